This design comes from an exercise in tuning for small area, a short achievable clock period and few clock cycles per item on the open sky130 flow, not from production work. Where RTL was checked, it was by simulation tests only, not by an equivalence proof against the original. Runs are listed by start time; runs that overlapped did not see each other's results, and the first one shown may already differ from the original design. Some runs may be left out. An edit can pass the tests and still lose a function that they never use. Function not checked in run 4: the RTL went through the layout flow alone. Power and IR drop assume default switching activity.

==> design.v <==
package exec_pkg;
    localparam int DATA_WIDTH = 64;
    localparam int ADDR_WIDTH = 64;
    localparam int REG_ADDR_W = 5;
    typedef enum logic [3:0] {
        ALU_ADD  = 4'b0000,
        ALU_SUB  = 4'b0001,
        ALU_SLL  = 4'b0010,
        ALU_SLT  = 4'b0011,
        ALU_SLTU = 4'b0100,
        ALU_XOR  = 4'b0101,
        ALU_SRL  = 4'b0110,
        ALU_SRA  = 4'b0111,
        ALU_OR   = 4'b1000,
        ALU_AND  = 4'b1001
    } alu_op_e;
    typedef enum logic [2:0] {
        BR_EQ  = 3'd0,
        BR_NE  = 3'd1,
        BR_LT  = 3'd4,
        BR_GE  = 3'd5,
        BR_LTU = 3'd6,
        BR_GEU = 3'd7
    } branch_cond_e;
    typedef struct packed {
        logic [ADDR_WIDTH-1:0] pc;
        logic [DATA_WIDTH-1:0] rs1_data;
        logic [DATA_WIDTH-1:0] rs2_data;
        logic [DATA_WIDTH-1:0] imm_ext;
        logic [REG_ADDR_W-1:0] rd_addr;
        alu_op_e               alu_op;
        branch_cond_e          func3;
        logic                  alu_src;
        logic                  branch;
        logic                  jump;
        logic                  pc_target_src;
        logic                  reg_we;
        logic                  mem_we;
    } uop_t;
    typedef struct packed {
        logic [DATA_WIDTH-1:0] alu_result;
        logic [DATA_WIDTH-1:0] write_data;
        logic [ADDR_WIDTH-1:0] pc_plus4;
        logic [ADDR_WIDTH-1:0] pc_target;
        logic [REG_ADDR_W-1:0] rd_addr;
        logic                  pc_src;
        logic                  reg_we;
        logic                  mem_we;
    } exec_result_t;
    localparam int RES_W = 2*DATA_WIDTH + 2*ADDR_WIDTH + REG_ADDR_W + 3;
endpackage
module alu (
    input  exec_pkg::alu_op_e                i_alu_op,
    input  logic [exec_pkg::DATA_WIDTH-1:0]  i_src_1,
    input  logic [exec_pkg::DATA_WIDTH-1:0]  i_src_2,
    output logic [exec_pkg::DATA_WIDTH-1:0]  o_alu_result,
    output logic                             o_zero_flag,
    output logic                             o_lt_flag,
    output logic                             o_ltu_flag
);
    localparam int DW      = exec_pkg::DATA_WIDTH;
    localparam int SHAMT_W = $clog2(DW);
    logic [SHAMT_W-1:0] s_shamt;
    logic [DW-1:0]      s_sum;
    logic [DW-1:0]      s_diff;
    assign s_shamt = i_src_2[SHAMT_W-1:0];
    assign s_sum   = i_src_1 + i_src_2;
    assign s_diff  = i_src_1 - i_src_2;
    assign o_lt_flag  = $signed(i_src_1) < $signed(i_src_2);
    assign o_ltu_flag = i_src_1 < i_src_2;
    always_comb begin
        case (i_alu_op)
            exec_pkg::ALU_ADD: begin
                o_alu_result = s_sum;
            end
            exec_pkg::ALU_SUB: begin
                o_alu_result = s_diff;
            end
            exec_pkg::ALU_SLL: begin
                o_alu_result = i_src_1 << s_shamt;
            end
            exec_pkg::ALU_SLT: begin
                o_alu_result = {{(DW-1){1'b0}}, o_lt_flag};
            end
            exec_pkg::ALU_SLTU: begin
                o_alu_result = {{(DW-1){1'b0}}, o_ltu_flag};
            end
            exec_pkg::ALU_XOR: begin
                o_alu_result = i_src_1 ^ i_src_2;
            end
            exec_pkg::ALU_SRL: begin
                o_alu_result = i_src_1 >> s_shamt;
            end
            exec_pkg::ALU_SRA: begin
                o_alu_result = $signed(i_src_1) >>> s_shamt;
            end
            exec_pkg::ALU_OR: begin
                o_alu_result = i_src_1 | i_src_2;
            end
            exec_pkg::ALU_AND: begin
                o_alu_result = i_src_1 & i_src_2;
            end
            default: begin
                o_alu_result = '0;
            end
        endcase
    end
    assign o_zero_flag = (o_alu_result == '0);
endmodule
module exec_lane (
    input  logic                   i_clk,
    input  logic                   i_rst,
    input  logic                   i_valid,
    input  exec_pkg::uop_t         i_uop,
    output logic                   o_ready,
    input  logic                   i_take,
    output logic                   o_valid,
    output exec_pkg::exec_result_t o_res
);
    localparam int DW = exec_pkg::DATA_WIDTH;
    localparam int AW = exec_pkg::ADDR_WIDTH;
    logic [DW-1:0]          s_src_b;
    logic [DW-1:0]          s_alu_result;
    logic                   s_zero_flag;
    logic                   s_lt_flag;
    logic                   s_ltu_flag;
    logic [AW-1:0]          s_pc_plus_imm;
    logic [AW-1:0]          s_alu_target;
    logic                   s_cond;
    logic                   s_load;
    exec_pkg::exec_result_t s_res;
    exec_pkg::exec_result_t r_res;
    logic                   r_valid;
    assign s_src_b = i_uop.alu_src ? i_uop.imm_ext : i_uop.rs2_data;
    alu alu_i (
        .i_alu_op     (i_uop.alu_op),
        .i_src_1      (i_uop.rs1_data),
        .i_src_2      (s_src_b),
        .o_alu_result (s_alu_result),
        .o_zero_flag  (s_zero_flag),
        .o_lt_flag    (s_lt_flag),
        .o_ltu_flag   (s_ltu_flag)
    );
    assign s_pc_plus_imm = i_uop.pc + AW'(i_uop.imm_ext);
    assign s_alu_target  = {s_alu_result[AW-1:1], 1'b0};
    always_comb begin
        case (i_uop.func3)
            exec_pkg::BR_EQ:  s_cond = s_zero_flag;
            exec_pkg::BR_NE:  s_cond = ~s_zero_flag;
            exec_pkg::BR_LT:  s_cond = s_lt_flag;
            exec_pkg::BR_GE:  s_cond = ~s_lt_flag;
            exec_pkg::BR_LTU: s_cond = s_ltu_flag;
            exec_pkg::BR_GEU: s_cond = ~s_ltu_flag;
            default:          s_cond = 1'b0;
        endcase
    end
    always_comb begin
        s_res.alu_result = s_alu_result;
        s_res.write_data = i_uop.rs2_data;
        s_res.pc_plus4   = i_uop.pc + AW'(4);
        s_res.pc_target  = i_uop.pc_target_src ? s_alu_target : s_pc_plus_imm;
        s_res.rd_addr    = i_uop.rd_addr;
        s_res.pc_src     = i_uop.jump | (i_uop.branch & s_cond);
        s_res.reg_we     = i_uop.reg_we;
        s_res.mem_we     = i_uop.mem_we;
    end
    assign o_ready = ~r_valid | i_take;
    assign s_load  = i_valid & o_ready;
    always_ff @(posedge i_clk) begin
        if (i_rst) begin
            r_valid <= 1'b0;
        end else if (s_load) begin
            r_valid <= 1'b1;
        end else if (i_take) begin
            r_valid <= 1'b0;
        end
    end
    always_ff @(posedge i_clk) begin
        if (s_load) begin
            r_res <= s_res;
        end
    end
    assign o_valid = r_valid;
    assign o_res   = r_res;
endmodule
module dispatch_unit #(
    parameter int NUM_LANES = 4
) (
    input  logic                 i_clk,
    input  logic                 i_rst,
    input  logic                 i_uop_valid,
    input  exec_pkg::uop_t       i_uop,
    output logic                 o_uop_ready,
    output logic [NUM_LANES-1:0] o_lane_valid,
    output exec_pkg::uop_t       o_lane_uop,
    input  logic [NUM_LANES-1:0] i_lane_ready
);
    localparam int PTR_W = $clog2(NUM_LANES);
    logic [PTR_W-1:0] r_ptr;
    logic             s_xfer;
    always_comb begin
        o_lane_valid        = '0;
        o_lane_valid[r_ptr] = i_uop_valid;
    end
    assign o_lane_uop  = i_uop;
    assign o_uop_ready = i_lane_ready[r_ptr];
    assign s_xfer      = i_uop_valid & o_uop_ready;
    always_ff @(posedge i_clk) begin
        if (i_rst) begin
            r_ptr <= '0;
        end else if (s_xfer) begin
            if (r_ptr == PTR_W'(NUM_LANES - 1)) begin
                r_ptr <= '0;
            end else begin
                r_ptr <= r_ptr + 1'b1;
            end
        end
    end
endmodule
module result_merger #(
    parameter int NUM_LANES = 4
) (
    input  logic                                   i_clk,
    input  logic                                   i_rst,
    input  logic [NUM_LANES-1:0]                   i_lane_valid,
    input  logic [NUM_LANES-1:0][exec_pkg::RES_W-1:0] i_lane_res,
    output logic [NUM_LANES-1:0]                   o_lane_take,
    output logic                                   o_res_valid,
    output exec_pkg::exec_result_t                 o_res,
    input  logic                                   i_res_ready
);
    localparam int PTR_W = $clog2(NUM_LANES);
    logic [PTR_W-1:0] r_ptr;
    logic             s_xfer;
    assign o_res_valid = i_lane_valid[r_ptr];
    assign o_res       = i_lane_res[r_ptr];
    assign s_xfer      = o_res_valid & i_res_ready;
    always_comb begin
        o_lane_take        = '0;
        o_lane_take[r_ptr] = s_xfer;
    end
    always_ff @(posedge i_clk) begin
        if (i_rst) begin
            r_ptr <= '0;
        end else if (s_xfer) begin
            if (r_ptr == PTR_W'(NUM_LANES - 1)) begin
                r_ptr <= '0;
            end else begin
                r_ptr <= r_ptr + 1'b1;
            end
        end
    end
endmodule
module exec_cluster #(
    parameter int NUM_LANES = 4
) (
    input  logic        i_clk,
    input  logic        i_rst,
    input  logic        i_uop_valid,
    input  logic [63:0] i_pc,
    input  logic [63:0] i_rs1_data,
    input  logic [63:0] i_rs2_data,
    input  logic [63:0] i_imm_ext,
    input  logic [4:0]  i_rd_addr,
    input  logic [3:0]  i_alu_op,
    input  logic [2:0]  i_func3,
    input  logic        i_alu_src,
    input  logic        i_branch,
    input  logic        i_jump,
    input  logic        i_pc_target_src,
    input  logic        i_reg_we,
    input  logic        i_mem_we,
    output logic        o_uop_ready,
    output logic        o_res_valid,
    output logic [63:0] o_alu_result,
    output logic [63:0] o_write_data,
    output logic [63:0] o_pc_plus4,
    output logic [63:0] o_pc_target,
    output logic [4:0]  o_rd_addr,
    output logic        o_pc_src,
    output logic        o_reg_we,
    output logic        o_mem_we,
    input  logic        i_res_ready
);
    exec_pkg::uop_t         s_uop;
    exec_pkg::exec_result_t s_res;
    always_comb begin
        s_uop.pc            = i_pc;
        s_uop.rs1_data      = i_rs1_data;
        s_uop.rs2_data      = i_rs2_data;
        s_uop.imm_ext       = i_imm_ext;
        s_uop.rd_addr       = i_rd_addr;
        s_uop.alu_op        = exec_pkg::alu_op_e'(i_alu_op);
        s_uop.func3         = exec_pkg::branch_cond_e'(i_func3);
        s_uop.alu_src       = i_alu_src;
        s_uop.branch        = i_branch;
        s_uop.jump          = i_jump;
        s_uop.pc_target_src = i_pc_target_src;
        s_uop.reg_we        = i_reg_we;
        s_uop.mem_we        = i_mem_we;
    end
    assign o_alu_result = s_res.alu_result;
    assign o_write_data = s_res.write_data;
    assign o_pc_plus4   = s_res.pc_plus4;
    assign o_pc_target  = s_res.pc_target;
    assign o_rd_addr    = s_res.rd_addr;
    assign o_pc_src     = s_res.pc_src;
    assign o_reg_we     = s_res.reg_we;
    assign o_mem_we     = s_res.mem_we;
    logic [NUM_LANES-1:0]                   s_lane_in_valid;
    exec_pkg::uop_t                         s_lane_uop;
    logic [NUM_LANES-1:0]                   s_lane_ready;
    logic [NUM_LANES-1:0]                   s_lane_out_valid;
    logic [NUM_LANES-1:0][exec_pkg::RES_W-1:0] s_lane_res;
    logic [NUM_LANES-1:0]                   s_lane_take;
    dispatch_unit #(
        .NUM_LANES (NUM_LANES)
    ) dispatch_i (
        .i_clk        (i_clk),
        .i_rst        (i_rst),
        .i_uop_valid  (i_uop_valid),
        .i_uop        (s_uop),
        .o_uop_ready  (o_uop_ready),
        .o_lane_valid (s_lane_in_valid),
        .o_lane_uop   (s_lane_uop),
        .i_lane_ready (s_lane_ready)
    );
    for (genvar g = 0; g < NUM_LANES; g++) begin : g_lane
        exec_lane lane_i (
            .i_clk   (i_clk),
            .i_rst   (i_rst),
            .i_valid (s_lane_in_valid[g]),
            .i_uop   (s_lane_uop),
            .o_ready (s_lane_ready[g]),
            .i_take  (s_lane_take[g]),
            .o_valid (s_lane_out_valid[g]),
            .o_res   (s_lane_res[g])
        );
    end
    result_merger #(
        .NUM_LANES (NUM_LANES)
    ) merger_i (
        .i_clk        (i_clk),
        .i_rst        (i_rst),
        .i_lane_valid (s_lane_out_valid),
        .i_lane_res   (s_lane_res),
        .o_lane_take  (s_lane_take),
        .o_res_valid  (o_res_valid),
        .o_res        (s_res),
        .i_res_ready  (i_res_ready)
    );
endmodule
==> run.sh <==
#!/bin/bash
# synth_recipe.tcl (not shown) runs the flow's synth.tcl, then flattens the netlist and writes it again
# the make line also repeats each setting of config.mk as NAME=value (left out here)
make -C /OpenROAD-flow-scripts/flow DESIGN_CONFIG=/design/flow/config.mk WORK_HOME=/design/flow/orfs CLKGATE_MAP_FILE= SYNTH_SCRIPT=/design/flow/synth_recipe.tcl finish
==> config.mk <==
export PLATFORM = sky130hd
export DESIGN_NAME = exec_cluster
export DESIGN_NICKNAME = exec_cluster
export VERILOG_FILES = /design/flow/design.v
export SDC_FILE = /design/flow/constraint.sdc
export NUM_CORES = 4
export LEC_CHECK = 0
export CAP_MARGIN = 20
export CORE_MARGIN = 2
export CORE_UTILIZATION = 40
export SETUP_SLACK_MARGIN = 0.4
export SLEW_MARGIN = 20
==> constraint.sdc <==
create_clock -name core_clock -period 7.0 [get_ports {i_clk}]
set_input_delay 1.4000 -clock core_clock [delete_from_list [all_inputs] [get_ports {i_clk}]]
set_output_delay 1.4000 -clock core_clock [all_outputs]
set_load 0.01 [all_outputs]
==> key figures, run 1 <==
Cells and area
  – Most common cell after layout, fill and taps aside: buf_4
  – Nets: 7937
  – Final core occ: 55.6%
  – Multi-input logic area: 32100 sq um
  – Reg area: 31900 sq um
  – Final Instance Area: 90200 sq um
  – Fillers: 14000
  – Area growth syn-to-layout: 38.6%
  – Layout cell share with drive strength beyond 1: 32.0%
  – Most frequent cells in the layout: buf_4, edfxtp_1, clkdlybuf4s50_1

Logic synthesis
  – Mapped cell area: 65100 sq um
  – Top FF cell, synth: edfxtp_1
  – Cells after Synth: 5433
  – Synthesized net count: 5976
  – Asr flop ratio synth: 0%
  – Synth Warn #: 5
  – #FFs+latches synth: 1064
  – Mapped Avg Cell Area: 12.0 sq um
  – Number of synthesized flops with an enable pin: 1056
  – Yosys cell types: 93
  – Sequential area share after synthesis: 48.9%

Global route
  – GRT overflow: 0
  – Vias in the first global route: 57800
  – Largest net degree at the start of global routing: 116
  – Antenna violations before repair: 22
  – First-pass GRT wire length: 440 mm
  – Total track usage: 37.3%

Critical path
  – FF-to-FF End: g_lane[0].lane_i.r_res[79]$_DFFE_PP_
  – Worst Reg-to-Reg Cells: 7
  – Crit path launch type: input pin
  – Kind of critical path: in2reg
  – Setup crit end kind: flip-flop
  – Crit Path Max Fanout: 33
  – CP arrival: 7150 ps
  – Flop-to-flop setup slack: 3520 ps
  – Reg2reg start: merger_i.r_ptr[1]$_SDFFE_PP0P_
  – Critical path required time: 7590 ps
  – Setup crit start: i_imm_ext[1]
  – Crit path to: g_lane[1].lane_i.r_res[2]$_DFFE_PP_

Routing
  – DRC viols: 0
  – Drt pass-1 iters: 6
  – WL final: 318 mm
  – Total number of vias: 59600
  – Initial DRC count: 7190
  – Wirelength per Cell: 32.9 um
  – Vias/cell: 6.17
  – Post-route ant nets: 0

Power
  – Pwr Total: 20.3 mW
  – Peak supply drop: 0.203 mV
  – Pwr dens: 225 nW/um^2
  – Leak: 34.6 nW

Placed design
  – Routability congestion estimate: 1.07
  – DP Area: 85300 sq um
  – Port bufs: 543
  – DP HPWL: 253 mm

STA
  – Final min period: 6560 ps
  – Hold Violations, Final: 0
  – Endpoints failing setup: 0
  – Worst-Margin Slew: 1090 ps
  – Period utilisation layout: 93.7%
  – Slew HR: 26.5%
  – Max Clk Rate: 152 MHz
  – Final slew viol count: 0
  – Setup Skew: 57.6 ps
  – Unrepaired setup endpoints after global routing: false

Status
  – Status: finished clean

Floorplan
  – Boundary pin count: 544
  – Rows: 148
  – Die area: 166000 sq um
  – Core area: 162000 sq um
  – Starting Density: 40.1%
  – Die Y: 407 um
  – Chip Width: 407 um

Clocking
  – Hold-fix buffers at CTS: 0
  – Clock transition at path regs: 60 ps
  – CTS max path bufs: 3
  – Root buffer cell: clkbuf_16
  – Clock sinks: 1064
  – Total CTS buffers: 106
  – H-tree levels: 3
  – TritonCTS clock tree: done
  – Clock latency on the worst-skew pair: 780 ps

Worst hold path
  – Type of the worst min-delay path: reg2reg

Flow run
  – Max-Cap Viols: 0
-- how the worst min path moves through the flow --
stage,start,end,slack (ps),cells after the start
CTS,dispatch_i.r_ptr[0]$_SDFFE_PP0P_,dispatch_i.r_ptr[0]$_SDFFE_PP0P_,540,2
global route,g_lane[1].lane_i.r_valid$_SDFFE_PP0P_,g_lane[1].lane_i.r_valid$_SDFFE_PP0P_,610,2
global placement,dispatch_i.r_ptr[0]$_SDFFE_PP0P_,dispatch_i.r_ptr[0]$_SDFFE_PP0P_,510,2
floorplan,dispatch_i.r_ptr[0]$_SDFFE_PP0P_,dispatch_i.r_ptr[0]$_SDFFE_PP0P_,490,2
finish,dispatch_i.r_ptr[0]$_SDFFE_PP0P_,dispatch_i.r_ptr[0]$_SDFFE_PP0P_,540,2
detailed placement,dispatch_i.r_ptr[0]$_SDFFE_PP0P_,dispatch_i.r_ptr[0]$_SDFFE_PP0P_,530,2
-- Yosys cell counts (all sizes together) (39+ instances only) --
| library cell | n | share of area (%) |
|---|---|---|
| nand4 | 60 | 0.58 |
| buf | 122 | 0.88 |
| o31ai | 48 | 0.55 |
| a21o | 87 | 1.0 |
| edfxtp | 1056 | 49 |
| mux2i | 237 | 3.7 |
| nor3 | 110 | 0.85 |
| clkbuf | 217 | 1.3 |
| a31oi | 47 | 0.45 |
| nor2 | 379 | 2.2 |
| o211ai | 59 | 0.68 |
| a211oi | 72 | 0.83 |
| a21oi | 381 | 2.9 |
| nor4 | 49 | 0.47 |
| inv | 243 | 1.4 |
| ha | 262 | 5.0 |
| xnor2 | 90 | 1.2 |
| o21ai | 256 | 2.0 |
| mux4 | 358 | 12 |
| a221oi | 49 | 0.69 |
| o22ai | 89 | 0.86 |
| nand2 | 406 | 2.3 |
| nand3 | 116 | 0.89 |
| xor2 | 50 | 0.67 |
| a22oi | 39 | 0.45 |
-- registers in the layout (all words and copies together) (netlist names) --
register / flops
merger_i.r_ptr: 2
dispatch_i.r_ptr: 2
g_lane.lane_i.r_res: 1056
g_lane.lane_i.r_valid: 4
-- layout make-up --
class                           instances  area share [%]
Clock buffer                          125            3.04
Antenna cell                            9          0.0250
Tap cell                             2175            3.02
Timing Repair Buffer                 2192            21.1
Multi-Input combinational cell       3786            35.6
Inverter                              244            1.02
Clock inverter                         68           0.876
Sequential cell                      1064            35.3
-- layer usage --
metal  track usage, %  wire (um)
met4             17.1      17600
met5                0         63
met2             54.3     135000
met3             7.84      32300
met1             53.3     133000
-- cell families (layout without fill, tap and decap cells) --
logic type,count (synthesis),after routing,synth area share (%)
compound gates,1444,1444,14.7
simple gates,1326,1326,9.49
flops,1064,1064,48.9
mux,611,611,16.3
buf+inv,583,2629,3.54
fa+ha+maj,265,265,5.13
xor+xnor,140,140,1.88
other cells,0,9,0
-- timing repair --
| action | in CTS | in global routing |
|---|---|---|
| endpoints found under the hold margin | 0 | 0 |
| endpoints found under the setup margin | 4 | 5 |
| cloned | 3 | 2 |
| setup buffers | 24 | 11 |
| pin swaps | 14 | 36 |
| resized for setup | 77 | 138 |
-- metrics by stage --
stage	hold WS (ps)	setup TNS [ps]	cells	worst slack (ps)
after floorplan	487	0	5433	196
after global placement	509	-6180	9420	-1170
after detailed placement	534	-5280	9421	-1200
after CTS	542	0	9641	402
after global routing	609	0	9660	373
final	537	0	9663	440
-- critical path, stage by stage --
cell,delay [ps]
clkdlybuf4s50_1,470
mux2i_4,250
buf_4,220
buf_12,240
buf_4,360
mux2i_1,310
a31oi_1,370
buf_4,180
o221ai_1,110
a21o_1,170
a221oi_2,290
buf_4,180
o221ai_1,250
nor4_4,250
nand2b_1,160
nor4_4,330
buf_4,160
nand4_1,100
buf_4,180
or4_4,500
or4_1,430
nand3_2,120
-- where the power goes --
group          internal, mW  total [mW]  switching (mW)
Sequential             7.52        7.60          0.0762
Clock                  3.30        5.77            2.47
Combinational          3.03        6.95            3.92
Testbench counts, summed over its fixed seeds: cycles 13,767, items 12,000.
==> run 2: changes to the inputs <==
==> design.v (replaced) <==
package exec_pkg;
    localparam int DATA_WIDTH = 64;
    localparam int ADDR_WIDTH = 64;
    localparam int REG_ADDR_W = 5;
    typedef enum logic [3:0] {
        ALU_ADD  = 4'b0000,
        ALU_SUB  = 4'b0001,
        ALU_SLL  = 4'b0010,
        ALU_SLT  = 4'b0011,
        ALU_SLTU = 4'b0100,
        ALU_XOR  = 4'b0101,
        ALU_SRL  = 4'b0110,
        ALU_SRA  = 4'b0111,
        ALU_OR   = 4'b1000,
        ALU_AND  = 4'b1001
    } alu_op_e;
    typedef enum logic [2:0] {
        BR_EQ  = 3'd0,
        BR_NE  = 3'd1,
        BR_LT  = 3'd4,
        BR_GE  = 3'd5,
        BR_LTU = 3'd6,
        BR_GEU = 3'd7
    } branch_cond_e;
    typedef struct packed {
        logic [ADDR_WIDTH-1:0] pc;
        logic [DATA_WIDTH-1:0] rs1_data;
        logic [DATA_WIDTH-1:0] rs2_data;
        logic [DATA_WIDTH-1:0] imm_ext;
        logic [REG_ADDR_W-1:0] rd_addr;
        alu_op_e               alu_op;
        branch_cond_e          func3;
        logic                  alu_src;
        logic                  branch;
        logic                  jump;
        logic                  pc_target_src;
        logic                  reg_we;
        logic                  mem_we;
    } uop_t;
    typedef struct packed {
        logic [DATA_WIDTH-1:0] alu_result;
        logic [DATA_WIDTH-1:0] write_data;
        logic [ADDR_WIDTH-1:0] pc_plus4;
        logic [ADDR_WIDTH-1:0] pc_target;
        logic [REG_ADDR_W-1:0] rd_addr;
        logic                  pc_src;
        logic                  reg_we;
        logic                  mem_we;
    } exec_result_t;
    localparam int RES_W = 2*DATA_WIDTH + 2*ADDR_WIDTH + REG_ADDR_W + 3;
endpackage
module alu (
    input  logic [3:0]                       i_alu_op,
    input  logic [exec_pkg::DATA_WIDTH-1:0]  i_src_1,
    input  logic [exec_pkg::DATA_WIDTH-1:0]  i_src_2,
    output logic [exec_pkg::DATA_WIDTH-1:0]  o_alu_result,
    output logic                             o_lt_flag,
    output logic                             o_ltu_flag
);
    localparam int DW      = exec_pkg::DATA_WIDTH;
    localparam int SHAMT_W = $clog2(DW);
    logic [SHAMT_W-1:0] s_shamt;
    logic [DW-1:0]      s_addsub;
    logic               s_sub;
    logic               s_sll;
    logic               s_fill;
    logic [DW-1:0]      s_sh_in;
    logic [DW-1:0]      s_sh_out;
    logic [DW-1:0]      s_sh_res;
    assign s_shamt = i_src_2[SHAMT_W-1:0];
    assign s_sub   = (i_alu_op == exec_pkg::ALU_SUB);
    assign s_addsub = s_sub ? (i_src_1 - i_src_2) : (i_src_1 + i_src_2);
    assign o_ltu_flag = i_src_1 < i_src_2;
    assign o_lt_flag  = o_ltu_flag ^ i_src_1[DW-1] ^ i_src_2[DW-1];
    assign s_sll  = (i_alu_op == exec_pkg::ALU_SLL);
    assign s_fill = (i_alu_op == exec_pkg::ALU_SRA) & i_src_1[DW-1];
    always_comb begin
        for (int i = 0; i < DW; i++) begin
            s_sh_in[i] = s_sll ? i_src_1[DW-1-i] : i_src_1[i];
        end
    end
    assign s_sh_out = DW'($signed({s_fill, s_sh_in}) >>> s_shamt);
    always_comb begin
        for (int i = 0; i < DW; i++) begin
            s_sh_res[i] = s_sll ? s_sh_out[DW-1-i] : s_sh_out[i];
        end
    end
    always_comb begin
        case (i_alu_op)
            exec_pkg::ALU_ADD,
            exec_pkg::ALU_SUB:  o_alu_result = s_addsub;
            exec_pkg::ALU_SLL,
            exec_pkg::ALU_SRL,
            exec_pkg::ALU_SRA:  o_alu_result = s_sh_res;
            exec_pkg::ALU_SLT:  o_alu_result = {{(DW-1){1'b0}}, o_lt_flag};
            exec_pkg::ALU_SLTU: o_alu_result = {{(DW-1){1'b0}}, o_ltu_flag};
            exec_pkg::ALU_XOR:  o_alu_result = i_src_1 ^ i_src_2;
            exec_pkg::ALU_OR:   o_alu_result = i_src_1 | i_src_2;
            exec_pkg::ALU_AND:  o_alu_result = i_src_1 & i_src_2;
            default:            o_alu_result = '0;
        endcase
    end
endmodule
module exec_cluster (
    input  logic        i_clk,
    input  logic        i_rst,
    input  logic        i_uop_valid,
    input  logic [63:0] i_pc,
    input  logic [63:0] i_rs1_data,
    input  logic [63:0] i_rs2_data,
    input  logic [63:0] i_imm_ext,
    input  logic [4:0]  i_rd_addr,
    input  logic [3:0]  i_alu_op,
    input  logic [2:0]  i_func3,
    input  logic        i_alu_src,
    input  logic        i_branch,
    input  logic        i_jump,
    input  logic        i_pc_target_src,
    input  logic        i_reg_we,
    input  logic        i_mem_we,
    output logic        o_uop_ready,
    output logic        o_res_valid,
    output logic [63:0] o_alu_result,
    output logic [63:0] o_write_data,
    output logic [63:0] o_pc_plus4,
    output logic [63:0] o_pc_target,
    output logic [4:0]  o_rd_addr,
    output logic        o_pc_src,
    output logic        o_reg_we,
    output logic        o_mem_we,
    input  logic        i_res_ready
);
    logic [63:0] s_src_b;
    logic [63:0] s_alu_result;
    logic        s_lt;
    logic        s_ltu;
    logic        s_cmp_cond;
    logic        s_load;
    logic        r_valid;
    logic [63:0] r_alu_result;
    logic [63:0] r_write_data;
    logic [63:0] r_pc_plus4;
    logic [63:0] r_pc_target;
    logic [4:0]  r_rd_addr;
    logic        r_reg_we;
    logic        r_mem_we;
    logic        r_pc_src_cmp;
    logic        r_br_eq;
    logic        r_br_ne;
    assign s_src_b = i_alu_src ? i_imm_ext : i_rs2_data;
    alu alu_i (
        .i_alu_op     (i_alu_op),
        .i_src_1      (i_rs1_data),
        .i_src_2      (s_src_b),
        .o_alu_result (s_alu_result),
        .o_lt_flag    (s_lt),
        .o_ltu_flag   (s_ltu)
    );
    always_comb begin
        case (i_func3)
            exec_pkg::BR_LT:  s_cmp_cond = s_lt;
            exec_pkg::BR_GE:  s_cmp_cond = ~s_lt;
            exec_pkg::BR_LTU: s_cmp_cond = s_ltu;
            exec_pkg::BR_GEU: s_cmp_cond = ~s_ltu;
            default:          s_cmp_cond = 1'b0;
        endcase
    end
    assign o_uop_ready = ~r_valid | i_res_ready;
    assign s_load      = o_uop_ready;
    always_ff @(posedge i_clk) begin
        if (i_rst) begin
            r_valid <= 1'b0;
        end else if (s_load) begin
            r_valid <= i_uop_valid;
        end
    end
    always_ff @(posedge i_clk) begin
        if (s_load) begin
            r_alu_result <= s_alu_result;
            r_write_data <= i_rs2_data;
            r_pc_plus4   <= i_pc + 64'd4;
            r_pc_target  <= i_pc_target_src ? {s_alu_result[63:1], 1'b0}
                                            : i_pc + i_imm_ext;
            r_rd_addr    <= i_rd_addr;
            r_reg_we     <= i_reg_we;
            r_mem_we     <= i_mem_we;
            r_pc_src_cmp <= i_jump | (i_branch & s_cmp_cond);
            r_br_eq      <= i_branch & (i_func3 == exec_pkg::BR_EQ);
            r_br_ne      <= i_branch & (i_func3 == exec_pkg::BR_NE);
        end
    end
    logic s_zero;
    assign s_zero = (r_alu_result == 64'd0);
    assign o_res_valid  = r_valid;
    assign o_alu_result = r_alu_result;
    assign o_write_data = r_write_data;
    assign o_pc_plus4   = r_pc_plus4;
    assign o_pc_target  = r_pc_target;
    assign o_rd_addr    = r_rd_addr;
    assign o_reg_we     = r_reg_we;
    assign o_mem_we     = r_mem_we;
    assign o_pc_src     = r_pc_src_cmp | (r_br_eq & s_zero) | (r_br_ne & ~s_zero);
endmodule
==> run 2 against run 1 <==
Against the previous run:
- still clean
- clock skew down 13 ps
- clock power shrank 68%
- setup slack improved by 110 ps
- fmax up 1.8%
- via count down 43%
- non-clock buffer count shrank 1448
- synthesized cell count is 35% lower
- critical path depth decreased by 6
- sequential share of layout area is 15 points lower
- first-iteration DRC count shrank 30%
- core utilization decreased by 3.9 points
- routed wire length is 45% lower
- largest cell class unchanged
==> key figures, run 2 <==
Routing
  – WL final: 175 mm (was 318 mm)
  – Initial DRC count: 5011 (was 7190)
  – Drt pass-1 iters: 6 (unchanged)
  – Total number of vias: 33900 (was 59600)
  – Vias/cell: 6.62 (was 6.17)
  – DRC viols: 0 (unchanged)
  – Post-route ant nets: 0 (unchanged)
  – Wirelength per Cell: 34.2 um (was 32.9 um)

Clocking
  – Clock transition at path regs: 60 ps (about the same)
  – Clock sinks: 267 (was 1064)
  – Setup bufs post-CTS: 0 (was 24)
  – CTS max path bufs: 3 (unchanged)
  – H-tree levels: 2 (was 3)
  – Clock latency on the worst-skew pair: 560 ps (was 780 ps)
  – TritonCTS clock tree: done (unchanged)
  – Root buffer cell: clkbuf_16 (unchanged)
  – Total CTS buffers: 34 (was 106)

Critical path
  – Worst path bufs/invs: 3 (was 8)
  – CP delay by family, top: compound AO/OA/AOI/OAI gates (was buffers and inverters)
  – Worst path slowest cell: a2111oi_0 (was or4_4)
  – Crit-path most repeated cell: buf_4 (unchanged)
  – Critical path required time: 7310 ps (was 7590 ps)
  – Crit path largest cell delay: 650 ps (was 500 ps)
  – Crit Path Max Fanout: 16 (was 33)
  – Worst path cell trace: buf_4 > buf_4 > mux2i_1 > ha_1 > nor2b_1 > a2111oi_0 > a211oi_1 > nor3_1 > o21ai_0 > buf_4 > a21oi_1 > o21ai_0 > a22o_1 > xnor2_1 > o221ai_1 > mux2_2 (was clkdlybuf4s50_1 > mux2i_4 > buf_4 > buf_12 > buf_4 > mux2i_1 > a31oi_1 > buf_4 > o221ai_1 > a21o_1 > a221oi_2 > buf_4 > o221ai_1 > nor4_4 > nand2b_1 > nor4_4 > buf_4 > nand4_1 > buf_4 > or4_4 > or4_1 > nand3_2)
  – Crit path launch type: input pin (unchanged)
  – Kind of critical path: in2reg (unchanged)
  – CP arrival: 6760 ps (was 7150 ps)
  – Setup crit end kind: flip-flop (unchanged)

Floorplan
  – Rows: 101 (was 148)
  – Die area: 78700 sq um (was 166000 sq um)
  – Chip Width: 281 um (was 407 um)
  – Boundary pin count: 544 (unchanged)
  – Core area: 75800 sq um (was 162000 sq um)
  – Starting Density: 40.4% (was 40.1%)
  – Die Y: 281 um (was 407 um)

Cells and area
  – Most frequent cells in the layout: clkdlybuf4s50_1, a21oi_1, ha_1 (was buf_4, edfxtp_1, clkdlybuf4s50_1)
  – Nets: 4686 (was 7937)
  – Layout cell share with drive strength beyond 1: 10.0% (was 32.0%)
  – Fillers: 7326 (was 14000)
  – Most common cell after layout, fill and taps aside: clkdlybuf4s50_1 (was buf_4)
  – Area growth syn-to-layout: 28.2% (was 38.6%)

Logic synthesis
  – Commonest cells post-synth: a21oi_1, ha_1, edfxtp_1 (was edfxtp_1, nand2_1, a21oi_1)
  – Number of synthesized flops with an enable pin: 266 (was 1056)
  – Mapped Avg Cell Area: 8.65 sq um (was 12.0 sq um)
  – Cells after Synth: 3537 (was 5433)
  – #FFs+latches synth: 267 (was 1064)
  – Synth area leader: edfxtp_1 (unchanged)
  – Synthesized net count: 4105 (was 5976)
  – Top-count cell post-synth: a21oi_1 (was edfxtp_1)
  – Share of the synthesized area in the top cell type: 26.1% (was 48.7%)
  – Yosys cell types: 87 (was 93)
  – Synth Warn #: 2 (was 5)
  – Synth area leaders: edfxtp_1, ha_1, mux2i_1 (was edfxtp_1, mux4_2, ha_1)
  – Sequential area share after synthesis: 26.2% (was 48.9%)
  – Mapped cell area: 30600 sq um (was 65100 sq um)
  – Top FF cell, synth: edfxtp_1 (unchanged)
  – Asr flop ratio synth: 0% (unchanged)

STA
  – Final min period: 6450 ps (was 6560 ps)
  – Slew HR: 17.9% (was 26.5%)
  – Hold Worst Slack: 821 ps (was 537 ps)
  – Max Clk Rate: 155 MHz (was 152 MHz)
  – Final slew viol count: 0 (unchanged)
  – Hold Violations, Final: 0 (unchanged)
  – Endpoints failing setup: 0 (unchanged)
  – Setup Skew: 44.9 ps (was 57.6 ps)
  – Period utilisation layout: 92.1% (was 93.7%)
  – Unrepaired setup endpoints after global routing: false (unchanged)
  – Worst-Margin Slew: 1220 ps (was 1090 ps)

Power
  – Pwr dens: 193 nW/um^2 (was 225 nW/um^2)
  – Leak: 16.1 nW (was 34.6 nW)
  – Pwr Total: 7.55 mW (was 20.3 mW)
  – Peak supply drop: 0.128 mV (was 0.203 mV)

Global route
  – Grt met3 use: 11.5% (was 7.84%)
  – Global routing's busiest layer: met2 (unchanged)
  – Met1 Use GR: 56.7% (was 53.3%)
  – Antenna violations before repair: 13 (was 22)
  – Vias in the first global route: 31400 (was 57800)
  – Grt met2 use: 63.7% (was 54.3%)
  – Total track usage: 42.9% (was 37.3%)
  – First-pass GRT wire length: 241 mm (was 440 mm)
  – Largest net degree at the start of global routing: 77 (was 116)
  – GRT overflow: 0 (unchanged)

Worst hold path
  – Type of the worst min-delay path: reg2reg (unchanged)

Placed design
  – DP HPWL: 145 mm (was 253 mm)
  – Routability congestion estimate: 1.07 (about the same)
  – Port bufs: 543 (unchanged)

Status
  – Status: finished clean (unchanged)

Flow run
  – Max-Cap Viols: 0 (unchanged)
## run 2: what timing repair did
item	4_1_cts	5_1_grt
setup endpoints to repair	0	4
gates resized for setup	0	3
hold buffers	0	0
## run 2: power by group
part / switching [mW] / internal (mW) / total (mW)
sequential: 0.124 / 1.99 / 2.12
combinational: 2.23 / 1.38 / 3.61
clock: 0.744 / 1.08 / 1.83
## run 2: cell families (layout without fill, tap and decap cells)
kind of cell             after synthesis  after routing  synth area share (%)
buffers and inverters                416           1021                  5.30
multiplexers                         305            305                  12.8
other                                  0              6                     0
flip-flops                           267            267                  26.2
AND/OR/NAND/NOR                      970            970                  15.3
AO/OA/AOI/OAI                       1123           1123                  23.8
adder cells (fa/ha/maj)              290            290                  11.9
XOR/XNOR                             166            166                  4.75
## run 2: cell type report
| type | instances | area (sq um) | area share, % |
|---|---|---|---|
| diodes | 6 | 15.0 | 0.0383 |
| flip-flops and latches | 267 | 8010 | 20.4 |
| well taps | 978 | 1220 | 3.12 |
| clock inverters | 23 | 265 | 0.676 |
| inverters | 217 | 820 | 2.09 |
| clock buffers | 37 | 862 | 2.20 |
| multi-input cells | 2854 | 21100 | 53.7 |
| repair buffers | 744 | 6960 | 17.7 |
## run 2: worst register-to-register path: cells and delay by family (launching register included)
kind | cells | cell delay, ps
buffers and inverters | 2 | 1600
flip-flops | 1 | 340
AND/OR/NAND/NOR | 1 | 290
## run 2: layer usage
layer	vias up	routed length (um)
li1	14500	-
met1	16600	69900
met2	2397	73300
met3	453	20500
met4	10	11400
met5	-	69
## run 2: stage by stage
| step | setup TNS (ps) | setup slack [ps] | instances | instance area [sq um] | utilization [%] |
|---|---|---|---|---|---|
| finish | 0 | 553 | 5126 | 39200 | 51.7 |
| global route | 0 | 463 | 5120 | 39200 | 51.7 |
| CTS | 0 | 527 | 5120 | 39200 | 51.7 |
| detailed placement | -57.3 | -57.3 | 5060 | 38100 | 50.2 |
| global placement | -45.1 | -45.1 | 5060 | 38100 | 50.2 |
| floorplan | 0 | 809 | 3537 | 30600 | - |
## run 2: worst paths after layout
check / from / end / slack, ps / cells past startpoint
setup / recovery: i_alu_src / r_pc_target[59]$_DFFE_PP_ / 550 / 16
hold / removal: r_valid$_SDFFE_PP0P_ / r_pc_target[49]$_DFFE_PP_ / 820 / 1
setup reg to reg: r_valid$_SDFFE_PP0P_ / r_alu_result[17]$_DFFE_PP_ / 4280 / 3
hold reg to reg: r_valid$_SDFFE_PP0P_ / r_pc_target[49]$_DFFE_PP_ / 820 / 1
Testbench counts for the RTL of run 2, summed over its fixed seeds: cycles 13,767, items 12,000.
==> run 3: changes to the inputs <==
--- a/design.v
+++ b/design.v
@@ -142,3 +142,4 @@
     logic [63:0] r_pc_plus4;
-    logic [63:0] r_pc_target;
+    logic [63:0] r_pc_imm;
+    logic        r_tgt_alu;
     logic [4:0]  r_rd_addr;
@@ -181,4 +182,4 @@
             r_pc_plus4   <= i_pc + 64'd4;
-            r_pc_target  <= i_pc_target_src ? {s_alu_result[63:1], 1'b0}
-                                            : i_pc + i_imm_ext;
+            r_pc_imm     <= i_pc + i_imm_ext;
+            r_tgt_alu    <= i_pc_target_src;
             r_rd_addr    <= i_rd_addr;
@@ -197,3 +198,3 @@
     assign o_pc_plus4   = r_pc_plus4;
-    assign o_pc_target  = r_pc_target;
+    assign o_pc_target  = r_tgt_alu ? {r_alu_result[63:1], 1'b0} : r_pc_imm;
     assign o_rd_addr    = r_rd_addr;
--- a/config.mk
+++ b/config.mk
@@ -10,3 +10,3 @@
 export CORE_UTILIZATION = 40
-export SETUP_SLACK_MARGIN = 0.4
+export SETUP_SLACK_MARGIN = 3.0
 export SLEW_MARGIN = 20
==> run 3 against run 2 <==
Against the previous run:
- synthesized cell count shrank 0.31%
- setup slack gained 1800 ps
- sequential share of layout area shrank 3.1 points
- routed wire length grew 0.37%
- sequential power grew 4%
- fmax grew 38%
- cell area grew 18%
- non-clock buffer count grew 208
- flip-flop and latch count grew 1
- critical path depth shrank 1
- largest cell class unchanged
- worst hold slack gained 100 ps
- synthesized area shrank 0.26%
==> key figures, run 3 <==
Status
  – Status: finished clean (unchanged)

Routing
  – Initial DRC count: 4729 (was 5011)
  – Total number of vias: 35200 (was 33900)
  – DRC viols: 0 (unchanged)
  – Post-route ant nets: 0 (unchanged)
  – WL final: 176 mm (was 175 mm)
  – Wirelength per Cell: 33.0 um (was 34.2 um)
  – Drt pass-1 iters: 7 (was 6)
  – Vias/cell: 6.62 (about the same)

Logic synthesis
  – #FFs+latches synth: 268 (was 267)
  – Synth area leaders: edfxtp_1, ha_1, mux2i_1 (unchanged)
  – Synthesized net count: 4070 (was 4105)
  – Synth area leader: edfxtp_1 (unchanged)
  – Sequential area share after synthesis: 26.3% (was 26.2%)
  – Share of the synthesized area in the top cell type: 26.3% (was 26.1%)
  – Commonest cells post-synth: nand2_1, a21oi_1, nor2_1 (was a21oi_1, ha_1, edfxtp_1)
  – Synth Warn #: 2 (unchanged)
  – Number of synthesized flops with an enable pin: 267 (was 266)
  – Yosys cell types: 90 (was 87)
  – Top-count cell post-synth: nand2_1 (was a21oi_1)
  – Mapped cell area: 30500 sq um (was 30600 sq um)
  – Asr flop ratio synth: 0% (unchanged)
  – Cells after Synth: 3526 (was 3537)
  – Top FF cell, synth: edfxtp_1 (unchanged)
  – Mapped Avg Cell Area: 8.65 sq um (about the same)

Clocking
  – TritonCTS clock tree: done (unchanged)
  – H-tree levels: 2 (unchanged)
  – Root buffer cell: clkbuf_16 (unchanged)
  – Clock transition at path regs: 60 ps (about the same)
  – Clock sinks: 268 (was 267)
  – CTS max path bufs: 3 (unchanged)
  – Total CTS buffers: 34 (unchanged)
  – Clock latency on the worst-skew pair: 560 ps (about the same)

STA
  – Final TNS setup: 0 ps (unchanged)
  – Final slew viol count: 0 (unchanged)
  – Max Clk Rate: 215 MHz (was 155 MHz)
  – Final WS setup: 2340 ps (was 553 ps)
  – Period utilisation layout: 66.6% (was 92.1%)
  – Slew HR: 19.7% (was 17.9%)
  – Setup Skew: 43.3 ps (was 44.9 ps)
  – Endpoints failing setup: 0 (unchanged)
  – Hold Violations, Final: 0 (unchanged)
  – Unrepaired setup endpoints after global routing: true (was false)
  – Final min period: 4660 ps (was 6450 ps)
  – Worst-Margin Slew: 1200 ps (was 1220 ps)

Global route
  – Antenna violations before repair: 15 (was 13)
  – Total track usage: 42.2% (was 42.9%)
  – Largest net degree at the start of global routing: 155 (was 77)
  – GRT overflow: 0 (unchanged)
  – First-pass GRT wire length: 239 mm (was 241 mm)
  – Vias in the first global route: 32000 (was 31400)

Critical path
  – FF-to-FF End: r_pc_plus4[3]$_DFFE_PP_ (was r_alu_result[17]$_DFFE_PP_)
  – Crit path launch type: input pin (unchanged)
  – CP arrival: 4980 ps (was 6760 ps)
  – Worst Reg-to-Reg Cells: 3 (unchanged)
  – Flop-to-flop setup slack: 4990 ps (was 4280 ps)
  – Reg2reg start: r_valid$_SDFFE_PP0P_ (unchanged)
  – Kind of critical path: in2reg (unchanged)
  – Crit Path Max Fanout: 3 (was 16)
  – Setup crit end kind: flip-flop (unchanged)
  – Critical path required time: 7320 ps (was 7310 ps)

Placed design
  – DP Area: 37500 sq um (was 38100 sq um)
  – Pre-CTS WS: 615 ps (was -57.3 ps)
  – Port bufs: 543 (unchanged)
  – DP HPWL: 133 mm (was 145 mm)
  – Routability congestion estimate: 1.08 (was 1.07)
  – Placed insts: 4945 (was 5060)

Floorplan
  – Die Y: 280 um (was 281 um)
  – Rows: 101 (unchanged)
  – Chip Width: 280 um (was 281 um)
  – Starting Density: 40.3% (was 40.4%)
  – Core area: 75700 sq um (was 75800 sq um)
  – Die area: 78500 sq um (was 78700 sq um)
  – Boundary pin count: 544 (unchanged)

Worst hold path
  – Cells on Worst Hold Path: 1 (unchanged)
  – Hold path endpoint: r_pc_plus4[30]$_DFFE_PP_ (was r_pc_target[49]$_DFFE_PP_)
  – Type of the worst min-delay path: reg2reg (unchanged)
  – Hold Crit Start: r_valid$_SDFFE_PP0P_ (unchanged)

Cells and area
  – Final core occ: 61.3% (was 51.7%)
  – Reg area: 8040 sq um (was 8010 sq um)
  – Fillers: 6581 (was 7326)
  – Most common cell after layout, fill and taps aside: clkdlybuf4s50_1 (unchanged)
  – Final Instance Area: 46400 sq um (was 39200 sq um)
  – Multi-input logic area: 25700 sq um (was 21100 sq um)
  – Area growth syn-to-layout: 52.1% (was 28.2%)
  – Layout cell share with drive strength beyond 1: 29.2% (was 10.0%)
  – Fin cells: 5320 (was 5126)
  – Most frequent cells in the layout: clkdlybuf4s50_1, buf_4, nand2_1, edfxtp_1, nor2_1 (was clkdlybuf4s50_1, a21oi_1, ha_1)
  – Nets: 4848 (was 4686)

Power
  – Leak: 18.1 nW (was 16.1 nW)
  – Peak supply drop: 0.135 mV (was 0.128 mV)
  – Pwr dens: 181 nW/um^2 (was 193 nW/um^2)

Flow run
  – Max-Cap Viols: 0 (unchanged)
run 3: cell count changes after synthesis, moves of 18 or more:
cell,before,now
a21oi_1,324,283
nand2_1,259,286
a22oi_1,38,13
mux2_2,46,71
ha_1,287,263
nand2b_1,44,23
inv_1,209,227
nor2_1,262,280
run 3: where the power goes:
group	switching [mW]	total (mW)	internal [mW]
clock network	0.768	1.75	0.986
registers	0.184	2.20	2.02
logic	2.53	4.47	1.94
run 3: per-stage QoR:
stage          total power, mW  hold WS, ps
3_5_place_dp              5.54         1030
5_1_grt                   8.64          940
6_report                  8.42          925
3_3_place_gp              5.55         1020
2_1_floorplan             3.97         1470
4_1_cts                   7.90          921
run 3: layout make-up:
| type | count | area share [%] |
|---|---|---|
| multi-input combinational | 2813 | 55.4 |
| clock buffer | 39 | 1.89 |
| sequential | 268 | 17.3 |
| antenna | 14 | 0.0755 |
| tap | 978 | 2.64 |
| clock inverter | 21 | 0.407 |
| timing repair buffer | 952 | 20.3 |
| inverter | 235 | 1.97 |
run 3: worst max-delay path by stage:
stage,startpoint,endpoint,slack (ps),cells past startpoint
after floorplan,i_alu_src,r_alu_result[62]$_DFFE_PP_,1990,17
final,i_rs2_data[27],r_alu_result[63]$_DFFE_PP_,2340,15
after CTS,i_alu_src,r_alu_result[56]$_DFFE_PP_,2450,17
after global routing,i_alu_src,r_alu_result[63]$_DFFE_PP_,2260,17
after detailed placement,i_alu_src,r_alu_result[63]$_DFFE_PP_,610,14
after global placement,i_alu_src,r_alu_result[63]$_DFFE_PP_,640,14
run 3: critical path: stages:
cell             delay [ps]
clkdlybuf4s50_1         550
mux2i_4                 230
inv_1                    60
ha_1                    220
a21oi_2                 240
o21ai_2                 100
a311oi_2                380
o211ai_1                150
a311oi_2                250
buf_4                   190
o211ai_1                140
o31a_1                  290
o41ai_2                 330
a2111oi_1               110
a311o_1                 320
run 3: metal layers:
| layer | global-route usage [%] | wire length [um] | up-vias | part of all wire [%] |
|---|---|---|---|---|
| li1 | - | - | 14900 | - |
| met1 | 54.3 | 65900 | 17200 | 37 |
| met2 | 62.0 | 73900 | 2525 | 42 |
| met3 | 13.0 | 22800 | 584 | 13 |
| met4 | 25.4 | 13200 | 8 | 7.5 |
| met5 | 0 | 52 | - | 0.030 |
run 3: cells by family after synthesis:
group	synth area share, %
compound gates	23.7
xor+xnor	4.91
fa+ha+maj	11.0
buf+inv	5.76
flops	26.3
mux	13.6
simple gates	14.7
run 3: repair_timing:
| item | in CTS | in global routing |
|---|---|---|
| hold buffers | 0 | 0 |
| gates resized for setup | 834 | 397 |
| pin swaps | 135 | 153 |
| setup buffers | 142 | 139 |
| endpoints found under the setup margin | 170 | 91 |
| hold endpoints to repair | 0 | 0 |
| gates cloned | 16 | 4 |
Testbench counts for the RTL of run 3, summed over its fixed seeds: cycles 13,767, items 12,000.
==> run 4: changes to the inputs <==
--- a/design.v
+++ b/design.v
@@ -71,3 +71,8 @@
     assign s_sub   = (i_alu_op == exec_pkg::ALU_SUB);
-    assign s_addsub = s_sub ? (i_src_1 - i_src_2) : (i_src_1 + i_src_2);
+    prefix_add #(.W(DW), .KIND(0)) add_i (
+        .i_a   (i_src_1),
+        .i_b   (i_src_2 ^ {DW{s_sub}}),
+        .i_cin (s_sub),
+        .o_sum (s_addsub)
+    );
     assign o_ltu_flag = i_src_1 < i_src_2;
@@ -101,2 +106,46 @@
         endcase
+    end
+endmodule
+module prefix_add #(
+    parameter int W    = 64,
+    parameter int KIND = 0
+) (
+    input  logic [W-1:0] i_a,
+    input  logic [W-1:0] i_b,
+    input  logic         i_cin,
+    output logic [W-1:0] o_sum
+);
+    localparam int LV = $clog2(W);
+    logic [W-1:0] s_g;
+    logic [W-1:0] s_p;
+    logic [W-1:0] s_p0;
+    always_comb begin
+        s_p0 = i_a ^ i_b;
+        s_p  = s_p0;
+        s_g  = i_a & i_b;
+        s_g[0] = s_g[0] | (s_p[0] & i_cin);
+        if (KIND == 0) begin
+            for (int l = 0; l < LV; l++) begin
+                for (int i = 0; i < W; i++) begin
+                    if ((i >> l) & 1) begin
+                        s_g[i] = s_g[i] | (s_p[i] & s_g[((i >> l) << l) - 1]);
+                        s_p[i] = s_p[i] & s_p[((i >> l) << l) - 1];
+                    end
+                end
+            end
+        end else begin
+            for (int l = 0; l < LV; l++) begin
+                for (int i = (2 << l) - 1; i < W; i += (2 << l)) begin
+                    s_g[i] = s_g[i] | (s_p[i] & s_g[i - (1 << l)]);
+                    s_p[i] = s_p[i] & s_p[i - (1 << l)];
+                end
+            end
+            for (int l = LV - 2; l >= 0; l--) begin
+                for (int i = 3 * (1 << l) - 1; i < W; i += (2 << l)) begin
+                    s_g[i] = s_g[i] | (s_p[i] & s_g[i - (1 << l)]);
+                    s_p[i] = s_p[i] & s_p[i - (1 << l)];
+                end
+            end
+        end
+        o_sum = s_p0 ^ {s_g[W-2:0], i_cin};
     end
@@ -138,2 +187,9 @@
     logic        s_load;
+    logic [63:0] s_pc_imm;
+    prefix_add #(.W(64), .KIND(1)) pc_imm_i (
+        .i_a   (i_pc),
+        .i_b   (i_imm_ext),
+        .i_cin (1'b0),
+        .o_sum (s_pc_imm)
+    );
     logic        r_valid;
@@ -182,3 +238,3 @@
             r_pc_plus4   <= i_pc + 64'd4;
-            r_pc_imm     <= i_pc + i_imm_ext;
+            r_pc_imm     <= s_pc_imm;
             r_tgt_alu    <= i_pc_target_src;
==> flow/run.sh (new file) <==
#!/bin/bash
# standard layout, with the port buffers made from the smallest buffer cell.
cp standard.sh standard_sh_copy.txt
cp config.mk config_mk_copy.txt
export BUFFER_PORTS_ARGS="-buffer_cell sky130_fd_sc_hd__buf_1"
bash standard.sh > standard.log 2>&1
==> standard.sh (new file) <==
#!/bin/bash
# synth_recipe.tcl (not shown) runs the flow's synth.tcl, then flattens the netlist and writes it again
# the make line also repeats each setting of config.mk as NAME=value (left out here)
make -C /OpenROAD-flow-scripts/flow DESIGN_CONFIG=/design/flow/config.mk WORK_HOME=/design/flow/orfs CLKGATE_MAP_FILE= SYNTH_SCRIPT=/design/flow/synth_recipe.tcl "${@:-finish}"
removed: run.sh
==> run 4 against run 3 <==
Against the previous run:
- still clean
- setup slack got worse by 76 ps
- combinational power fell by 34%
- critical path depth grew 6
- via count decreased by 25%
- cell count fell by 17%
- total power down 17%
- cell area shrank 20%
- clock power is 8% higher
==> key figures, run 4 <==
Power
  – Leak: 14.9 nW (was 18.1 nW)
  – Switching Power: 2.71 mW (was 3.48 mW)
  – Flop pwr share: 30.8% (was 26.1%)
  – Comb power frac: 42.2% (was 53.1%)
  – Clk pwr share: 27.0% (was 20.8%)
  – Pwr dens: 190 nW/um^2 (was 181 nW/um^2)
  – Sw frac: 38.8% (was 41.3%)
  – Cell Int Power: 4.29 mW (was 4.94 mW)
  – Peak supply drop: 0.183 mV (was 0.135 mV)

Global route
  – Total track usage: 32.1% (was 42.2%)
  – Largest net degree at the start of global routing: 57 (was 155)
  – Vias in the first global route: 25200 (was 32000)
  – Antenna violations before repair: 10 (was 15)
  – First-pass GRT wire length: 169 mm (was 239 mm)
  – GRT overflow: 0 (unchanged)

Placed design
  – Port bufs: 543 (unchanged)
  – DP HPWL: 89.0 mm (was 133 mm)
  – Routability congestion estimate: 1.02 (was 1.08)

Routing
  – Wirelength per Cell: 27.1 um (was 33.0 um)
  – Met3 Wirelength: 11.1 mm (was 22.8 mm)
  – WL met2: 55.3 mm (was 73.9 mm)
  – Post-route ant nets: 0 (unchanged)
  – Drt pass-1 iters: 7 (unchanged)
  – Met1 Wirelength: 47.2 mm (was 65.9 mm)
  – DRC viols: 0 (unchanged)
  – Total number of vias: 26400 (was 35200)
  – Max Used Layer: met5 (unchanged)
  – Initial DRC count: 3000 (was 4729)
  – WL final: 120 mm (was 176 mm)
  – Vias/cell: 5.96 (was 6.62)

STA
  – Worst-Margin Slew: 1080 ps (was 1200 ps)
  – Max Clk Rate: 211 MHz (was 215 MHz)
  – Unrepaired setup endpoints after global routing: true (unchanged)
  – Endpoints failing setup: 0 (unchanged)
  – Slew HR: 27.8% (was 19.7%)
  – Setup Skew: 22.8 ps (was 43.3 ps)
  – Final min period: 4740 ps (was 4660 ps)
  – Hold Violations, Final: 0 (unchanged)
  – Final slew viol count: 0 (unchanged)
  – Period utilisation layout: 67.7% (was 66.6%)
  – Final TNS setup: 0 ps (unchanged)

Logic synthesis
  – Synth area leader: edfxtp_1 (unchanged)
  – Synth Warn #: 4 (was 2)
  – Mapped Avg Cell Area: 10.1 sq um (was 8.65 sq um)
  – Asr flop ratio synth: 0% (unchanged)
  – #FFs+latches synth: 268 (unchanged)
  – Synthesized net count: 3466 (was 4070)
  – Share of the synthesized area in the top cell type: 28.7% (was 26.3%)
  – Mapped cell area: 27900 sq um (was 30500 sq um)
  – Top-count cell post-synth: ha_1 (was nand2_1)
  – Yosys cell types: 83 (was 90)
  – Number of synthesized flops with an enable pin: 267 (unchanged)
  – Synth area leaders: edfxtp_1, ha_1, mux2i_1 (unchanged)
  – Commonest cells post-synth: ha_1, edfxtp_1, inv_1 (was nand2_1, a21oi_1, nor2_1)
  – Sequential area share after synthesis: 28.8% (was 26.3%)
  – Top FF cell, synth: edfxtp_1 (unchanged)
  – Cells after Synth: 2774 (was 3526)

Status
  – Status: finished clean (unchanged)

Floorplan
  – Chip Width: 268 um (was 280 um)
  – Core area: 68800 sq um (was 75700 sq um)
  – Rows: 96 (was 101)
  – Starting Density: 40.5% (was 40.3%)
  – Die Y: 268 um (was 280 um)
  – Boundary pin count: 544 (unchanged)
  – Die area: 71900 sq um (was 78500 sq um)

Cells and area
  – Fillers: 6273 (was 6581)
  – Most frequent cells in the layout: buf_1, ha_1, edfxtp_1 (was clkdlybuf4s50_1, buf_4, nand2_1, edfxtp_1, nor2_1)
  – Most common cell after layout, fill and taps aside: buf_1 (was clkdlybuf4s50_1)
  – Layout cell share with drive strength beyond 1: 22.5% (was 29.2%)
  – Nets: 4166 (was 4848)
  – Multi-input logic area: 21000 sq um (was 25700 sq um)
  – Area growth syn-to-layout: 32.3% (was 52.1%)
  – Final core occ: 53.6% (was 61.3%)
  – Reg area: 8040 sq um (unchanged)

Clocking
  – Clock sinks: 268 (unchanged)
  – Hold-fix buffers at CTS: 0 (unchanged)
  – TritonCTS clock tree: done (unchanged)
  – CTS max path bufs: 3 (unchanged)
  – Clock transition at path regs: 60 ps (about the same)
  – Total CTS buffers: 36 (was 34)
  – Clock latency on the worst-skew pair: 580 ps (was 560 ps)
  – Root buffer cell: clkbuf_16 (unchanged)
  – H-tree levels: 2 (unchanged)

Critical path
  – Kind of critical path: in2reg (unchanged)
  – Crit path launch type: input pin (unchanged)
  – Crit Path Max Fanout: 13 (was 3)
  – Setup crit end kind: flip-flop (unchanged)
  – Critical path required time: 7330 ps (was 7320 ps)
  – CP arrival: 5070 ps (was 4980 ps)

Worst hold path
  – Type of the worst min-delay path: reg2reg (unchanged)

Flow run
  – Max-Cap Viols: 0 (unchanged)
==> run 4: cell count changes in the layout (fill, tap and decap cells not counted), moves of 71 or more <==
cell	delta
clkdlybuf4s50_1	-400
a21oi_1	-97
ha_1	+197
nand2_1	-93
nor2_1	-120
buf_4	-144
buf_1	+517
dlygate4sd2_1	-71
==> run 4: logic make-up after synthesis <==
logic type / Yosys count / share of synthesized area [%]
AOI/OAI and AO/OA: 628 / 15.1
and+or+nand+nor: 583 / 9.98
adders and majority gates: 414 / 19.6
buffers and inverters: 339 / 4.95
muxes: 339 / 15.2
DFF: 268 / 28.8
xor gates and xnor gates: 203 / 6.37
==> run 4: layer usage <==
metal,GRT usage [%],vias up
met1,41.1,13000
met5,0,-
met3,6.88,303
met2,51.4,1337
met4,15.8,6
li1,-,11800
==> run 4: power by group through the flow <==
stage / logic, mW / registers, mW / clock network [mW]
detailed placement: 2.36 / 2.18 / 0
global placement: 2.36 / 2.18 / 0
CTS: 2.70 / 2.15 / 1.92
global route: 3.13 / 2.17 / 1.96
finish: 2.95 / 2.15 / 1.89
floorplan: 1.45 / 2.17 / 0
==> run 4: per-stage QoR <==
stage / power, mW / cell area (sq um) / std cells / hold slack [ps] / worst slack [ps]
5_1_grt: 7.26 / 36900 / 4434 / 982 / 2090
6_report: 7.00 / 36900 / 4438 / 969 / 2260
2_1_floorplan: 3.62 / 28400 / 2774 / 1470 / 1970
3_3_place_gp: 4.54 / 31500 / 4189 / 1000 / 647
4_1_cts: 6.77 / 35400 / 4378 / 948 / 2310
3_5_place_dp: 4.54 / 31500 / 4189 / 1010 / 737
==> run 4: repair_timing <==
action                                  CTS  global route
setup buffers                           111            53
gates resized for setup                 337           228
pin swaps                               117           112
endpoints found under the setup margin  112            94
cloned                                   13             1
==> run 4: final cells by class <==
class | instances | share of cell area (%)
well taps | 931 | 3.16
flip-flops and latches | 268 | 21.8
repair buffers | 781 | 12.6
multi-input cells | 2171 | 56.9
diodes | 6 | 0.0407
inverters | 216 | 2.30
clock buffers | 40 | 2.48
clock inverters | 25 | 0.678
==> run 4: path summary, 6_finish.rpt <==
check | start | endpoint | slack [ps] | cells after the start
setup / recovery | i_alu_op[2] | r_alu_result[59]$_DFFE_PP_ | 2260 | 21
hold / removal | r_valid$_SDFFE_PP0P_ | r_valid$_SDFFE_PP0P_ | 970 | 2
setup reg to reg | r_valid$_SDFFE_PP0P_ | r_pc_imm[60]$_DFFE_PP_ | 4270 | 3
hold reg to reg | r_valid$_SDFFE_PP0P_ | r_valid$_SDFFE_PP0P_ | 970 | 2
==> run 4: critical path: stages <==
cell	delay [ps]
buf_6	150
nor3_4	240
and2_4	280
buf_12	150
buf_12	140
buf_4	110
xnor2_1	70
ha_1	390
nand2_2	100
nor2_4	150
a221o_1	230
a221o_1	230
buf_4	130
buf_6	90
nand2_4	60
a21o_4	250
buf_4	130
buf_6	120
o21ba_4	210
mux2i_1	120
a221o_1	310
==> run 5: changes to the inputs <==
--- a/design.v
+++ b/design.v
@@ -70,3 +70,3 @@
     assign s_shamt = i_src_2[SHAMT_W-1:0];
-    assign s_sub   = (i_alu_op == exec_pkg::ALU_SUB);
+    assign s_sub   = i_alu_op[0];
     prefix_add #(.W(DW), .KIND(0)) add_i (
@@ -79,4 +79,4 @@
     assign o_lt_flag  = o_ltu_flag ^ i_src_1[DW-1] ^ i_src_2[DW-1];
-    assign s_sll  = (i_alu_op == exec_pkg::ALU_SLL);
-    assign s_fill = (i_alu_op == exec_pkg::ALU_SRA) & i_src_1[DW-1];
+    assign s_sll  = ~i_alu_op[2];
+    assign s_fill = i_alu_op[0] & i_src_1[DW-1];
     always_comb begin
==> flow/run.sh (replaced) <==
#!/bin/bash
# The standard layout (standard.sh), with two changes to how it is made:
# the port buffers use the smallest buffer cell, and timing repair may
# resize a cell to one of another footprint. Make's full output goes to
# standard.log here; ORFS keeps each step's log under orfs/logs/.
set -euo pipefail
export BUFFER_PORTS_ARGS="-buffer_cell sky130_fd_sc_hd__buf_1"
bash standard.sh MATCH_CELL_FOOTPRINT=0 finish > standard.log 2>&1
==> run 5 against run 4 <==
Against the previous run:
- largest cell class unchanged
- sequential share of layout area decreased by 0.42 points
- die area increased by 1.5%
- worst hold slack got worse by 2.7 ps
- critical path depth decreased by 5
- clock power about the same
==> key figures, run 5 <==
Critical path
  – Kind of critical path: in2reg (unchanged)
  – Critical path required time: 7320 ps (was 7330 ps)
  – Worst Reg-to-Reg Cells: 3 (unchanged)
  – CP arrival: 4840 ps (was 5070 ps)
  – Crit path launch type: input pin (unchanged)
  – Setup crit end kind: flip-flop (unchanged)
  – Crit Path Max Fanout: 3 (was 13)

STA
  – Period utilisation layout: 64.6% (was 67.7%)
  – Setup Skew: 24.7 ps (was 22.8 ps)
  – Endpoints failing setup: 0 (unchanged)
  – Worst-Margin Slew: 802 ps (was 1080 ps)
  – Final WS setup: 2480 ps (was 2260 ps)
  – Max Clk Rate: 221 MHz (was 211 MHz)
  – Unrepaired setup endpoints after global routing: true (unchanged)
  – Slew HR: 46.5% (was 27.8%)
  – Hold Worst Slack: 966 ps (was 969 ps)
  – Final TNS setup: 0 ps (unchanged)
  – Hold Violations, Final: 0 (unchanged)
  – Final min period: 4520 ps (was 4740 ps)
  – Final slew viol count: 0 (unchanged)

Floorplan
  – Starting Density: 40.5% (about the same)
  – Boundary pin count: 544 (unchanged)
  – Die Y: 270 um (was 268 um)
  – Rows: 97 (was 96)
  – Die area: 73000 sq um (was 71900 sq um)
  – Core area: 70000 sq um (was 68800 sq um)
  – Chip Width: 270 um (was 268 um)

Worst hold path
  – Cells on Worst Hold Path: 2 (unchanged)
  – Type of the worst min-delay path: in2reg (was reg2reg)

Global route
  – Total track usage: 30.2% (was 32.1%)
  – GRT overflow: 0 (unchanged)
  – First-pass GRT wire length: 167 mm (was 169 mm)
  – Largest net degree at the start of global routing: 115 (was 57)
  – Vias in the first global route: 25500 (was 25200)
  – Antenna violations before repair: 6 (was 10)

Cells and area
  – Final core occ: 53.7% (was 53.6%)
  – Most common cell after layout, fill and taps aside: buf_1 (unchanged)
  – Most frequent cells in the layout: buf_1, ha_1, edfxtp_1 (unchanged)
  – Fin cells: 4605 (was 4438)
  – Final Instance Area: 37600 sq um (was 36900 sq um)
  – Fillers: 6371 (was 6273)
  – Nets: 4325 (was 4166)
  – Area growth syn-to-layout: 32.8% (was 32.3%)
  – Layout cell share with drive strength beyond 1: 23.3% (was 22.5%)

Logic synthesis
  – Synthesized net count: 3623 (was 3466)
  – Mapped cell area: 28300 sq um (was 27900 sq um)
  – Asr flop ratio synth: 0% (unchanged)
  – Cells after Synth: 2931 (was 2774)
  – Synth area leader: edfxtp_1 (unchanged)
  – Synth area leaders: edfxtp_1, ha_1, mux2i_1 (unchanged)
  – Top-count cell post-synth: ha_1 (unchanged)
  – Yosys cell types: 72 (was 83)
  – Sequential area share after synthesis: 28.4% (was 28.8%)
  – Top FF cell, synth: edfxtp_1 (unchanged)
  – Commonest cells post-synth: ha_1, edfxtp_1, mux2i_1 (was ha_1, edfxtp_1, inv_1)
  – #FFs+latches synth: 268 (unchanged)
  – Mapped Avg Cell Area: 9.67 sq um (was 10.1 sq um)
  – Share of the synthesized area in the top cell type: 28.3% (was 28.7%)
  – Synth Warn #: 4 (unchanged)
  – Number of synthesized flops with an enable pin: 267 (unchanged)

Clocking
  – Total CTS buffers: 37 (was 36)
  – TritonCTS clock tree: done (unchanged)
  – Clock transition at path regs: 60 ps (about the same)
  – Root buffer cell: clkbuf_16 (unchanged)
  – H-tree levels: 2 (unchanged)
  – Clock latency on the worst-skew pair: 580 ps (about the same)
  – CTS max path bufs: 3 (unchanged)
  – Clock sinks: 268 (unchanged)

Routing
  – Wirelength per Cell: 25.6 um (was 27.1 um)
  – Vias/cell: 5.81 (was 5.96)
  – WL final: 118 mm (was 120 mm)
  – Total number of vias: 26800 (was 26400)
  – Post-route ant nets: 0 (unchanged)
  – DRC viols: 0 (unchanged)
  – Drt pass-1 iters: 5 (was 7)
  – Initial DRC count: 2684 (was 3000)

Placed design
  – Port bufs: 543 (unchanged)
  – Pre-CTS WS: 984 ps (was 737 ps)
  – DP HPWL: 87.4 mm (was 89.0 mm)
  – Placed insts: 4345 (was 4189)
  – Routability congestion estimate: 1.05 (was 1.02)
  – DP Area: 31900 sq um (was 31500 sq um)

Power
  – Pwr dens: 194 nW/um^2 (was 190 nW/um^2)
  – Comb power frac: 44.1% (was 42.2%)
  – Clk pwr share: 26.1% (was 27.0%)
  – Pwr Total: 7.29 mW (was 7.00 mW)
  – Leak: 15.5 nW (was 14.9 nW)
  – Flop pwr share: 29.8% (was 30.8%)
  – Cell Int Power: 4.45 mW (was 4.29 mW)
  – Sw frac: 38.9% (was 38.8%)
  – Switching Power: 2.84 mW (was 2.71 mW)
  – Peak supply drop: 0.166 mV (was 0.183 mV)

Flow run
  – Max-Cap Viols: 0 (unchanged)

Status
  – Status: finished clean (unchanged)
[run 5: cell types whose count changed after synthesis, moves of 16 or more]
cell	change
o22ai_1	-16
a22oi_1	-41
nand2_1	+34
mux2_2	+61
a21oi_1	+37
mux4_2	-21
mux2i_1	+25
nor2_1	+29
[run 5: layout make-up]
class | instances | area [sq um] | share of cell area, %
well taps | 940 | 1180 | 3.13
diodes | 5 | 12.5 | 0.0332
flip-flops and latches | 268 | 8040 | 21.4
inverters | 226 | 897 | 2.38
multi-input cells | 2299 | 21500 | 57.0
clock inverters | 24 | 228 | 0.605
clock buffers | 42 | 945 | 2.51
repair buffers | 801 | 4880 | 13.0
[run 5: final timing paths]
check | endpoint | slack, ps | startpoint
worst max-delay path | r_pc_imm[63]$_DFFE_PP_ | 2480 | i_pc[0]
worst min-delay path | r_valid$_SDFFE_PP0P_ | 970 | i_rst
worst max register to register | r_write_data[10]$_DFFE_PP_ | 4150 | r_valid$_SDFFE_PP0P_
worst min register to register | r_valid$_SDFFE_PP0P_ | 1090 | r_valid$_SDFFE_PP0P_
[run 5: cells by family after synthesis]
family                     count (synthesis)  share of synthesized area (%)
AOI/OAI and AO/OA                        666                           15.5
xor gates and xnor gates                 199                           6.15
adders and majority gates                414                           19.3
buffers and inverters                    364                           5.01
DFF                                      268                           28.4
muxes                                    390                           15.4
and+or+nand+nor                          630                           10.2
[run 5: repair_timing]
action	CTS	global route
hold buffers	0	0
gates resized for setup	305	304
gates cloned	4	10
endpoints found under the setup margin	121	99
pin swaps	76	118
setup buffers	88	87
[run 5: critical path, stage by stage]
cell	delay, ps
buf_8	100
ha_4	150
fa_2	390
a211oi_4	320
o21ai_4	120
a211oi_4	270
buf_6	160
nor4_4	50
o211ai_1	430
a21oi_4	190
a31o_4	280
a21o_1	200
a21boi_2	210
o21ai_2	80
fa_2	330
xnor2_1	130
[run 5: power groups by stage]
stage | sequential [mW] | combinational [mW] | clock (mW)
2_1_floorplan | 2.18 | 1.60 | 0
3_3_place_gp | 2.20 | 2.51 | 0
3_5_place_dp | 2.20 | 2.52 | 0
4_1_cts | 2.17 | 2.78 | 1.94
5_1_grt | 2.18 | 3.42 | 1.98
6_report | 2.17 | 3.21 | 1.90
[run 5: metal layers]
metal  GRT usage (%)  wire length [um]
met4            13.8              6450
met3            4.85              9180
met1            38.2             46200
met2            50.5             55800
met5               0                44
Testbench counts for the RTL of run 5, summed over its fixed seeds: cycles 13,767, items 12,000.
==> run 6: changes to the inputs <==
--- a/design.v
+++ b/design.v
@@ -55,2 +55,3 @@
     input  logic [exec_pkg::DATA_WIDTH-1:0]  i_src_2,
+    input  logic [exec_pkg::DATA_WIDTH-1:0]  i_src_2_inv,
     output logic [exec_pkg::DATA_WIDTH-1:0]  o_alu_result,
@@ -73,3 +74,3 @@
         .i_a   (i_src_1),
-        .i_b   (i_src_2 ^ {DW{s_sub}}),
+        .i_b   (i_src_2_inv),
         .i_cin (s_sub),
@@ -207,2 +208,5 @@
     assign s_src_b = i_alu_src ? i_imm_ext : i_rs2_data;
+    logic [63:0] s_src_b_inv;
+    assign s_src_b_inv = i_alu_src ? (i_imm_ext ^ {64{i_alu_op[0]}})
+                                   : (i_rs2_data ^ {64{i_alu_op[0]}});
     alu alu_i (
@@ -211,2 +215,3 @@
         .i_src_2      (s_src_b),
+        .i_src_2_inv  (s_src_b_inv),
         .o_alu_result (s_alu_result),
--- a/config.mk
+++ b/config.mk
@@ -7,2 +7,3 @@
 export LEC_CHECK = 0
+export ABC_AREA = 1
 export CAP_MARGIN = 20
==> run 6 against run 5 <==
Against the previous run:
- still clean
- routed wire length grew 11%
- total power shrank 9.8%
- core utilization shrank 6.5 points
- largest power group unchanged
- highest routed layer unchanged
==> key figures, run 6 <==
Clocking
  – Clock sinks: 268 (unchanged)
  – Clock latency on the worst-skew pair: 570 ps (was 580 ps)
  – H-tree levels: 2 (unchanged)
  – Total CTS buffers: 35 (was 37)
  – TritonCTS clock tree: done (unchanged)
  – CTS max path bufs: 3 (unchanged)
  – Root buffer cell: clkbuf_16 (unchanged)
  – Clock transition at path regs: 60 ps (about the same)
  – Hold-fix buffers at CTS: 0 (unchanged)

Critical path
  – Kind of critical path: reg2out (was in2reg)
  – CP delay by family, top: simple AND/OR/NAND/NOR gates (was compound AO/OA/AOI/OAI gates)
  – Worst path slowest cell: edfxtp_1 (was o211ai_1)
  – Worst path bufs/invs: 1 (was 2)
  – Crit path launch type: flip-flop (was input pin)
  – Crit path largest cell delay: 500 ps (was 430 ps)
  – Worst path cell trace: nor4_4 > nand4_1 > nor2_4 > nand3_2 > a21oi_1 > o21ai_0 > buf_2 (was buf_8 > ha_4 > fa_2 > a211oi_4 > o21ai_4 > a211oi_4 > buf_6 > nor4_4 > o211ai_1 > a21oi_4 > a31o_4 > a21o_1 > a21boi_2 > o21ai_2 > fa_2 > xnor2_1)
  – Setup crit end kind: output pin (was flip-flop)
  – Critical path required time: 5600 ps (was 7320 ps)
  – Crit Path Max Fanout: 3 (unchanged)
  – CP arrival: 2510 ps (was 4840 ps)

Cells and area
  – Final Instance Area: 35000 sq um (was 37600 sq um)
  – Most common cell after layout, fill and taps aside: nand3_1 (was buf_1)
  – Multi-input logic area: 20000 sq um (was 21500 sq um)
  – Fillers: 7643 (was 6371)
  – Most frequent cells in the layout: nand3_1, nand2_1, buf_1 (was buf_1, ha_1, edfxtp_1)
  – Reg area: 8040 sq um (unchanged)
  – Area growth syn-to-layout: 17.5% (was 32.8%)
  – Layout cell share with drive strength beyond 1: 7.43% (was 23.3%)
  – Nets: 5213 (was 4325)

Power
  – Pwr dens: 188 nW/um^2 (was 194 nW/um^2)
  – Leak: 16.1 nW (was 15.5 nW)
  – Pwr Total: 6.57 mW (was 7.29 mW)
  – Peak supply drop: 0.149 mV (was 0.166 mV)

Logic synthesis
  – #FFs+latches synth: 268 (unchanged)
  – Mapped cell area: 29800 sq um (was 28300 sq um)
  – Commonest cells post-synth: nand3_1, nand2_1, inv_1 (was ha_1, edfxtp_1, mux2i_1)
  – Share of the synthesized area in the top cell type: 26.9% (was 28.3%)
  – Synth Warn #: 4 (unchanged)
  – Synthesized net count: 4740 (was 3623)
  – Asr flop ratio synth: 0% (unchanged)
  – Sequential area share after synthesis: 27.0% (was 28.4%)
  – Top-count cell post-synth: nand3_1 (was ha_1)
  – Mapped Avg Cell Area: 7.36 sq um (was 9.67 sq um)
  – Top FF cell, synth: edfxtp_1 (unchanged)
  – Yosys cell types: 54 (was 72)
  – Cells after Synth: 4048 (was 2931)
  – Synth area leaders: edfxtp_1, ha_1, nand3_1 (was edfxtp_1, ha_1, mux2i_1)
  – Number of synthesized flops with an enable pin: 267 (unchanged)
  – Synth area leader: edfxtp_1 (unchanged)

Placed design
  – Routability congestion estimate: 1.02 (was 1.05)
  – DP HPWL: 102 mm (was 87.4 mm)
  – DP Area: 32800 sq um (was 31900 sq um)
  – Port bufs: 543 (unchanged)

Global route
  – Antenna violations before repair: 26 (was 6)
  – First-pass GRT wire length: 186 mm (was 167 mm)
  – Largest net degree at the start of global routing: 91 (was 115)
  – Vias in the first global route: 28400 (was 25500)
  – GRT overflow: 0 (unchanged)
  – Total track usage: 32.4% (was 30.2%)

Routing
  – Initial DRC count: 3600 (was 2684)
  – Wirelength per Cell: 23.7 um (was 25.6 um)
  – Drt pass-1 iters: 6 (was 5)
  – Post-route ant nets: 0 (unchanged)
  – Vias/cell: 5.67 (was 5.81)
  – WL final: 131 mm (was 118 mm)
  – DRC viols: 0 (unchanged)
  – Total number of vias: 31400 (was 26800)

STA
  – Unrepaired setup endpoints after global routing: true (unchanged)
  – Slew HR: 22.1% (was 46.5%)
  – Worst-Margin Slew: 1160 ps (was 802 ps)
  – Final min period: 3910 ps (was 4520 ps)
  – Endpoints failing setup: 0 (unchanged)
  – Setup Skew: 18.2 ps (was 24.7 ps)
  – Hold Violations, Final: 0 (unchanged)
  – Final TNS setup: 0 ps (unchanged)
  – Final slew viol count: 0 (unchanged)
  – Period utilisation layout: 55.8% (was 64.6%)
  – Max Clk Rate: 256 MHz (was 221 MHz)

Floorplan
  – Die Y: 277 um (was 270 um)
  – Rows: 100 (was 97)
  – Core area: 74100 sq um (was 70000 sq um)
  – Starting Density: 40.2% (was 40.5%)
  – Boundary pin count: 544 (unchanged)
  – Die area: 76700 sq um (was 73000 sq um)
  – Chip Width: 277 um (was 270 um)

Status
  – Status: finished clean (unchanged)

Worst hold path
  – Type of the worst min-delay path: in2reg (unchanged)

Flow run
  – Max-Cap Viols: 0 (unchanged)
[run 6: cell types whose count changed after synthesis, moves of 35 or more]
cell	previous run	this run
nand2_1	218	821
mux2_2	134	31
a21o_1	51	16
mux2i_1	231	0
xor2_1	48	132
o221ai_1	44	1
xnor2_1	151	26
o211ai_1	43	3
nor3_1	20	55
inv_1	224	455
nand3_1	51	860
o21ai_0	123	178
buf_2	21	61
[run 6: worst paths after layout]
path	startpoint	endpoint	slack [ps]	cells past startpoint
setup / recovery	r_alu_result[31]$_DFFE_PP_	o_pc_src	3090	7
hold / removal	i_rst	r_valid$_SDFFE_PP0P_	980	2
setup reg to reg	r_valid$_SDFFE_PP0P_	r_write_data[0]$_DFFE_PP_	4010	3
hold reg to reg	r_valid$_SDFFE_PP0P_	r_valid$_SDFFE_PP0P_	1060	2
[run 6: through the flow]
| stage | instances | hold slack, ps | util, % | worst slack [ps] |
|---|---|---|---|---|
| 2_1_floorplan | 4048 | 1470 | - | 2580 |
| 3_3_place_gp | 5424 | 1120 | 44.3 | 1480 |
| 3_5_place_dp | 5424 | 1130 | 44.3 | 1450 |
| 4_1_cts | 5500 | 973 | 46.4 | 2980 |
| 5_1_grt | 5522 | 983 | 47.2 | 2970 |
| 6_report | 5528 | 983 | 47.2 | 3090 |
[run 6: area by class of cell]
type,count,area share [%]
Clock buffer,43,2.59
Clock inverter,20,0.626
Timing Repair inverter,1,0.0250
Timing Repair Buffer,613,8.17
Multi-Input combinational cell,3141,57.1
Sequential cell,268,23.0
Tap cell,969,3.46
Inverter,461,5.00
Antenna cell,12,0.0858
[run 6: what timing repair did]
action,4_1_cts,5_1_grt
resized for setup,72,116
setup buffers,8,11
cloned,5,5
setup endpoints to repair,87,77
pin swaps,7,19
[run 6: routing by layer]
metal | part of all wire [%] | wire length [um] | up-vias | global-route usage [%]
li1 | - | - | 14800 | -
met1 | 41 | 53500 | 14800 | 42.7
met2 | 44 | 57900 | 1517 | 50.4
met3 | 9.9 | 13000 | 276 | 7.82
met4 | 4.9 | 6390 | 34 | 14.4
met5 | 0.17 | 220 | - | 0
[run 6: power breakdown]
group,internal [mW],total [mW],leakage (nW),switching [mW]
Sequential,2.01,2.14,2.83,0.121
Clock,1.04,1.84,0.534,0.796
Combinational,0.847,2.60,12.7,1.75
Total,3.90,6.57,16.1,2.67
[run 6: cell families (layout without fill, tap and decap cells)]
family          after synthesis  in the layout  share of synthesized area [%]
mux                          31             31                           1.17
simple gates               2049           2050                           31.0
compound gates              487            488                           9.33
xor+xnor                    158            158                           4.64
other cells                   0             12                              0
fa+ha+maj                   414            414                           18.3
flops                       268            268                           27.0
buf+inv                     641           1138                           8.51
Testbench counts for the RTL of run 6, summed over its fixed seeds: cycles 13,767, items 12,000.
==> run 7: changes to the inputs <==
==> flow/run.sh (replaced) <==
#!/bin/bash
# The standard layout (standard.sh), with three changes to how it is made:
# the port buffers use the smallest buffer cell, timing repair may resize a
# cell to one of another footprint, and synthesis leaves adders to ABC
# instead of mapping them to half/full-adder cells first (no ADDER_MAP_FILE).
# Make's full output goes to standard.log here; ORFS keeps each step's log
# under orfs/logs/.
set -euo pipefail
export BUFFER_PORTS_ARGS="-buffer_cell sky130_fd_sc_hd__buf_1"
bash standard.sh MATCH_CELL_FOOTPRINT=0 ADDER_MAP_FILE= finish > standard.log 2>&1
==> run 7 against run 6 <==
Against the previous run:
- sequential power barely moved
- largest power group unchanged
- via count is 1.6% higher
- first-iteration DRC count is 6.3% higher
==> key figures, run 7 <==
Global route
  – Total track usage: 34.5% (was 32.4%)
  – First-pass GRT wire length: 182 mm (was 186 mm)
  – Antenna violations before repair: 12 (was 26)
  – GRT overflow: 0 (unchanged)
  – Vias in the first global route: 28400 (about the same)
  – Largest net degree at the start of global routing: 90 (was 91)

Critical path
  – Crit path launch type: flip-flop (unchanged)
  – Crit Path Max Fanout: 2 (was 3)
  – Critical path required time: 5600 ps (about the same)
  – CP delay by family, top: simple AND/OR/NAND/NOR gates (unchanged)
  – Kind of critical path: reg2out (unchanged)
  – Worst Reg-to-Reg Cells: 2 (was 3)
  – Reg2reg start: r_valid$_SDFFE_PP0P_ (unchanged)
  – Crit path largest cell delay: 640 ps (was 500 ps)
  – Worst path bufs/invs: 1 (unchanged)
  – Worst path slowest cell: or4_4 (was edfxtp_1)
  – WP depth: 6 (was 7)
  – CP arrival: 2690 ps (was 2510 ps)
  – Setup crit end kind: output pin (unchanged)
  – Crit path to: o_pc_src (unchanged)
  – Worst path cell trace: nor4_4 > nand4_1 > or4_4 > a21oi_2 > o21ai_1 > clkbuf_2 (was nor4_4 > nand4_1 > nor2_4 > nand3_2 > a21oi_1 > o21ai_0 > buf_2)
  – Flop-to-flop setup slack: 4730 ps (was 4010 ps)
  – FF-to-FF End: r_write_data[3]$_DFFE_PP_ (was r_write_data[0]$_DFFE_PP_)
  – Setup crit start: r_alu_result[63]$_DFFE_PP_ (was r_alu_result[31]$_DFFE_PP_)

Logic synthesis
  – Synth area leaders: edfxtp_1, nand2_1, nand3_1 (was edfxtp_1, ha_1, nand3_1)
  – Commonest cells post-synth: nand2_1, nand3_1, inv_1 (was nand3_1, nand2_1, inv_1)
  – Xor and xnor fraction of the mapped netlist area: 6.36% (was 4.64%)
  – Yosys cell types: 64 (was 54)
  – #FFs+latches synth: 268 (unchanged)
  – Simple-gate portion of the synthesized area: 39.7% (was 31.0%)
  – Cells after Synth: 4286 (was 4048)
  – Sequential area share after synthesis: 29.1% (was 27.0%)
  – Main combinational cell family by area after synthesis: simple AND/OR/NAND/NOR gates (unchanged)
  – Mux cell area share after synthesis: 2.67% (was 1.17%)
  – Number of synthesized flops with an enable pin: 267 (unchanged)
  – Mapped Avg Cell Area: 6.44 sq um (was 7.36 sq um)
  – Synth area leader: edfxtp_1 (unchanged)
  – Post-synthesis compound-gate area fraction: 13.2% (was 9.33%)
  – Top-count cell post-synth: nand2_1 (was nand3_1)
  – Top FF cell, synth: edfxtp_1 (unchanged)
  – Mapped cell area: 27600 sq um (was 29800 sq um)
  – Asr flop ratio synth: 0% (unchanged)
  – Share of the synthesized area in the top cell type: 29.0% (was 26.9%)
  – Adder-Cell Fraction of Synth Area: 0.0363% (was 18.3%)
  – Synthesized net count: 4564 (was 4740)
  – Synth Warn #: 4 (unchanged)

Power
  – Pwr dens: 204 nW/um^2 (was 188 nW/um^2)
  – Pwr Total: 6.62 mW (was 6.57 mW)
  – Switching Power: 2.66 mW (was 2.67 mW)
  – Leak: 14.6 nW (was 16.1 nW)
  – Flop pwr share: 32.0% (was 32.5%)
  – Comb power frac: 38.1% (was 39.5%)
  – Cell Int Power: 3.96 mW (was 3.90 mW)
  – Sw frac: 40.2% (was 40.6%)
  – Clk pwr share: 29.9% (was 28.0%)
  – Peak supply drop: 0.172 mV (was 0.149 mV)

STA
  – Unrepaired setup endpoints after global routing: true (unchanged)
  – Final min period: 4090 ps (was 3910 ps)
  – Hold Worst Slack: 993 ps (was 983 ps)
  – Final WS setup: 2910 ps (was 3090 ps)
  – Final slew viol count: 0 (unchanged)
  – Hold Violations, Final: 0 (unchanged)
  – Setup Skew: 22.2 ps (was 18.2 ps)
  – Max Clk Rate: 244 MHz (was 256 MHz)
  – Endpoints failing setup: 0 (unchanged)
  – Worst-Margin Slew: 973 ps (was 1160 ps)
  – Period utilisation layout: 58.4% (was 55.8%)
  – Final TNS setup: 0 ps (unchanged)
  – Slew HR: 35.1% (was 22.1%)

Placed design
  – Pre-CTS WS: 1480 ps (was 1450 ps)
  – DP HPWL: 102 mm (about the same)
  – Routability congestion estimate: 1.04 (was 1.02)
  – Placed insts: 5584 (was 5424)
  – Port bufs: 543 (unchanged)
  – DP Area: 30300 sq um (was 32800 sq um)

Cells and area
  – Final core occ: 47.4% (was 47.2%)
  – Fin cells: 5699 (was 5528)
  – Most common cell after layout, fill and taps aside: nand2_1 (was nand3_1)
  – Most frequent cells in the layout: nand2_1, buf_1, nand3_1 (was nand3_1, nand2_1, buf_1)
  – Area growth syn-to-layout: 17.6% (was 17.5%)
  – Layout cell share with drive strength beyond 1: 9.98% (was 7.43%)
  – Nets: 5063 (was 5213)
  – Final Instance Area: 32500 sq um (was 35000 sq um)

Floorplan
  – Boundary pin count: 544 (unchanged)
  – Core area: 68500 sq um (was 74100 sq um)
  – Die area: 71100 sq um (was 76700 sq um)
  – Starting Density: 40.3% (was 40.2%)
  – Chip Width: 267 um (was 277 um)
  – Rows: 96 (was 100)
  – Die Y: 267 um (was 277 um)

Routing
  – Post-route ant nets: 0 (unchanged)
  – Total number of vias: 31900 (was 31400)
  – DRC viols: 0 (unchanged)
  – Met1 Wirelength: 53.7 mm (was 53.5 mm)
  – Wirelength per Cell: 22.7 um (was 23.7 um)
  – Met3 Wirelength: 12.8 mm (was 13.0 mm)
  – WL met2: 56.8 mm (was 57.9 mm)
  – WL final: 129 mm (was 131 mm)
  – Vias/cell: 5.59 (was 5.67)
  – Initial DRC count: 3825 (was 3600)
  – Max Used Layer: met5 (unchanged)
  – Drt pass-1 iters: 6 (unchanged)

Worst hold path
  – Cells on Worst Hold Path: 2 (unchanged)
  – Type of the worst min-delay path: in2reg (unchanged)

Clocking
  – Clock latency on the worst-skew pair: 570 ps (about the same)
  – Clock transition at path regs: 60 ps (about the same)
  – Root buffer cell: clkbuf_16 (unchanged)
  – TritonCTS clock tree: done (unchanged)
  – Total CTS buffers: 36 (was 35)
  – H-tree levels: 2 (unchanged)
  – CTS max path bufs: 3 (unchanged)
  – Clock sinks: 268 (unchanged)

Flow run
  – Max-Cap Viols: 0 (unchanged)

Status
  – Status: finished clean (unchanged)
-- run 7: cell count changes after synthesis, moves of 26 or more --
cell      change
nor2_1      +121
inv_1        -77
a21oi_1      -38
a31oi_1      +28
ha_1        -376
buf_2        -36
mux2_2       +30
o211ai_1     +29
nand2_2      +83
fa_1         -38
o21ai_0     +158
or2_2        +26
nand2_1     +587
nand3_1     -354
-- run 7: worst reg2reg max path, cell delays in order, from the launching register on --
cell,delay (ps)
dfxtp_1,360
nand2_8,530
buf_4,910
-- run 7: cells by family (layout without fill, tap and decap cells) --
kind of cell / count (synthesis) / count (layout)
AOI/OAI and AO/OA: 641 / 642
xor gates and xnor gates: 194 / 194
adders and majority gates: 1 / 1
buffers and inverters: 576 / 1101
DFF: 268 / 268
muxes: 66 / 66
other: 0 / 5
and+or+nand+nor: 2540 / 2540
-- run 7: what timing repair did --
item,4_1_cts,5_1_grt
endpoints found under the setup margin,94,87
resized for setup,72,68
pin swaps,10,6
hold buffers,0,0
setup buffers,16,16
gates cloned,6,7
-- run 7: final cells by class --
| type | count | area [sq um] |
|---|---|---|
| multi-input cells | 3443 | 17400 |
| repair buffers | 633 | 3070 |
| clock inverters | 24 | 302 |
| repair inverters | 5 | 45.0 |
| inverters | 398 | 1540 |
| flip-flops and latches | 268 | 8040 |
| fillers | 7327 | 36000 |
| clock buffers | 41 | 920 |
| diodes | 5 | 12.5 |
| well taps | 882 | 1100 |
-- run 7: power by group through the flow --
stage / combinational (mW) / sequential (mW) / clock (mW)
6_report: 2.52 / 2.12 / 1.98
5_1_grt: 2.74 / 2.13 / 2.05
4_1_cts: 2.40 / 2.12 / 2.01
3_5_place_dp: 2.32 / 2.15 / 0
3_3_place_gp: 2.32 / 2.15 / 0
2_1_floorplan: 1.51 / 2.15 / 0
-- run 7: worst min-delay path by stage --
stage | from | endpoint | slack (ps)
floorplan | i_rst | r_valid$_SDFFE_PP0P_ | 1470
global placement | r_valid$_SDFFE_PP0P_ | r_valid$_SDFFE_PP0P_ | 1100
detailed placement | r_valid$_SDFFE_PP0P_ | r_valid$_SDFFE_PP0P_ | 1100
CTS | i_rst | r_valid$_SDFFE_PP0P_ | 970
global route | i_rst | r_valid$_SDFFE_PP0P_ | 990
finish | i_rst | r_valid$_SDFFE_PP0P_ | 990
-- run 7: layer usage --
metal,vias to the layer above,GRT usage (%)
met5,-,0
met4,14,15.1
met3,241,6.80
met2,1555,53.0
met1,14800,46.9
li1,15300,-

-- what the ideal ports hide --
The flow's constraints put no driver on any port. The routed layouts listed below were extracted and timed again, unchanged, in two steps. Step 1 assumes that a clkbuf_16 drives the clock port and a buf_2 every other input. Step 2 adds t to the input delays and takes it off the output delays; t is the mean of the earliest and latest rising clock arrival at the registers after step 1. Input paths then give back, and output paths get back, about the clock's delay inside the block. a / b / c = ideal / step 1 / step 2; a / b = the first two.
run | t (ns) | setup WS [ns] | hold WS [ns] | worst setup path at the end | cell pins on the clock port's net
run 1 | 0.822 | 0.440 / 0.510 / -0.312 | 0.537 / 0.537 / 0.537 | input to register | 1
run 2 | 0.615 | 0.553 / 0.595 / -0.020 | 0.821 / 0.821 / 0.821 | input to register | 1
run 3 | 0.611 | 2.338 / 2.197 / 1.585 | 0.925 / 0.925 / 0.925 | input to register | 1
run 4 | 0.635 | 2.262 / 2.274 / 1.639 | 0.969 / 0.932 / 0.969 | input to register | 1
run 5 | 0.637 | 2.480 / 2.226 / 1.589 | 0.966 / 0.924 / 1.087 | input to register | 1
run 6 | 0.636 | 3.091 / 2.858 / 2.222 | 0.983 / 0.942 / 1.060 | input to register | 1
run 7 | 0.617 | 2.910 / 2.846 / 2.339 | 0.993 / 0.955 / 1.065 | input to register | 1
Met with ideal ports but missed after step 2: setup timing in run 1 and run 2. For run 5, which loses most, drivers alone change the setup slack by -0.254 ns; drivers and shift together by -0.891 ns.
